From an optimization exercise on the open Yosys and OpenROAD flow, aimed at small area; shortcuts taken in it are not production practice. RTL that was checked went through simulation tests only; none was proved equivalent to the original. The runs stand in the order in which they began. Some may have run side by side, so a run need not build on the results above it, and the first need not be the original design. Some runs may be left out. An edit can pass the tests and still lose a function that they never use. For run 3, only the layout was checked, not whether the RTL still works. No activity file was given, so power comes from the tool's default toggle rates.

==> flow/design.v <==
package nono_pkg;
    typedef enum logic [2:0] {
        end_board   = 3'b000,
        end_line    = 3'b001,
        or_commit   = 3'b010,
        and_assign  = 3'b101,
        start_line  = 3'b110,
        start_board = 3'b111
    } msg_flag_e;
    localparam int VAR_IDX_BITS = 4;
    localparam int OPT_BITS     = 2 ** VAR_IDX_BITS;  
    localparam int DIM_BITS     = 5;
    localparam int LINE_BITS    = 5;
    localparam int CNT_BITS     = 7;   
    typedef struct packed {
        logic [1:0]          spare_hi;
        logic [DIM_BITS-1:0] dim;       
        logic                spare_lo;
    } dim_payload_t;
    typedef struct packed {
        logic [2:0]              spare;
        logic [VAR_IDX_BITS-1:0] var_idx;  
        logic                    value;    
    } assign_payload_t;
    typedef union packed {
        dim_payload_t    dim;
        assign_payload_t asg;
    } payload_u;
    typedef struct packed {
        msg_flag_e flag;
        payload_u  payload;
    } token_t;
    typedef struct packed {
        logic [LINE_BITS-1:0] line;
        logic [OPT_BITS-1:0]  bits;
    } option_rec_t;
endpackage
module token_decoder (
    input  logic             clk,
    input  logic             rst,
    input  logic [7:0]       byte_in,
    input  logic             byte_valid,
    output nono_pkg::token_t tok,
    output logic             tok_valid
);
    logic       phase;     
    logic [2:0] flag_buf;  
    always_ff @(posedge clk) begin
        if (rst) begin
            phase     <= 1'b0;
            tok_valid <= 1'b0;
        end else begin
            tok_valid <= 1'b0;
            if (byte_valid) begin
                phase <= ~phase;
                if (phase) begin
                    tok_valid <= 1'b1;
                end
            end
        end
    end
    always_ff @(posedge clk) begin
        if (byte_valid) begin
            if (!phase) begin
                flag_buf <= byte_in[7:5];
            end else begin
                tok.flag    <= nono_pkg::msg_flag_e'(flag_buf);
                tok.payload <= byte_in;  
            end
        end
    end
endmodule
module option_builder #(
    parameter int MAX_LINES = 22
) (
    input  logic                          clk,
    input  logic                          rst,
    input  nono_pkg::token_t              tok,
    input  logic                          tok_valid,
    output nono_pkg::option_rec_t         rec,
    output logic                          rec_valid,
    output logic                          line_open,
    output logic                          board_start,
    output logic                          board_done,
    output logic [nono_pkg::DIM_BITS-1:0] n,
    output logic [nono_pkg::DIM_BITS-1:0] m
);
    localparam logic [nono_pkg::LINE_BITS-1:0] LAST_LINE = nono_pkg::LINE_BITS'(MAX_LINES - 1);
    logic                 dim_sel;   
    logic [nono_pkg::LINE_BITS-1:0] line_idx;
    logic [nono_pkg::OPT_BITS-1:0]  cur_opt;   
    always_ff @(posedge clk) begin
        if (rst) begin
            dim_sel     <= 1'b0;
            line_idx    <= '0;
            cur_opt     <= '0;
            n           <= '0;
            m           <= '0;
            rec_valid   <= 1'b0;
            line_open   <= 1'b0;
            board_start <= 1'b0;
            board_done  <= 1'b0;
        end else begin
            rec_valid   <= 1'b0;
            line_open   <= 1'b0;
            board_start <= 1'b0;
            board_done  <= 1'b0;
            if (tok_valid) begin
                case (tok.flag)
                    nono_pkg::start_board: begin
                        dim_sel <= ~dim_sel;
                        if (!dim_sel) begin
                            n           <= tok.payload.dim.dim;
                            line_idx    <= '0;
                            cur_opt     <= '0;
                            board_start <= 1'b1;  
                        end else begin
                            m <= tok.payload.dim.dim;
                        end
                    end
                    nono_pkg::start_line: begin
                        line_open <= 1'b1;
                        cur_opt   <= '0;
                    end
                    nono_pkg::and_assign: begin
                        cur_opt[tok.payload.asg.var_idx] <= tok.payload.asg.value;
                    end
                    nono_pkg::or_commit: begin
                        rec_valid <= 1'b1;
                        cur_opt   <= '0;
                    end
                    nono_pkg::end_line: begin
                        rec_valid <= 1'b1;
                        cur_opt   <= '0;
                        if (line_idx != LAST_LINE) begin
                            line_idx <= line_idx + 1'b1;  
                        end
                    end
                    nono_pkg::end_board: begin
                        board_done <= 1'b1;
                    end
                    default: ;  
                endcase
            end
        end
    end
    always_ff @(posedge clk) begin
        if (tok_valid) begin
            case (tok.flag)
                nono_pkg::start_line: begin
                    rec.line <= line_idx;
                end
                nono_pkg::or_commit, nono_pkg::end_line: begin
                    rec.line <= line_idx;
                    rec.bits <= cur_opt;
                end
                default: ;
            endcase
        end
    end
endmodule
module option_store #(
    parameter  int MAX_LINES   = 22,
    parameter  int STORE_DEPTH = 64,
    localparam int ADDR_BITS   = $clog2(STORE_DEPTH)
) (
    input  logic                                          clk,
    input  logic                                          rst,
    input  nono_pkg::option_rec_t                         rec,
    input  logic                                          rec_valid,
    input  logic                                          line_open,
    input  logic                                          board_start,
    input  logic [ADDR_BITS-1:0]                          rd_addr,
    output nono_pkg::option_rec_t                         rd_data,
    input  logic [nono_pkg::LINE_BITS-1:0]                rd_line,
    output logic [ADDR_BITS-1:0]                          line_base_addr,
    output logic [MAX_LINES-1:0][nono_pkg::CNT_BITS-1:0]  options_per_line,
    output logic                                          opt_valid,
    output nono_pkg::option_rec_t                         opt_rec
);
    logic [nono_pkg::LINE_BITS+nono_pkg::OPT_BITS-1:0] mem [STORE_DEPTH];  
    logic [ADDR_BITS-1:0] line_base [MAX_LINES];  
    logic [ADDR_BITS:0]   wr_ptr;                 
    logic                 full;
    logic                 wr_en;
    assign full  = (wr_ptr == (ADDR_BITS + 1)'(STORE_DEPTH));
    assign wr_en = rec_valid && !full;  
    assign opt_valid = wr_en;
    assign opt_rec   = rec;
    assign line_base_addr = (rd_line < MAX_LINES) ? line_base[rd_line] : '0;
    always_ff @(posedge clk) begin
        if (rst) begin
            wr_ptr           <= '0;
            options_per_line <= '0;
        end else if (board_start) begin
            wr_ptr           <= '0;
            options_per_line <= '0;
        end else begin
            if (line_open) begin
                options_per_line[rec.line] <= '0;
            end
            if (wr_en) begin
                wr_ptr <= wr_ptr + 1'b1;
                if (options_per_line[rec.line] != '1) begin
                    options_per_line[rec.line] <= options_per_line[rec.line] + 1'b1;
                end
            end
        end
    end
    always_ff @(posedge clk) begin
        if (wr_en) begin
            mem[wr_ptr[ADDR_BITS-1:0]] <= rec;
        end
        if (line_open) begin
            line_base[rec.line] <= wr_ptr[ADDR_BITS-1:0];
        end
    end
    always_ff @(posedge clk) begin
        rd_data <= mem[rd_addr];
    end
endmodule
module board_parser_top #(
    parameter  int MAX_LINES   = 22,
    parameter  int STORE_DEPTH = 64,
    localparam int ADDR_BITS   = $clog2(STORE_DEPTH)
) (
    input  logic                                          clk,
    input  logic                                          rst,
    input  logic [7:0]                                    byte_in,
    input  logic                                          byte_valid,
    output logic                                          board_done,
    output logic [nono_pkg::DIM_BITS-1:0]                 n,
    output logic [nono_pkg::DIM_BITS-1:0]                 m,
    output logic                                          opt_valid,
    output nono_pkg::option_rec_t                         opt_rec,
    output logic [MAX_LINES-1:0][nono_pkg::CNT_BITS-1:0]  options_per_line,
    input  logic [ADDR_BITS-1:0]                          rd_addr,
    output nono_pkg::option_rec_t                         rd_data,
    input  logic [nono_pkg::LINE_BITS-1:0]                rd_line,
    output logic [ADDR_BITS-1:0]                          line_base_addr
);
    nono_pkg::token_t      tok;
    logic        tok_valid;
    nono_pkg::option_rec_t rec;
    logic        rec_valid;
    logic        line_open;
    logic        board_start;
    token_decoder token_decoder_inst (
        .clk        (clk),
        .rst        (rst),
        .byte_in    (byte_in),
        .byte_valid (byte_valid),
        .tok        (tok),
        .tok_valid  (tok_valid)
    );
    option_builder #(
        .MAX_LINES (MAX_LINES)
    ) option_builder_inst (
        .clk         (clk),
        .rst         (rst),
        .tok         (tok),
        .tok_valid   (tok_valid),
        .rec         (rec),
        .rec_valid   (rec_valid),
        .line_open   (line_open),
        .board_start (board_start),
        .board_done  (board_done),
        .n           (n),
        .m           (m)
    );
    option_store #(
        .MAX_LINES   (MAX_LINES),
        .STORE_DEPTH (STORE_DEPTH)
    ) option_store_inst (
        .clk              (clk),
        .rst              (rst),
        .rec              (rec),
        .rec_valid        (rec_valid),
        .line_open        (line_open),
        .board_start      (board_start),
        .rd_addr          (rd_addr),
        .rd_data          (rd_data),
        .rd_line          (rd_line),
        .line_base_addr   (line_base_addr),
        .options_per_line (options_per_line),
        .opt_valid        (opt_valid),
        .opt_rec          (opt_rec)
    );
endmodule
==> flow/run.sh <==
#!/bin/bash
# synth_recipe.tcl (not shown) runs the flow's synth.tcl, then flattens the netlist and writes it again
# the make line also repeats each setting of config.mk as NAME=value (left out here)
make -C /OpenROAD-flow-scripts/flow DESIGN_CONFIG=/design/flow/config.mk WORK_HOME=/design/flow/orfs CLKGATE_MAP_FILE= SYNTH_SCRIPT=/design/flow/synth_recipe.tcl finish
==> flow/config.mk <==
export PLATFORM = sky130hd
export DESIGN_NAME = board_parser_top
export DESIGN_NICKNAME = board_parser_top
export VERILOG_FILES = /design/flow/design.v
export SDC_FILE = /design/flow/constraint.sdc
export NUM_CORES = 4
export LEC_CHECK = 0
export CAP_MARGIN = 20
export CORE_MARGIN = 2
export CORE_UTILIZATION = 40
export SLEW_MARGIN = 20
==> flow/constraint.sdc <==
create_clock -name core_clock -period 5.0 [get_ports {clk}]
set_input_delay 1.0000 -clock core_clock [delete_from_list [all_inputs] [get_ports {clk}]]
set_output_delay 1.0000 -clock core_clock [all_outputs]
set_load 0.01 [all_outputs]
==> results.sh, run 1 <==
export IMPL_status="timing/DRC/antenna clean"
export IMPL_ir_worst_vdd_uv=381.7
export IMPL_crit_fanout=12
export IMPL_r2r_slack_ps=640
export IMPL_die_w_um=414.3
export IMPL_multi_input_area_mm2=0.01680
export IMPL_worstMarginPinSlew_ps=1075
export IMPL_die_h_um=414.3
export IMPL_cap_violations=0
export IMPL_area_delta_synth_final_pct=17.29
export IMPL_cts_tree="done"
export IMPL_mostFrequentLayoutCells="1509 x edfxtp_1, 465 x mux4_2, 229 x clkdlybuf4s50_1"
export IMPL_grt_pass1_wl_um=268100
export IMPL_ctsHoldBuffers=0
export IMPL_synth_area_leaders="edfxtp_1 67%, mux4_2 16%, dfxtp_1 6.5%"
export IMPL_maxSlewHeadroom=0.2805
export IMPL_yosys_area_share_xor_xnor=0.002453
export IMPL_worstSetupPathType="in -> out"
export IMPL_route_detailed_drc=0
export IMPL_yosys_warnings=3
export IMPL_slew_violations=0
export IMPL_synthSimpleGateAreaFrac=0.03031
export IMPL_first_iter_violations=4125
export IMPL_core_mm2=0.1672
export IMPL_sw_frac_of_total=0.2139
export IMPL_clk_latency_ps=820
export IMPL_grt_max_degree=66
export IMPL_cts_max_level=4
export IMPL_ys_types=78
export IMPL_cts_setup_buffers=0
export IMPL_register_area_mm2=0.04972
export IMPL_grt_remaining_overflow=0
export IMPL_async_reset_ff_frac=0
export IMPL_seqPwrFrac=0.528
export IMPL_fmax_mhz=223.8
export IMPL_cts_path_max_buffers=3
export IMPL_finalSetupViolations=0
export IMPL_first_global_vias=35830
export IMPL_ys_flop_type="edfxtp_1"
export IMPL_synthCells=3398
export IMPL_finalHoldViolCount=0
export IMPL_place_congestion=0.9314
export IMPL_n_fill_cell=13810
export IMPL_end_kind="primary output"
export IMPL_root_buffer="clkbuf_16"
export IMPL_port_buffers=235
export IMPL_arrival_ps=3470
export IMPL_yosysTopAreaCellShare=0.6731
export IMPL_pin_count=236
export IMPL_dr_pass1_iters=5
export IMPL_rows=150
export IMPL_cts_clk_slew_worst_paths_ps=50
export IMPL_final_antenna_net_count=0
export IMPL_skew_ps=55.51
export IMPL_cp_start_kind="primary input"
export IMPL_num_vias=35920
export IMPL_synth_edf_count=1509
export IMPL_finalPower_mw=29.46
export IMPL_track_usage=0.2181
export IMPL_intPower_mw=23.16
export IMPL_yosysTopAreaCell="edfxtp_1"
export IMPL_final_area_mm2=0.07896
export IMPL_worstPathRequired_ps=4000
export IMPL_initial_utilization=0.4026
export IMPL_layout_nets=3826
export IMPL_p_per_area_mw_per_mm2=373.1
export IMPL_postCtsResizedCells=0
export IMPL_min_period_ps=4468
export IMPL_synthMuxAreaShare=0.1713
export IMPL_synth_seq_cells=1729
export IMPL_dieArea_mm2=0.1716
export IMPL_numCtsBuffers=176
export IMPL_rsz0062_at_grt="false"
export IMPL_tns_ps=0
export IMPL_period_share=0.8936
export IMPL_p_switching_mw=6.303
export IMPL_power_share_combinational=0.039
export IMPL_hold_path_class="reg -> reg"
export IMPL_detailed_place_hpwl_um=116400
export IMPL_synth_compound_area_frac=0.04042
export IMPL_syn_avg_cell_area_um2=19.81
export IMPL_clkSinkCount=1729
export IMPL_viasPerCell=5.844
export IMPL_avgRoutedWirePerCell_um=30.68
export IMPL_drive_gt1_frac=0.2552
export IMPL_p_clk_frac=0.433
export IMPL_synthAdderAreaFrac=0.002416
export IMPL_syn_area_mm2=0.06732
export IMPL_layout_commonest_cell="edfxtp_1"
export IMPL_antenna_found_initial=13
export IMPL_power_leakage_nw=24.62
export IMPL_wl_um=188500
export IMPL_yosysSeqAreaShare=0.7385
export IMPL_synth_comb_area_leader="multiplexers"
export IMPL_placed_cell_area_mm2=0.07333
[logic make-up (layout without fill, tap and decap cells)]
kind of cell,count (synthesis),in the layout
multiplexers,569,569
flip-flops,1729,1729
buffers and inverters,232,772
AO/OA/AOI/OAI,415,415
adder cells (fa/ha/maj),13,13
XOR/XNOR,18,18
other,0,4
AND/OR/NAND/NOR,422,422
[registers in the layout, summed over array words and instances (netlist names), 3 cells and up]
register                            flops
option_builder_inst.cur_opt            16
option_builder_inst.line_idx            5
option_builder_inst.m                   5
option_builder_inst.n                   5
option_builder_inst.rec                21
option_store_inst.line_base           132
option_store_inst.mem                1344
option_store_inst.options_per_line    154
option_store_inst.rd_data              21
option_store_inst.wr_ptr                7
token_decoder_inst.flag_buf             3
token_decoder_inst.tok                  9
[per-stage QoR]
stage | cells | hold WS, ps | util | setup slack (ps)
after floorplan | 3398 | 400.3 | - | 751.1
after global placement | 5817 | 408.2 | 0.4385 | 486.1
after detailed placement | 5817 | 404.5 | 0.4385 | 502.3
after CTS | 6142 | 418.6 | 0.4721 | 498.4
after global routing | 6142 | 422.5 | 0.4721 | 400.8
final | 6146 | 418.1 | 0.4722 | 531.8
[cell type report]
type / count / area share
clock buffers: 236 / 0.05993
multi-input cells: 1437 / 0.2128
clock inverters: 89 / 0.01131
well taps: 2204 / 0.03492
diodes: 4 / 0.0001268
repair buffers: 413 / 0.04971
inverters: 34 / 0.001616
flip-flops and latches: 1729 / 0.6296
[worst max-delay path: stages]
cell and delay (ps):
clkdlybuf4s50_1 600, nor2b_1 230, buf_4 180, a221oi_1 430
o21a_1 200, a221oi_1 50, o22ai_1 210, clkdlybuf4s50_1 570
[per-layer routing]
metal | GRT usage | up-vias | routed length, um
met5 | 0 | - | 27
met4 | 0.07581 | 4 | 6543
met3 | 0.04478 | 338 | 16440
met2 | 0.3442 | 1751 | 89110
met1 | 0.3025 | 18980 | 76420
li1 | - | 14850 | -
[path summary, 6_finish.rpt]
check	start	endpoint	cells after the start
min	token_decoder_inst.flag_buf[2]	token_decoder_inst.tok[10]	0
max	rd_line[2]	line_base_addr[0]	8
min reg2reg	token_decoder_inst.flag_buf[2]	token_decoder_inst.tok[10]	0
max reg2reg	option_builder_inst.rec[17]	option_store_inst.options_per_line[13]	11
[synthesized netlist by cell type (4+ instances only)]
| library cell | instances |
|---|---|
| mux2i_1 | 88 |
| buf_1 | 45 |
| mux2_2 | 16 |
| nor4_1 | 5 |
| a32o_1 | 20 |
| nand2_1 | 104 |
| o21ai_0 | 91 |
| xor2_1 | 8 |
| nand2b_1 | 5 |
| clkbuf_1 | 117 |
| xnor2_1 | 9 |
| o22ai_1 | 48 |
| o221ai_1 | 4 |
| nor2b_1 | 7 |
| dfxtp_1 | 220 |
| mux4_2 | 465 |
| or3_1 | 5 |
| nor3_1 | 22 |
| nor2_1 | 154 |
| buf_4 | 4 |
| and3_1 | 5 |
| o21a_1 | 13 |
| a22o_1 | 21 |
| a221oi_1 | 12 |
| ha_1 | 13 |
| a32oi_1 | 4 |
| buf_6 | 9 |
| buf_2 | 23 |
| nor3b_1 | 4 |
| edfxtp_1 | 1509 |
| o211ai_1 | 13 |
| a21oi_2 | 5 |
| and2_1 | 11 |
| or2_2 | 7 |
| o2bb2ai_1 | 19 |
| nand3b_1 | 6 |
| nand3_1 | 50 |
| a21oi_1 | 120 |
| nand4_1 | 8 |
| o21ai_1 | 12 |
| inv_1 | 34 |
[power by group through the flow]
stage	logic, mW	registers (mW)	clock network, mW
floorplan	0.681	15.9	0
global placement	1.15	15.9	0
detailed placement	1.16	15.9	0
CTS	1.16	15.6	13.0
global route	1.20	15.5	13.6
finish	1.15	15.6	12.8
==> run 2: changes to the inputs <==
==> flow/design.v (replaced) <==
package nono_pkg;
    typedef enum logic [2:0] {
        end_board   = 3'b000,
        end_line    = 3'b001,
        or_commit   = 3'b010,
        and_assign  = 3'b101,
        start_line  = 3'b110,
        start_board = 3'b111
    } msg_flag_e;
    localparam int VAR_IDX_BITS = 4;
    localparam int OPT_BITS     = 2 ** VAR_IDX_BITS;  
    localparam int DIM_BITS     = 5;
    localparam int LINE_BITS    = 5;
    localparam int CNT_BITS     = 7;   
    typedef struct packed {
        logic [1:0]          spare_hi;
        logic [DIM_BITS-1:0] dim;       
        logic                spare_lo;
    } dim_payload_t;
    typedef struct packed {
        logic [2:0]              spare;
        logic [VAR_IDX_BITS-1:0] var_idx;  
        logic                    value;    
    } assign_payload_t;
    typedef union packed {
        dim_payload_t    dim;
        assign_payload_t asg;
    } payload_u;
    typedef struct packed {
        msg_flag_e flag;
        payload_u  payload;
    } token_t;
    typedef struct packed {
        logic [LINE_BITS-1:0] line;
        logic [OPT_BITS-1:0]  bits;
    } option_rec_t;
endpackage
module token_decoder (
    input  logic             clk,
    input  logic             rst,
    input  logic [7:0]       byte_in,
    input  logic             byte_valid,
    output logic [2:0]       tok_flag,
    output logic [5:0]       tok_pay,
    output logic             tok_valid
);
    logic       phase;     
    logic [2:0] flag_buf;  
    always_ff @(posedge clk) begin
        if (rst) begin
            phase     <= 1'b0;
            tok_valid <= 1'b0;
        end else begin
            tok_valid <= byte_valid & phase;
            if (byte_valid) phase <= ~phase;
        end
    end
    always_ff @(posedge clk) begin
        if (byte_valid && !phase) flag_buf <= byte_in[7:5];
    end
    always_ff @(posedge clk) begin
        tok_flag <= flag_buf;
        tok_pay  <= byte_in[5:0];
    end
endmodule
module option_builder #(
    parameter int MAX_LINES = 22
) (
    input  logic                          clk,
    input  logic                          rst,
    input  logic [2:0]                    tok_flag,
    input  logic [5:0]                    tok_pay,
    input  logic                          tok_valid,
    output logic [nono_pkg::LINE_BITS-1:0] line_idx,
    output logic [nono_pkg::OPT_BITS-1:0] cur_opt,
    output logic                          rec_valid,
    output logic                          line_inc,
    output logic                          line_open,
    output logic                          board_start,
    output logic                          board_done,
    output logic [nono_pkg::DIM_BITS-1:0] n,
    output logic [nono_pkg::DIM_BITS-1:0] m
);
    localparam logic [nono_pkg::LINE_BITS-1:0] LAST_LINE = nono_pkg::LINE_BITS'(MAX_LINES - 1);
    logic dim_sel;   
    always_ff @(posedge clk) begin
        if (rst) begin
            dim_sel     <= 1'b0;
            n           <= '0;
            m           <= '0;
            rec_valid   <= 1'b0;
            line_inc    <= 1'b0;
            line_open   <= 1'b0;
            board_start <= 1'b0;
            board_done  <= 1'b0;
        end else begin
            rec_valid   <= 1'b0;
            line_inc    <= 1'b0;
            line_open   <= 1'b0;
            board_start <= 1'b0;
            board_done  <= 1'b0;
            if (tok_valid) begin
                case (tok_flag)
                    3'b111: begin
                        dim_sel <= ~dim_sel;
                        if (!dim_sel) begin
                            n           <= tok_pay[5:1];
                            board_start <= 1'b1;
                        end else begin
                            m <= tok_pay[5:1];
                        end
                    end
                    3'b110: line_open <= 1'b1;
                    3'b010: rec_valid <= 1'b1;
                    3'b001: begin
                        rec_valid <= 1'b1;
                        line_inc  <= (line_idx != LAST_LINE);
                    end
                    3'b000: board_done <= 1'b1;
                    default: ;
                endcase
            end
        end
    end
    always_ff @(posedge clk) begin
        if (rst || board_start) begin
            line_idx <= '0;
        end else if (line_inc) begin
            line_idx <= line_idx + 1'b1;
        end
    end
    always_ff @(posedge clk) begin
        if (rst || rec_valid || line_open || board_start) begin
            cur_opt <= '0;
        end else if (tok_valid && tok_flag == 3'b101) begin
            cur_opt[tok_pay[4:1]] <= tok_pay[0];
        end
    end
endmodule
module option_store #(
    parameter  int MAX_LINES   = 22,
    parameter  int STORE_DEPTH = 64,
    localparam int ADDR_BITS   = $clog2(STORE_DEPTH)
) (
    input  logic                                          clk,
    input  logic                                          rst,
    input  logic [nono_pkg::LINE_BITS-1:0]                line_idx,
    input  logic [nono_pkg::OPT_BITS-1:0]                 cur_opt,
    input  logic                                          rec_valid,
    input  logic                                          line_inc,
    input  logic                                          line_open,
    input  logic                                          board_start,
    input  logic [ADDR_BITS-1:0]                          rd_addr,
    output nono_pkg::option_rec_t                         rd_data,
    input  logic [nono_pkg::LINE_BITS-1:0]                rd_line,
    output logic [ADDR_BITS-1:0]                          line_base_addr,
    output logic [MAX_LINES-1:0][nono_pkg::CNT_BITS-1:0]  options_per_line,
    output logic                                          opt_valid,
    output nono_pkg::option_rec_t                         opt_rec
);
    localparam int LB = nono_pkg::LINE_BITS;
    localparam int CB = nono_pkg::CNT_BITS;
    logic [nono_pkg::OPT_BITS-1:0] mem [STORE_DEPTH];
    logic [ADDR_BITS-1:0] last_addr [MAX_LINES-1];  
    logic [ADDR_BITS:0]   wr_ptr;                   
    logic [CB-1:0]        cur_cnt;                  
    logic                 wr_en;
    assign wr_en     = rec_valid && !wr_ptr[ADDR_BITS];
    assign opt_valid = wr_en;
    assign opt_rec   = {line_idx, cur_opt};
    always_ff @(posedge clk) begin
        if (rst || board_start) begin
            wr_ptr <= '0;
        end else if (wr_en) begin
            wr_ptr <= wr_ptr + 1'b1;
        end
    end
    always_ff @(posedge clk) begin
        if (rst || board_start || line_open || line_inc) begin
            cur_cnt <= '0;
        end else if (wr_en) begin
            cur_cnt <= cur_cnt + 1'b1;
        end
    end
    always_ff @(posedge clk) begin
        for (int l = 0; l < MAX_LINES; l++) begin
            if (rst || board_start) begin
                options_per_line[l] <= '0;
            end else if (line_idx == LB'(l)) begin
                if (line_open) begin
                    options_per_line[l] <= '0;
                end else if (wr_en) begin
                    options_per_line[l] <= (l == 0) ? cur_cnt + 1'b1 : {1'b0, cur_cnt[CB-2:0] + 1'b1};
                end
            end
        end
    end
    always_ff @(posedge clk) begin
        if (wr_en) begin
            mem[wr_ptr[ADDR_BITS-1:0]] <= cur_opt;
        end
    end
    always_ff @(posedge clk) begin
        for (int l = 0; l < MAX_LINES - 1; l++) begin
            if (line_inc && line_idx == LB'(l)) begin
                last_addr[l] <= wr_ptr[ADDR_BITS-1:0] | {ADDR_BITS{wr_ptr[ADDR_BITS]}};
            end
        end
    end
    logic [MAX_LINES-2:0] below;
    logic [LB-1:0]        rd_line_of;
    always_comb begin
        for (int l = 0; l < MAX_LINES - 1; l++) begin
            below[l] = (LB'(l) < line_idx) && (last_addr[l] < rd_addr);
        end
        rd_line_of = '0;
        for (int l = 0; l < MAX_LINES - 1; l++) begin
            if (below[l] && (l == MAX_LINES - 2 || !below[l+1])) rd_line_of = rd_line_of | LB'(l + 1);
        end
    end
    always_ff @(posedge clk) begin
        rd_data <= {rd_line_of, mem[rd_addr]};
    end
    logic [ADDR_BITS-1:0] end_ptr;
    logic [ADDR_BITS-1:0] sel_cnt;
    always_comb begin
        end_ptr = wr_ptr[ADDR_BITS-1:0];
        sel_cnt = '0;
        for (int l = 0; l < MAX_LINES; l++) begin
            if (rd_line == LB'(l)) sel_cnt = options_per_line[l][ADDR_BITS-1:0];
        end
        for (int l = 0; l < MAX_LINES - 1; l++) begin
            if (rd_line == LB'(l) && LB'(l) < line_idx) end_ptr = last_addr[l] + 1'b1;
        end
    end
    assign line_base_addr = (rd_line < LB'(MAX_LINES)) ? end_ptr - sel_cnt : '0;
endmodule
module board_parser_top #(
    parameter  int MAX_LINES   = 22,
    parameter  int STORE_DEPTH = 64,
    localparam int ADDR_BITS   = $clog2(STORE_DEPTH)
) (
    input  logic                                          clk,
    input  logic                                          rst,
    input  logic [7:0]                                    byte_in,
    input  logic                                          byte_valid,
    output logic                                          board_done,
    output logic [nono_pkg::DIM_BITS-1:0]                 n,
    output logic [nono_pkg::DIM_BITS-1:0]                 m,
    output logic                                          opt_valid,
    output nono_pkg::option_rec_t                         opt_rec,
    output logic [MAX_LINES-1:0][nono_pkg::CNT_BITS-1:0]  options_per_line,
    input  logic [ADDR_BITS-1:0]                          rd_addr,
    output nono_pkg::option_rec_t                         rd_data,
    input  logic [nono_pkg::LINE_BITS-1:0]                rd_line,
    output logic [ADDR_BITS-1:0]                          line_base_addr
);
    logic [2:0]                      tok_flag;
    logic [5:0]                      tok_pay;
    logic                            tok_valid;
    logic [nono_pkg::LINE_BITS-1:0]  line_idx;
    logic [nono_pkg::OPT_BITS-1:0]   cur_opt;
    logic                            rec_valid;
    logic                            line_inc;
    logic                            line_open;
    logic                            board_start;
    token_decoder token_decoder_inst (
        .clk        (clk),
        .rst        (rst),
        .byte_in    (byte_in),
        .byte_valid (byte_valid),
        .tok_flag   (tok_flag),
        .tok_pay    (tok_pay),
        .tok_valid  (tok_valid)
    );
    option_builder #(
        .MAX_LINES (MAX_LINES)
    ) option_builder_inst (
        .clk         (clk),
        .rst         (rst),
        .tok_flag    (tok_flag),
        .tok_pay     (tok_pay),
        .tok_valid   (tok_valid),
        .line_idx    (line_idx),
        .cur_opt     (cur_opt),
        .rec_valid   (rec_valid),
        .line_inc    (line_inc),
        .line_open   (line_open),
        .board_start (board_start),
        .board_done  (board_done),
        .n           (n),
        .m           (m)
    );
    option_store #(
        .MAX_LINES   (MAX_LINES),
        .STORE_DEPTH (STORE_DEPTH)
    ) option_store_inst (
        .clk              (clk),
        .rst              (rst),
        .line_idx         (line_idx),
        .cur_opt          (cur_opt),
        .rec_valid        (rec_valid),
        .line_inc         (line_inc),
        .line_open        (line_open),
        .board_start      (board_start),
        .rd_addr          (rd_addr),
        .rd_data          (rd_data),
        .rd_line          (rd_line),
        .line_base_addr   (line_base_addr),
        .options_per_line (options_per_line),
        .opt_valid        (opt_valid),
        .opt_rec          (opt_rec)
    );
endmodule
==> run 2 against run 1 <==
Against the previous run: now fails the layout checks on negative setup slack; worst hold slack got worse by 76 ps; critical path depth grew 11; wire length fell by 11%; count of clock-buffer cells in the layout down 38; critical endpoint is now line_base_addr[5]; highest routed layer is now met4.
==> results.sh, run 2 <==
export IMPL_status="complete, but fails checks"
export IMPL_so_faults="negative setup slack"
export IMPL_grt_max_degree=110
export IMPL_die_w_um=385.1
export IMPL_final_antenna_net_count=0
export IMPL_path_delay_family="simple AND/OR/NAND/NOR gates"
export IMPL_critPathBufInv=4
export IMPL_grt_pass1_wl_um=241900
export IMPL_synth_commonest_cells="1153 x edfxtp_1, 346 x mux4_2, 319 x nor2_1"
export IMPL_finalSetupViolations=5
export IMPL_cp_start_kind="register"
export IMPL_layout_commonest_cell="edfxtp_1"
export IMPL_synth_edf_count=1153
export IMPL_max_stage_delay_ps=570
export IMPL_first_global_vias=34360
export IMPL_track_usage=0.2255
export IMPL_dr_pass1_iters=5
export IMPL_place_congestion=0.9217
export IMPL_hold_path_class="reg -> reg"
export IMPL_synth_seq_cells=1369
export IMPL_worstMarginPinSlew_ps=1051
export IMPL_first_iter_violations=3851
export IMPL_finalPower_mw=23.64
export IMPL_async_reset_ff_frac=0
export IMPL_worstSetupPathType="reg -> out"
export IMPL_route_detailed_drc=0
export IMPL_die_h_um=385.1
export IMPL_finalHoldViolCount=0
export IMPL_top_layer_used="met4"
export IMPL_largest_reg_flops=1024
export IMPL_layout_nets=4249
export IMPL_ys_types=77
export IMPL_root_buffer="clkbuf_16"
export IMPL_clkSinkCount=1369
export IMPL_min_period_ps=5522
export IMPL_stdcell_count=6105
export IMPL_arrival_ps=4520
export IMPL_cts_tree="done"
export IMPL_mostFrequentLayoutCells="1153 x edfxtp_1, 358 x buf_4, 346 x mux4_2"
export IMPL_area_delta_synth_final_pct=20.52
export IMPL_grt_remaining_overflow=0
export IMPL_maxSlewHeadroom=0.2965
export IMPL_synth_area_leaders="edfxtp_1 60%, mux4_2 13%, dfxtp_1 7.4%"
export IMPL_fin_ws_ps=-521.7
export IMPL_rsz0062_at_grt="true"
export IMPL_wl_um=168100
export IMPL_yosys_warnings=5
export IMPL_cp_cell_sequence="buf_4 > buf_12 > and2_2 > a21oi_4 > nor3_2 > buf_4 > or4_1 > nor4_4 > a21o_1 > ha_1 > nor2b_4 > o21ai_2 > nand2b_1 > a21o_1 > a21oi_2 > xnor2_2 > or4_4 > nand2_4 > buf_6"
export IMPL_period_share=1.104
export IMPL_initial_utilization=0.4038
export IMPL_viasPerCell=5.714
export IMPL_cp_slowest_cell="or4_1"
export IMPL_power_leakage_nw=24.48
export IMPL_wl_met2_um=78030
export IMPL_yosysSeqAreaShare=0.6705
export IMPL_p_per_area_mw_per_mm2=337.8
export IMPL_ys_flop_type="edfxtp_1"
export IMPL_ir_worst_vdd_uv=326.8
export IMPL_cts_clk_slew_worst_paths_ps=70
export IMPL_tns_ps=-996.9
export IMPL_port_buffers=214
export IMPL_num_vias=34890
export IMPL_syn_avg_cell_area_um2=16.47
export IMPL_holdWs_ps=341.9
export IMPL_cap_violations=0
export IMPL_clk_latency_ps=780
export IMPL_wl_met1_um=73620
export IMPL_end_kind="primary output"
export IMPL_crit_fanout=10
export IMPL_cts_path_max_buffers=3
export IMPL_cts_max_level=4
export IMPL_detailed_place_hpwl_um=110400
export IMPL_syn_area_mm2=0.05808
export IMPL_met3_length_um=12940
export IMPL_drive_gt1_frac=0.2679
export IMPL_worstPathRequired_ps=4000
export IMPL_fmax_mhz=181.1
export IMPL_place_inst=5826
export IMPL_pin_count=236
export IMPL_avgRoutedWirePerCell_um=27.53
export IMPL_slew_violations=0
export IMPL_yosysMostFrequentCell="edfxtp_1"
export IMPL_yosysTopAreaCellShare=0.5961
export IMPL_numCtsBuffers=144
export IMPL_dpl_worst_slack_ps=-1552
export IMPL_dieArea_mm2=0.1483
export IMPL_core_mm2=0.1438
export IMPL_yosysTopAreaCell="edfxtp_1"
export IMPL_antenna_found_initial=11
export IMPL_rows=139
export IMPL_skew_ps=31.08
export IMPL_synthCells=3526
[run 2: cell types whose count changed after synthesis, moves of 48 or more]
cell      previous run  this run
edfxtp_1          1509      1153
nor2_1             154       319
ha_1                13       141
mux4_2             465       346
nand3_1             50       112
a21o_1               0        58
xor2_1               8        56
[run 2: worst register-to-register path, delay by kind of cell (launching register included)]
family | cells | cell delay, ps
buf+inv | 1 | 500
flops | 1 | 430
simple gates | 6 | 2150
compound gates | 1 | 60
[run 2: final cells by class]
class                      count  area [um^2]
antenna                        2        5.005
multi-input combinational   1941        18730
timing repair buffer         599         5225
clock inverter                63        593.1
inverter                      30        117.6
tap                         1903         2381
sequential                  1369        38970
fill                       12050        73830
clock buffer                 198         3981
[run 2: power by group]
part | total (mW) | switching (mW) | internal, mW
clock network | 10.3 | 4.53 | 5.80
registers | 12.2 | 0.0167 | 12.2
logic | 1.08 | 0.570 | 0.511
[run 2: kinds of logic (layout without fill, tap and decap cells)]
group / Yosys count / in the layout / share of synthesized area
flops: 1369 / 1369 / 0.6705
simple gates: 775 / 775 / 0.06167
mux: 460 / 460 / 0.1539
compound gates: 438 / 438 / 0.04899
buf+inv: 236 / 890 / 0.01825
fa+ha+maj: 142 / 142 / 0.03072
xor+xnor: 105 / 105 / 0.01583
other cells: 1 / 23 / 0.00006456
[run 2: timing repair]
item                                    4_1_cts  5_1_grt
gates resized for setup                     109       27
hold buffers                                  0        0
endpoints found under the setup margin        6        6
setup buffers                                14        2
pin swaps                                    45       22
gates cloned                                  0        0
[run 2: worst paths after layout]
check	from	end	slack [ps]	cells past startpoint
max	option_builder_inst.line_idx[2]	line_base_addr[5]	-520	19
min	token_decoder_inst.flag_buf[0]	token_decoder_inst.tok_flag[0]	340	0
max reg2reg	option_builder_inst.rec_valid	option_store_inst.options_per_line[91]	1790	8
min reg2reg	token_decoder_inst.flag_buf[0]	token_decoder_inst.tok_flag[0]	340	0
[run 2: stage by stage]
stage / instance area [um^2] / utilization
after detailed placement: 64880 / 0.4511
after global placement: 64860 / 0.4509
final: 70000 / 0.4867
after global routing: 70000 / 0.4867
after floorplan: 58230 / -
after CTS: 69830 / 0.4855
[run 2: per-layer routing]
| metal | up-vias | GRT usage |
|---|---|---|
| li1 | 15090 | - |
| met1 | 18070 | 0.3315 |
| met2 | 1493 | 0.3516 |
| met3 | 236 | 0.03743 |
| met4 | 0 | 0.05273 |
| met5 | - | 0 |
==> run 3: changes to the inputs <==
--- a/flow/design.v
+++ b/flow/design.v
@@ -162,20 +162,21 @@
     localparam int CB = nono_pkg::CNT_BITS;
     logic [nono_pkg::OPT_BITS-1:0] mem [STORE_DEPTH];
-    logic [ADDR_BITS-1:0] last_addr [MAX_LINES-1];  
-    logic [ADDR_BITS:0]   wr_ptr;                   
-    logic [CB-1:0]        cur_cnt;                  
+    logic [ADDR_BITS-1:0] line_end [MAX_LINES-1];  
+    logic [ADDR_BITS:0]   wr_ptr;                  
+    logic [ADDR_BITS:0]   wr_ptr_nx;
+    logic [CB-1:0]        cur_cnt;                 
     logic                 wr_en;
+    logic                 clr_all;
+    assign clr_all   = rst || board_start;
     assign wr_en     = rec_valid && !wr_ptr[ADDR_BITS];
+    assign wr_ptr_nx = wr_ptr + (ADDR_BITS + 1)'(wr_en);
     assign opt_valid = wr_en;
     assign opt_rec   = {line_idx, cur_opt};
     always_ff @(posedge clk) begin
-        if (rst || board_start) begin
-            wr_ptr <= '0;
-        end else if (wr_en) begin
-            wr_ptr <= wr_ptr + 1'b1;
-        end
+        if (clr_all) wr_ptr <= '0;
+        else         wr_ptr <= wr_ptr_nx;
     end
     always_ff @(posedge clk) begin
-        if (rst || board_start || line_open || line_inc) begin
+        if (clr_all || line_open || line_inc) begin
             cur_cnt <= '0;
         end else if (wr_en) begin
@@ -183,14 +184,18 @@
         end
     end
+    logic                 opl_clr;
+    logic [CB-1:0]        opl_d;
+    logic [MAX_LINES-1:0] opl_we;
+    assign opl_clr = clr_all || line_open;
+    assign opl_d   = opl_clr ? '0 : cur_cnt + 1'b1;
+    always_comb begin
+        for (int l = 0; l < MAX_LINES; l++) begin
+            opl_we[l] = clr_all || ((line_idx == LB'(l)) && (line_open || wr_en));
+        end
+    end
     always_ff @(posedge clk) begin
         for (int l = 0; l < MAX_LINES; l++) begin
-            if (rst || board_start) begin
-                options_per_line[l] <= '0;
-            end else if (line_idx == LB'(l)) begin
-                if (line_open) begin
-                    options_per_line[l] <= '0;
-                end else if (wr_en) begin
-                    options_per_line[l] <= (l == 0) ? cur_cnt + 1'b1 : {1'b0, cur_cnt[CB-2:0] + 1'b1};
-                end
+            if (opl_we[l]) begin
+                options_per_line[l] <= (l == 0) ? opl_d : {1'b0, opl_d[CB-2:0]};
             end
         end
@@ -204,35 +209,69 @@
         for (int l = 0; l < MAX_LINES - 1; l++) begin
             if (line_inc && line_idx == LB'(l)) begin
-                last_addr[l] <= wr_ptr[ADDR_BITS-1:0] | {ADDR_BITS{wr_ptr[ADDR_BITS]}};
+                line_end[l] <= wr_ptr_nx[ADDR_BITS-1:0];
             end
         end
     end
-    logic [MAX_LINES-2:0] below;
+    function automatic logic le6(input logic [ADDR_BITS-1:0] a, input logic [ADDR_BITS-1:0] b);
+        logic r;
+        r = 1'b1;
+        for (int i = 0; i < ADDR_BITS; i++) begin
+            r = (~a[i] & b[i]) | ((~a[i] | b[i]) & r);
+        end
+        le6 = r;
+    endfunction
+    logic [MAX_LINES-2:0] done;
     logic [LB-1:0]        rd_line_of;
     always_comb begin
         for (int l = 0; l < MAX_LINES - 1; l++) begin
-            below[l] = (LB'(l) < line_idx) && (last_addr[l] < rd_addr);
+            done[l] = (LB'(l) < line_idx) && (line_end[l] != '0) && le6(line_end[l], rd_addr);
         end
         rd_line_of = '0;
         for (int l = 0; l < MAX_LINES - 1; l++) begin
-            if (below[l] && (l == MAX_LINES - 2 || !below[l+1])) rd_line_of = rd_line_of | LB'(l + 1);
+            if (done[l] && (l == MAX_LINES - 2 || !done[l+1])) rd_line_of = rd_line_of | LB'(l + 1);
+        end
+    end
+    logic [nono_pkg::OPT_BITS-1:0] rd_bits;
+    always_comb begin
+        rd_bits = '0;
+        for (int k = 0; k < STORE_DEPTH; k++) begin
+            rd_bits = rd_bits | (mem[k] & {nono_pkg::OPT_BITS{rd_addr == ADDR_BITS'(k)}});
         end
     end
     always_ff @(posedge clk) begin
-        rd_data <= {rd_line_of, mem[rd_addr]};
+        rd_data <= {rd_line_of, rd_bits};
     end
-    logic [ADDR_BITS-1:0] end_ptr;
+    logic [MAX_LINES-1:0] rd_dec;    
+    logic [MAX_LINES-1:0] rd_past;   
+    logic [ADDR_BITS-1:0] sel_end;
     logic [ADDR_BITS-1:0] sel_cnt;
     always_comb begin
-        end_ptr = wr_ptr[ADDR_BITS-1:0];
-        sel_cnt = '0;
         for (int l = 0; l < MAX_LINES; l++) begin
-            if (rd_line == LB'(l)) sel_cnt = options_per_line[l][ADDR_BITS-1:0];
+            rd_dec[l]  = (rd_line == LB'(l));
+            rd_past[l] = rd_dec[l] && (LB'(l) < line_idx);
         end
+        sel_end = wr_ptr[ADDR_BITS-1:0] & {ADDR_BITS{|(rd_dec & ~rd_past)}};
+        sel_cnt = '0;
         for (int l = 0; l < MAX_LINES - 1; l++) begin
-            if (rd_line == LB'(l) && LB'(l) < line_idx) end_ptr = last_addr[l] + 1'b1;
+            sel_end = sel_end | (line_end[l] & {ADDR_BITS{rd_past[l]}});
         end
+        for (int l = 0; l < MAX_LINES; l++) begin
+            sel_cnt = sel_cnt | (options_per_line[l][ADDR_BITS-1:0] & {ADDR_BITS{rd_dec[l]}});
+        end
+    end
+    logic [ADDR_BITS-1:0] sub_b;
+    logic [ADDR_BITS-1:0] pg_g, pg_p, cy;
+    always_comb begin
+        sub_b = ~sel_cnt;
+        pg_g  = sel_end & sub_b;
+        pg_p  = sel_end ^ sub_b;
+        cy[0] = 1'b1;
+        cy[1] = pg_g[0] | pg_p[0];
+        cy[2] = pg_g[1] | (pg_p[1] & pg_g[0]) | (pg_p[1] & pg_p[0]);
+        cy[3] = pg_g[2] | (pg_p[2] & pg_g[1]) | (pg_p[2] & pg_p[1] & (pg_g[0] | pg_p[0]));
+        cy[4] = pg_g[3] | (pg_p[3] & pg_g[2]) | (pg_p[3] & pg_p[2] & cy[2]);
+        cy[5] = pg_g[4] | (pg_p[4] & pg_g[3]) | (pg_p[4] & pg_p[3] & cy[3]);
     end
-    assign line_base_addr = (rd_line < LB'(MAX_LINES)) ? end_ptr - sel_cnt : '0;
+    assign line_base_addr = pg_p ^ cy;
 endmodule
 module board_parser_top #(
--- a/flow/config.mk
+++ b/flow/config.mk
@@ -8,4 +8,5 @@
 export CAP_MARGIN = 20
 export CORE_MARGIN = 2
-export CORE_UTILIZATION = 40
+export CORE_UTILIZATION = 45
+export CTS_BUF_LIST = sky130_fd_sc_hd__clkbuf_4 sky130_fd_sc_hd__clkbuf_8 sky130_fd_sc_hd__clkbuf_16
 export SLEW_MARGIN = 20
==> run 3 against run 2 <==
Against the previous run: maximum frequency grew 7.0%; combinational power shrank 14%; the layout still fails its checks (negative setup slack); critical path depth shrank 2; sequential share of layout area grew 5.8 points; synthesized area shrank 8.7%; sequential power is essentially flat; register-to-register slack lost 550 ps; non-clock buffer count grew 56.
==> results.sh, run 3 <==
export IMPL_antenna_found_initial=12
export IMPL_r2r_slack_ps=1240
export IMPL_end_kind="primary output"
export IMPL_avgRoutedWirePerCell_um=40.38
export IMPL_layout_nets=4076
export IMPL_maxSlewHeadroom=0.1813
export IMPL_clkSinkCount=1369
export IMPL_arrival_ps=4160
export IMPL_fmax_mhz=193.7
export IMPL_clk_latency_ps=780
export IMPL_wl_um=229600
export IMPL_grt_pass1_wl_um=306600
export IMPL_root_buffer="clkbuf_16"
export IMPL_worstPathRequired_ps=4000
export IMPL_async_reset_ff_frac=0
export IMPL_pin_count=236
export IMPL_route_detailed_drc=0
export IMPL_synth_seq_cells=1369
export IMPL_stdcell_count=5686
export IMPL_cp_start_kind="register"
export IMPL_yosysSeqAreaShare=0.7599
export IMPL_yosys_warnings=5
export IMPL_initial_utilization=0.4549
export IMPL_dieArea_mm2=0.1205
export IMPL_core_mm2=0.1165
export IMPL_layout_commonest_cell="edfxtp_1"
export IMPL_yosysTopAreaCellShare=0.7286
export IMPL_p_per_area_mw_per_mm2=370.7
export IMPL_synth_commonest_cells="1286 x edfxtp_1, 481 x a22oi_1, 251 x nor2_1"
export IMPL_tns_ps=-184.3
export IMPL_fin_ws_ps=-162.9
export IMPL_worstMarginPinSlew_ps=1227
export IMPL_place_inst=5406
export IMPL_finalHoldViolCount=0
export IMPL_hold_path_end="token_decoder_inst.tok_flag[0]"
export IMPL_ir_worst_vdd_uv=329.2
export IMPL_power_leakage_nw=21.98
export IMPL_num_vias=38770
export IMPL_drive_gt1_frac=0.2259
export IMPL_synthCells=3385
export IMPL_yosysMostFrequentCell="edfxtp_1"
export IMPL_track_usage=0.3752
export IMPL_first_iter_violations=7529
export IMPL_timing_rr_start="option_store_inst.wr_ptr[6]"
export IMPL_holdWs_ps=340.5
export IMPL_dr_pass1_iters=6
export IMPL_min_from="token_decoder_inst.flag_buf[0]"
export IMPL_worstSetupPathType="reg -> out"
export IMPL_cts_max_level=4
export IMPL_area_delta_synth_final_pct=23.73
export IMPL_detailed_place_hpwl_um=155900
export IMPL_place_congestion=1.006
export IMPL_so_faults="negative setup slack"
export IMPL_port_buffers=214
export IMPL_ys_types=89
export IMPL_fin_util=0.5628
export IMPL_crit_fanout=4
export IMPL_rows=125
export IMPL_status="complete, but fails checks"
export IMPL_first_global_vias=35920
export IMPL_largest_reg_flops=1024
export IMPL_min_period_ps=5163
export IMPL_die_w_um=347.2
export IMPL_syn_avg_cell_area_um2=15.66
export IMPL_slew_violations=0
export IMPL_grt_max_degree=66
export IMPL_yosysTopAreaCell="edfxtp_1"
export IMPL_hold_path_class="reg -> reg"
export IMPL_dpl_worst_slack_ps=-1262
export IMPL_grt_remaining_overflow=0
export IMPL_die_h_um=347.2
export IMPL_synth_area_leaders="edfxtp_1 73%, a22oi_1 6.8%, dfxtp_1 3.1%"
export IMPL_mostFrequentLayoutCells="1286 x edfxtp_1, 478 x a22oi_1, 422 x buf_4"
export IMPL_n_fill_cell=9103
export IMPL_regToRegEndpoint="option_store_inst.mem[46][13]"
export IMPL_cap_violations=0
export IMPL_cts_clk_slew_worst_paths_ps=60
export IMPL_rr_worst_depth=5
export IMPL_rsz0062_at_grt="true"
export IMPL_syn_area_mm2=0.05300
export IMPL_synth_edf_count=1286
export IMPL_cts_path_max_buffers=3
export IMPL_skew_ps=28.36
export IMPL_cts_tree="done"
export IMPL_numCtsBuffers=142
export IMPL_min_path_cells=0
export IMPL_ys_flop_type="edfxtp_1"
export IMPL_period_share=1.033
export IMPL_final_antenna_net_count=0
export IMPL_finalSetupViolations=2
export IMPL_viasPerCell=6.818
-- run 3: changes by cell type after synthesis, sizes merged, moves of 64 or more --
cell / change
a22o: +80
a21oi: -72
a221oi: +78
mux2i: -101
edfxtp: +133
a22oi: +457
dfxtp: -133
ha: -125
nor2: -64
nand4: +69
mux4: -346
-- run 3: cell type report --
class	count	area [um^2]	share of cell area
flip-flops and latches	1369	40310	0.6147
multi-input cells	1824	12780	0.1950
repair buffers	655	5588	0.08521
clock buffers	187	4029	0.06144
well taps	1524	1907	0.02908
clock inverters	71	764.5	0.01166
inverters	46	172.7	0.002633
diodes	10	25.02	0.0003816
-- run 3: report_power, final --
part / switching (mW) / total (mW) / internal, mW
registers: 0.0784 / 12.5 / 12.4
logic: 0.558 / 0.929 / 0.371
clock network: 4.57 / 10.9 / 6.30
-- run 3: worst max-delay path by stage --
stage	slack, ps	start	cells past startpoint	to
3_5_place_dp	-1260	rd_line[2]	17	line_base_addr[5]
3_3_place_gp	-1350	rd_line[2]	17	line_base_addr[5]
6_report	-160	option_builder_inst.line_idx[0]	17	line_base_addr[5]
2_1_floorplan	300	rd_line[2]	15	line_base_addr[5]
5_1_grt	-340	option_builder_inst.line_idx[1]	19	line_base_addr[5]
4_1_cts	-310	option_builder_inst.line_idx[3]	16	line_base_addr[5]
-- run 3: worst max-delay path, stage by stage, from the launching register on --
cell and delay, ps:
dfxtp_1 320, or2_4 270, buf_4 180, a21oi_4 200, buf_6 130, nor3_1 80, buf_4 170, a22oi_1 230
nand3_1 110, or4_4 590, ha_4 290, inv_2 40, a21oi_2 130, o21ai_1 80, nand2b_1 90, xnor2_1 130
xnor2_1 180, buf_2 190
-- run 3: stage by stage --
stage	instance area (um^2)	power [mW]
CTS	65270	24.27
global placement	60220	13.64
finish	65580	24.31
global route	65550	24.79
detailed placement	60240	13.63
floorplan	53080	13.07
-- run 3: logic make-up (layout without fill, tap and decap cells) --
kind of cell               Yosys count  count (layout)  synth area share
AOI/OAI and AO/OA                  858             858            0.1234
xor gates and xnor gates            25              25          0.004131
adders and majority gates           38              38          0.007955
buffers and inverters              212             959           0.01813
DFF                               1369            1369            0.7599
muxes                                9               9          0.001747
other                                1              31        0.00007075
and+or+nand+nor                    873             873           0.08460
-- run 3: per-layer routing --
layer,share of wire,up-vias,track usage
li1,-,15130,-
met1,0.36,19410,0.5018
met2,0.43,3534,0.5552
met3,0.14,685,0.1099
met4,0.063,10,0.1977
met5,0.00029,-,0.001200
-- run 3: repair_timing --
| action | CTS | global route |
|---|---|---|
| setup buffers | 7 | 6 |
| pin swaps | 18 | 27 |
| endpoints found under the setup margin | 6 | 4 |
| hold buffers | 0 | 0 |
| gates resized for setup | 87 | 63 |
==> run 4: changes to the inputs <==
--- a/flow/design.v
+++ b/flow/design.v
@@ -244,6 +244,6 @@
     logic [MAX_LINES-1:0] rd_dec;    
     logic [MAX_LINES-1:0] rd_past;   
-    logic [ADDR_BITS-1:0] sel_end;
-    logic [ADDR_BITS-1:0] sel_cnt;
+    logic [ADDR_BITS-1:0] cur_base;
+    assign cur_base = wr_ptr[ADDR_BITS-1:0] - cur_cnt[ADDR_BITS-1:0];
     always_comb begin
         for (int l = 0; l < MAX_LINES; l++) begin
@@ -251,27 +251,10 @@
             rd_past[l] = rd_dec[l] && (LB'(l) < line_idx);
         end
-        sel_end = wr_ptr[ADDR_BITS-1:0] & {ADDR_BITS{|(rd_dec & ~rd_past)}};
-        sel_cnt = '0;
+        line_base_addr = cur_base & {ADDR_BITS{|(rd_dec & ~rd_past)}};
         for (int l = 0; l < MAX_LINES - 1; l++) begin
-            sel_end = sel_end | (line_end[l] & {ADDR_BITS{rd_past[l]}});
+            line_base_addr = line_base_addr |
+                ((line_end[l] - options_per_line[l][ADDR_BITS-1:0]) & {ADDR_BITS{rd_past[l]}});
         end
-        for (int l = 0; l < MAX_LINES; l++) begin
-            sel_cnt = sel_cnt | (options_per_line[l][ADDR_BITS-1:0] & {ADDR_BITS{rd_dec[l]}});
-        end
-    end
-    logic [ADDR_BITS-1:0] sub_b;
-    logic [ADDR_BITS-1:0] pg_g, pg_p, cy;
-    always_comb begin
-        sub_b = ~sel_cnt;
-        pg_g  = sel_end & sub_b;
-        pg_p  = sel_end ^ sub_b;
-        cy[0] = 1'b1;
-        cy[1] = pg_g[0] | pg_p[0];
-        cy[2] = pg_g[1] | (pg_p[1] & pg_g[0]) | (pg_p[1] & pg_p[0]);
-        cy[3] = pg_g[2] | (pg_p[2] & pg_g[1]) | (pg_p[2] & pg_p[1] & (pg_g[0] | pg_p[0]));
-        cy[4] = pg_g[3] | (pg_p[3] & pg_g[2]) | (pg_p[3] & pg_p[2] & cy[2]);
-        cy[5] = pg_g[4] | (pg_p[4] & pg_g[3]) | (pg_p[4] & pg_p[3] & cy[3]);
     end
-    assign line_base_addr = pg_p ^ cy;
 endmodule
 module board_parser_top #(
==> flow/flow/run.sh (new file) <==
#!/bin/bash
# Standard ORFS layout (standard.sh) with these changes: port buffers
# use a small plain buffer cell, CTS inserts no dummy loads and uses small
# clock buffers. Every tool's output stays in the ORFS logs under orfs/logs;
# this script's output goes to run.log.
set -e
bash standard.sh finish \
  "BUFFER_PORTS_ARGS=-buffer_cell sky130_fd_sc_hd__buf_1" \
  "CTS_ARGS=-sink_clustering_enable -repair_clock_nets -dont_use_dummy_load -buf_list {sky130_fd_sc_hd__clkbuf_4 sky130_fd_sc_hd__clkbuf_8}" \
  > run.log 2>&1
==> flow/standard.sh (new file) <==
#!/bin/bash
# synth_recipe.tcl (not shown) runs the flow's synth.tcl, then flattens the netlist and writes it again
# the make line also repeats each setting of config.mk as NAME=value (left out here)
make -C /OpenROAD-flow-scripts/flow DESIGN_CONFIG=/design/flow/config.mk WORK_HOME=/design/flow/orfs CLKGATE_MAP_FILE= SYNTH_SCRIPT=/design/flow/synth_recipe.tcl "${@:-finish}"
--- a/flow/config.mk
+++ b/flow/config.mk
@@ -9,4 +9,3 @@
 export CORE_MARGIN = 2
 export CORE_UTILIZATION = 45
-export CTS_BUF_LIST = sky130_fd_sc_hd__clkbuf_4 sky130_fd_sc_hd__clkbuf_8 sky130_fd_sc_hd__clkbuf_16
 export SLEW_MARGIN = 20
removed: flow/run.sh
==> run 4 against run 3 <==
Against the previous run: first-iteration DRC count decreased by 3.8%; worst hold slack lost 87 ps; wire length increased by 3.0%; now clean on timing, DRC and antenna; critical path depth fell by 9; highest routed layer unchanged; power down 13%; via count up 3.4%; largest power group unchanged; die area up 5.7%; worst setup slack better by 210 ps; count of clock-buffer cells in the layout rose by 26; synthesized area grew 5.8%; clock skew up 110 ps.
==> results.sh, run 4 <==
export IMPL_status="timing/DRC/antenna clean"
export IMPL_rsz0062_at_grt="true"
export IMPL_ys_flop_type="edfxtp_1"
export IMPL_synth_comb_area_leader="compound AO/OA/AOI/OAI gates"
export IMPL_finalSetupViolations=0
export IMPL_min_period_ps=4956
export IMPL_p_per_area_mw_per_mm2=332.1
export IMPL_place_congestion=0.9945
export IMPL_layout_commonest_cell="edfxtp_1"
export IMPL_route_detailed_drc=0
export IMPL_register_area_mm2=0.04030
export IMPL_synthMuxAreaShare=0.001116
export IMPL_async_reset_ff_frac=0
export IMPL_first_global_vias=36910
export IMPL_yosysTopAreaCell="edfxtp_1"
export IMPL_arrival_ps=3960
export IMPL_core_mm2=0.1236
export IMPL_cts_tree="done"
export IMPL_cts_clk_slew_worst_paths_ps=60
export IMPL_crit_fanout=17
export IMPL_largest_reg_flops=1024
export IMPL_syn_area_mm2=0.05608
export IMPL_antenna_found_initial=23
export IMPL_grt_remaining_overflow=0
export IMPL_skew_ps=136.9
export IMPL_synthSimpleGateAreaFrac=0.06932
export IMPL_maxSlewHeadroom=0.1671
export IMPL_syn_avg_cell_area_um2=15.06
export IMPL_mostFrequentLayoutCells="1286 x edfxtp_1, 225 x buf_4, 219 x a221oi_1"
export IMPL_worstPathRequired_ps=4000
export IMPL_grt_pass1_wl_um=313400
export IMPL_num_vias=40070
export IMPL_final_antenna_net_count=0
export IMPL_ir_worst_vdd_uv=270.2
export IMPL_cap_violations=0
export IMPL_period_share=0.9912
export IMPL_pin_count=236
export IMPL_clk_latency_ps=970
export IMPL_cts_setup_buffers=0
export IMPL_synth_seq_cells=1369
export IMPL_initial_utilization=0.4536
export IMPL_cts_max_level=4
export IMPL_rows=129
export IMPL_detailed_place_hpwl_um=162000
export IMPL_dr_pass1_iters=9
export IMPL_ys_types=73
export IMPL_grt_max_degree=66
export IMPL_track_usage=0.3653
export IMPL_yosysTopAreaCellShare=0.6886
export IMPL_synthAdderAreaFrac=0.03969
export IMPL_die_w_um=357.0
export IMPL_viasPerCell=6.806
export IMPL_end_kind="primary output"
export IMPL_tns_ps=0
export IMPL_synth_edf_count=1286
export IMPL_numCtsBuffers=213
export IMPL_hold_path_class="in -> reg"
export IMPL_clkSinkCount=1369
export IMPL_slew_violations=0
export IMPL_fmax_mhz=201.8
export IMPL_synth_commonest_cells="1286 x edfxtp_1, 242 x nor2_1, 219 x a221oi_1"
export IMPL_cp_start_kind="register"
export IMPL_yosys_area_share_xor_xnor=0.01827
export IMPL_fin_ws_ps=43.97
export IMPL_layout_nets=4407
export IMPL_dpl_worst_slack_ps=452.3
export IMPL_yosysMostFrequentCell="edfxtp_1"
export IMPL_synthCells=3725
export IMPL_port_buffers=214
export IMPL_yosys_warnings=5
export IMPL_stdcell_count=5887
export IMPL_drive_gt1_frac=0.1495
export IMPL_ctsHoldBuffers=0
export IMPL_cts_path_max_buffers=3
export IMPL_wl_um=236600
export IMPL_r2r_slack_ps=1680
export IMPL_finalHoldViolCount=0
export IMPL_worstMarginPinSlew_ps=1246
export IMPL_multi_input_area_mm2=0.01508
export IMPL_place_inst=5664
export IMPL_yosysSeqAreaShare=0.7182
export IMPL_synth_area_leaders="edfxtp_1 69%, a221oi_1 3.4%, a22o_1 3.3%"
export IMPL_avgRoutedWirePerCell_um=40.18
export IMPL_area_delta_synth_final_pct=13.51
export IMPL_dieArea_mm2=0.1275
export IMPL_worstSetupPathType="reg -> out"
export IMPL_final_area_mm2=0.06366
export IMPL_first_iter_violations=7245
export IMPL_die_h_um=357.0
export IMPL_root_buffer="clkbuf_8"
export IMPL_power_leakage_nw=21.30
export IMPL_finalPower_mw=21.14
export IMPL_synth_compound_area_frac=0.1285
export IMPL_placed_cell_area_mm2=0.06062
export IMPL_n_fill_cell=10480
-- run 4: changes by cell type after synthesis, sizes merged, moves of 23 or more --
cell	before	now
a22oi	481	133
inv	46	185
a22o	81	213
a221oi	92	219
ha	16	120
xnor2	19	79
o21ai	51	103
nand3	100	50
a21oi	49	95
xor2	6	38
buf	70	43
o22ai	9	35
a21o	4	27
-- run 4: critical path, stage by stage, from the launching register on --
cell and delay [ps]:
dfxtp_1 480, buf_4 280, or3_1 390, nor2_1 430, or3_1 330, o22ai_1 160, nor4_1 470, nand4_1 280
buf_1 200
-- run 4: power by group --
group	switching, mW	internal, mW
sequential	0.0769	12.4
clock	4.04	3.72
combinational	0.606	0.252
-- run 4: cells by family after synthesis --
family                   count (synthesis)
flip-flops                            1369
buffers and inverters                  345
AO/OA/AOI/OAI                          949
XOR/XNOR                               117
other                                    1
multiplexers                             6
AND/OR/NAND/NOR                        768
adder cells (fa/ha/maj)                170
-- run 4: final cells by class --
| type | instances | area share |
|---|---|---|
| sequential | 1369 | 0.6331 |
| multi-input combinational | 2031 | 0.2369 |
| clock buffer | 213 | 0.04605 |
| timing repair buffer | 443 | 0.04057 |
| tap | 1637 | 0.03217 |
| inverter | 185 | 0.01091 |
| antenna | 9 | 0.0003538 |
-- run 4: routing by layer --
metal | track usage | part of all wire
met2 | 0.5487 | 0.44
met3 | 0.1137 | 0.14
met5 | 0 | 0.00063
met4 | 0.1413 | 0.045
met1 | 0.4981 | 0.37
-- run 4: final timing paths --
check / from / endpoint / cells past startpoint
worst max-delay path: option_builder_inst.line_idx[3] / line_base_addr[5] / 8
worst min-delay path: byte_in[3] / token_decoder_inst.tok_pay[3] / 1
worst max register to register: option_store_inst.wr_ptr[6] / option_store_inst.mem[45][1] / 5
worst min register to register: token_decoder_inst.flag_buf[1] / token_decoder_inst.tok_flag[1] / 0
-- run 4: metrics by stage --
stage	utilization	hold WS, ps
2_1_floorplan	-	323.3
3_3_place_gp	0.4901	325.7
3_5_place_dp	0.4903	326.9
4_1_cts	0.5142	168.7
5_1_grt	0.5148	212.2
6_report	0.5149	253.2
-- run 4: timing repair --
item                       4_1_cts  5_1_grt
pin swaps                        3        0
setup endpoints to repair        6        5
resized for setup                6        7
hold endpoints to repair         0        0
==> run 5: changes to the inputs <==
--- a/flow/design.v
+++ b/flow/design.v
@@ -161,9 +161,10 @@
     localparam int LB = nono_pkg::LINE_BITS;
     localparam int CB = nono_pkg::CNT_BITS;
+    localparam int HB = ADDR_BITS / 2;          
     logic [nono_pkg::OPT_BITS-1:0] mem [STORE_DEPTH];
-    logic [ADDR_BITS-1:0] line_end [MAX_LINES-1];  
-    logic [ADDR_BITS:0]   wr_ptr;                  
+    logic [ADDR_BITS-1:0] line_end [MAX_LINES];  
+    logic [ADDR_BITS:0]   wr_ptr;                
     logic [ADDR_BITS:0]   wr_ptr_nx;
-    logic [CB-1:0]        cur_cnt;                 
+    logic [CB-1:0]        cur_cnt;               
     logic                 wr_en;
     logic                 clr_all;
@@ -206,9 +207,16 @@
         end
     end
+    logic [ADDR_BITS-1:0] end_d;
+    logic [MAX_LINES-1:0] end_we;
+    assign end_d = clr_all ? '0 : wr_ptr_nx[ADDR_BITS-1:0];
+    always_comb begin
+        for (int l = 0; l < MAX_LINES; l++) begin
+            end_we[l] = clr_all || ((wr_en || line_inc) && line_idx == LB'(l))
+                                || (line_inc && l > 0 && line_idx == LB'(l - 1));
+        end
+    end
     always_ff @(posedge clk) begin
-        for (int l = 0; l < MAX_LINES - 1; l++) begin
-            if (line_inc && line_idx == LB'(l)) begin
-                line_end[l] <= wr_ptr_nx[ADDR_BITS-1:0];
-            end
+        for (int l = 0; l < MAX_LINES; l++) begin
+            if (end_we[l]) line_end[l] <= end_d;
         end
     end
@@ -225,5 +233,5 @@
     always_comb begin
         for (int l = 0; l < MAX_LINES - 1; l++) begin
-            done[l] = (LB'(l) < line_idx) && (line_end[l] != '0) && le6(line_end[l], rd_addr);
+            done[l] = (line_end[l] != '0) && le6(line_end[l], rd_addr);
         end
         rd_line_of = '0;
@@ -242,19 +250,26 @@
         rd_data <= {rd_line_of, rd_bits};
     end
-    logic [MAX_LINES-1:0] rd_dec;    
-    logic [MAX_LINES-1:0] rd_past;   
-    logic [ADDR_BITS-1:0] cur_base;
-    assign cur_base = wr_ptr[ADDR_BITS-1:0] - cur_cnt[ADDR_BITS-1:0];
+    logic [MAX_LINES-1:0] lo_borrow;
+    logic [MAX_LINES-1:0] rd_dec;
+    logic [ADDR_BITS-1:0] sel_end;
+    logic [ADDR_BITS-1:0] sel_cnt;
+    logic                 sel_borrow;
     always_comb begin
         for (int l = 0; l < MAX_LINES; l++) begin
-            rd_dec[l]  = (rd_line == LB'(l));
-            rd_past[l] = rd_dec[l] && (LB'(l) < line_idx);
+            lo_borrow[l] = line_end[l][HB-1:0] < options_per_line[l][HB-1:0];
+            rd_dec[l]    = (rd_line == LB'(l));
         end
-        line_base_addr = cur_base & {ADDR_BITS{|(rd_dec & ~rd_past)}};
-        for (int l = 0; l < MAX_LINES - 1; l++) begin
-            line_base_addr = line_base_addr |
-                ((line_end[l] - options_per_line[l][ADDR_BITS-1:0]) & {ADDR_BITS{rd_past[l]}});
+        sel_end    = '0;
+        sel_cnt    = '0;
+        sel_borrow = 1'b0;
+        for (int l = 0; l < MAX_LINES; l++) begin
+            sel_end    = sel_end | (line_end[l] & {ADDR_BITS{rd_dec[l]}});
+            sel_cnt    = sel_cnt | (options_per_line[l][ADDR_BITS-1:0] & {ADDR_BITS{rd_dec[l]}});
+            sel_borrow = sel_borrow | (lo_borrow[l] & rd_dec[l]);
         end
     end
+    assign line_base_addr[HB-1:0]         = sel_end[HB-1:0] - sel_cnt[HB-1:0];
+    assign line_base_addr[ADDR_BITS-1:HB] = sel_end[ADDR_BITS-1:HB] - sel_cnt[ADDR_BITS-1:HB]
+                                            - (ADDR_BITS-HB)'(sel_borrow);
 endmodule
 module board_parser_top #(
==> flow/flow/run.sh (replaced) <==
#!/bin/bash
# Standard ORFS layout (standard.sh) with these changes: port buffers
# use a small plain buffer cell; CTS inserts no dummy loads, uses small clock
# buffers and somewhat larger sink clusters. Every tool's output stays in the
# ORFS logs under orfs/logs; this script's output goes to run.log.
set -e
bash standard.sh finish \
  "BUFFER_PORTS_ARGS=-buffer_cell sky130_fd_sc_hd__buf_1" \
  "CTS_ARGS=-sink_clustering_enable -repair_clock_nets -dont_use_dummy_load -sink_clustering_size 14 -sink_clustering_max_diameter 70 -buf_list {sky130_fd_sc_hd__clkbuf_4 sky130_fd_sc_hd__clkbuf_8}" \
  > run.log 2>&1
--- a/flow/config.mk
+++ b/flow/config.mk
@@ -9,3 +9,4 @@
 export CORE_MARGIN = 2
 export CORE_UTILIZATION = 45
+export SETUP_SLACK_MARGIN = 0.2
 export SLEW_MARGIN = 20
==> run 5 against run 4 <==
Against the previous run: still clean; wire length shrank 4.0%; via count is 6.8% lower; worst hold slack worse by 9.3 ps; final area down 5.4%; maximum frequency grew 1.0%; critical path type unchanged.
==> results.sh, run 5 <==
export IMPL_finalSetupViolations=0
export IMPL_worstSetupPathType="reg -> out"
export IMPL_place_congestion=1.003
export IMPL_path_delay_family="adder cells"
export IMPL_wl_um=227100
export IMPL_place_inst=5245
export IMPL_crit_top_cell="fa_2"
export IMPL_ys_types=66
export IMPL_grt_remaining_overflow=0
export IMPL_worstPathRequired_ps=4000
export IMPL_layout_commonest_cell="edfxtp_1"
export IMPL_crit_fanout=2
export IMPL_fin_util=0.5098
export IMPL_tns_ps=0
export IMPL_synth_edf_count=1292
export IMPL_route_detailed_drc=0
export IMPL_antenna_found_initial=14
export IMPL_yosysTopAreaCell="edfxtp_1"
export IMPL_synth_area_leaders="edfxtp_1 72%, a221oi_1 4.0%, a22o_1 3.8%"
export IMPL_viasPerCell=6.921
export IMPL_hold_path_class="in -> reg"
export IMPL_wl_met2_um=102400
export IMPL_clk_latency_ps=920
export IMPL_grt_max_degree=67
export IMPL_worstMarginPinSlew_ps=1299
export IMPL_min_path_cells=1
export IMPL_skew_ps=164.6
export IMPL_synthAdderAreaFrac=0.01899
export IMPL_avgRoutedWirePerCell_um=42.10
export IMPL_period_share=0.9814
export IMPL_status="timing/DRC/antenna clean"
export IMPL_ys_flop_type="edfxtp_1"
export IMPL_ctsHoldBuffers=0
export IMPL_crit_cells=13
export IMPL_synthCells=3382
export IMPL_async_reset_ff_frac=0
export IMPL_final_antenna_net_count=0
export IMPL_syn_avg_cell_area_um2=15.84
export IMPL_critPathBufInv=2
export IMPL_dieArea_mm2=0.1218
export IMPL_synth_commonest_cells="1292 x edfxtp_1, 247 x nor2_1, 243 x a221oi_1"
export IMPL_met3_length_um=27010
export IMPL_synthMuxAreaShare=0.0007474
export IMPL_arrival_ps=3910
export IMPL_synthSimpleGateAreaFrac=0.06535
export IMPL_clkSinkCount=1375
export IMPL_slew_violations=0
export IMPL_min_period_ps=4907
export IMPL_finalHoldViolCount=0
export IMPL_first_global_vias=34070
export IMPL_detailed_place_hpwl_um=152300
export IMPL_cap_violations=0
export IMPL_layout_nets=3935
export IMPL_yosysTopAreaCellShare=0.7243
export IMPL_power_leakage_nw=19.76
export IMPL_max_stage_delay_ps=550
export IMPL_maxSlewHeadroom=0.1332
export IMPL_fmax_mhz=203.8
export IMPL_numCtsBuffers=112
export IMPL_p_per_area_mw_per_mm2=319.0
export IMPL_grt_pass1_wl_um=301200
export IMPL_dr_pass1_iters=6
export IMPL_rows=126
export IMPL_track_usage=0.3677
export IMPL_area_delta_synth_final_pct=12.38
export IMPL_initial_utilization=0.4537
export IMPL_die_h_um=349.0
export IMPL_synth_compound_area_frac=0.1350
export IMPL_cts_max_level=3
export IMPL_root_buffer="clkbuf_8"
export IMPL_synth_comb_area_leader="compound AO/OA/AOI/OAI gates"
export IMPL_finalPower_mw=19.21
export IMPL_yosysMostFrequentCell="edfxtp_1"
export IMPL_cts_path_max_buffers=3
export IMPL_pin_count=236
export IMPL_yosys_area_share_xor_xnor=0.003761
export IMPL_drive_gt1_frac=0.1571
export IMPL_die_w_um=349.0
export IMPL_num_vias=37330
export IMPL_top_layer_used="met5"
export IMPL_core_mm2=0.1181
export IMPL_rsz0062_at_grt="true"
export IMPL_cts_clk_slew_worst_paths_ps=100
export IMPL_stdcell_count=5394
export IMPL_wl_met1_um=79560
export IMPL_holdWs_ps=244.0
export IMPL_first_iter_violations=6677
export IMPL_yosysSeqAreaShare=0.7553
export IMPL_cts_tree="done"
export IMPL_cp_start_kind="register"
export IMPL_rr_worst_depth=5
export IMPL_ir_worst_vdd_uv=235.1
export IMPL_cp_cell_sequence="ha_1 > a21o_1 > a2111oi_2 > a31oi_1 > nand3_1 > a311oi_1 > nand2_1 > fa_2 > inv_2 > fa_2 > xor2_2 > xnor2_1 > buf_2"
export IMPL_end_kind="primary output"
export IMPL_port_buffers=214
export IMPL_mostFrequentLayoutCells="1292 x edfxtp_1, 275 x buf_4, 243 x a221oi_1"
export IMPL_largest_reg_flops=1024
export IMPL_yosys_warnings=5
export IMPL_synth_seq_cells=1375
export IMPL_syn_area_mm2=0.05357
export IMPL_cp_slowest_cell="edfxtp_1"
-- run 5: changes by cell type in the layout (fill, tap and decap cells not counted), sizes merged, moves of 29 or more --
| cell | before | now |
|---|---|---|
| buf | 441 | 500 |
| clkbuf | 215 | 114 |
| nor3 | 60 | 27 |
| a21oi | 95 | 47 |
| xnor2 | 79 | 14 |
| a22oi | 133 | 199 |
| xor2 | 38 | 9 |
| inv | 185 | 105 |
| ha | 120 | 57 |
| o21ai | 103 | 70 |
-- run 5: final timing paths --
| kind | start | endpoint | slack, ps |
|---|---|---|---|
| worst max-delay path | option_store_inst.line_end[13][1] | line_base_addr[5] | 90 |
| worst max register to register | option_store_inst.wr_ptr[6] | option_store_inst.mem[45][1] | 1130 |
| worst min-delay path | byte_in[0] | token_decoder_inst.tok_pay[0] | 240 |
| worst min register to register | token_decoder_inst.flag_buf[2] | token_decoder_inst.tok_flag[2] | 350 |
-- run 5: kinds of logic after synthesis --
| family | count (synthesis) |
|---|---|
| xor+xnor | 23 |
| buf+inv | 270 |
| fa+ha+maj | 84 |
| other cells | 1 |
| compound gates | 918 |
| flops | 1375 |
| mux | 4 |
| simple gates | 707 |
-- run 5: routing by layer --
| layer | up-vias | GRT usage |
|---|---|---|
| li1 | 14570 | - |
| met3 | 755 | 0.09139 |
| met1 | 18850 | 0.4629 |
| met2 | 3142 | 0.5709 |
| met5 | - | 0 |
| met4 | 14 | 0.2328 |
-- run 5: worst register-to-register path, stage by stage, from the launching register on --
cell	delay [ps]
dfxtp_1	340
nand2b_1	380
inv_1	730
nand3_1	610
nor2_2	1020
buf_4	480
-- run 5: timing repair --
| action | CTS | global route |
|---|---|---|
| setup endpoints to repair | 4 | 3 |
| gates cloned | 0 | 0 |
| setup buffers | 13 | 16 |
| pin swaps | 14 | 13 |
| endpoints found under the hold margin | 0 | 0 |
| resized for setup | 42 | 20 |
-- run 5: area by class of cell --
type / count / area, um^2
Clock buffer: 112 / 1541
Multi-Input combinational cell: 1757 / 12710
Tap cell: 1536 / 1922
Timing Repair Buffer: 502 / 3134
Sequential cell: 1375 / 40480
Inverter: 105 / 394.1
Fill cell: 9877 / 57880
Antenna cell: 7 / 17.52
-- run 5: power breakdown --
part	switching, mW	internal, mW
clock	3.55	1.98
sequential	0.169	12.5
combinational	0.650	0.319
total	4.37	14.8
-- run 5: metrics by stage --
step / instance area [um^2] / setup slack (ps)
2_1_floorplan: 53640 / 653.7
3_3_place_gp: 58140 / -151.8
3_5_place_dp: 58220 / -81.58
4_1_cts: 59980 / 73.10
5_1_grt: 60180 / 35.50
6_report: 60200 / 93.04
==> run 6: changes to the inputs <==
--- a/flow/flow/run.sh
+++ b/flow/flow/run.sh
@@ -7,4 +7,4 @@
 bash standard.sh finish \
   "BUFFER_PORTS_ARGS=-buffer_cell sky130_fd_sc_hd__buf_1" \
-  "CTS_ARGS=-sink_clustering_enable -repair_clock_nets -dont_use_dummy_load -sink_clustering_size 14 -sink_clustering_max_diameter 70 -buf_list {sky130_fd_sc_hd__clkbuf_4 sky130_fd_sc_hd__clkbuf_8}" \
+  "CTS_ARGS=-sink_clustering_enable -repair_clock_nets -dont_use_dummy_load -sink_clustering_size 16 -sink_clustering_max_diameter 80 -buf_list {sky130_fd_sc_hd__clkbuf_4 sky130_fd_sc_hd__clkbuf_8}" \
   > run.log 2>&1
==> run 6 against run 5 <==
Against the previous run: critical path type unchanged; sequential power about the same; wire length hardly changed; largest power group unchanged; synthesized cell count is the same; combinational power fell by 1%; highest routed layer unchanged.
==> results.sh, run 6 <==
export IMPL_fmax_mhz=205.1
export IMPL_fin_ws_ps=124.0
export IMPL_drive_gt1_frac=0.1520
export IMPL_cts_max_level=3
export IMPL_antenna_found_initial=16
export IMPL_skew_ps=122.6
export IMPL_die_w_um=349.0
export IMPL_yosysTopAreaCell="edfxtp_1"
export IMPL_layout_commonest_cell="edfxtp_1"
export IMPL_register_area_mm2=0.04048
export IMPL_worstPathRequired_ps=4000
export IMPL_initial_utilization=0.4537
export IMPL_p_per_area_mw_per_mm2=315.2
export IMPL_detailed_place_hpwl_um=152300
export IMPL_cts_path_max_buffers=3
export IMPL_sw_frac_of_total=0.2272
export IMPL_place_inst=5245
export IMPL_numCtsBuffers=98
export IMPL_die_h_um=349.0
export IMPL_grt_remaining_overflow=0
export IMPL_num_vias=37170
export IMPL_yosysMostFrequentCell="edfxtp_1"
export IMPL_placed_cell_area_mm2=0.05822
export IMPL_track_usage=0.3678
export IMPL_yosysTopAreaCellShare=0.7243
export IMPL_crit_fanout=2
export IMPL_synth_edf_count=1292
export IMPL_root_buffer="clkbuf_8"
export IMPL_rr_worst_depth=5
export IMPL_n_fill_cell=9873
export IMPL_core_mm2=0.1181
export IMPL_avgRoutedWirePerCell_um=42.21
export IMPL_mostFrequentLayoutCells="1292 x edfxtp_1, 273 x buf_4, 243 x a221oi_1"
export IMPL_yosysSeqAreaShare=0.7553
export IMPL_status="timing/DRC/antenna clean"
export IMPL_final_area_mm2=0.05993
export IMPL_grt_pass1_wl_um=301000
export IMPL_end_kind="primary output"
export IMPL_p_switching_mw=4.293
export IMPL_stdcell_count=5378
export IMPL_p_clk_frac=0.277
export IMPL_dpl_worst_slack_ps=-81.58
export IMPL_rsz0062_at_grt="true"
export IMPL_synth_commonest_cells="1292 x edfxtp_1, 247 x nor2_1, 243 x a221oi_1"
export IMPL_largest_reg_flops=1024
export IMPL_dr_pass1_iters=6
export IMPL_final_antenna_net_count=0
export IMPL_rows=126
export IMPL_yosys_warnings=5
export IMPL_finalHoldViolCount=0
export IMPL_async_reset_ff_frac=0
export IMPL_first_iter_violations=6314
export IMPL_fin_util=0.5075
export IMPL_finalSetupViolations=0
export IMPL_ir_worst_vdd_uv=253.2
export IMPL_place_congestion=1.003
export IMPL_cp_start_kind="register"
export IMPL_maxSlewHeadroom=0.1502
export IMPL_power_share_combinational=0.051
export IMPL_grt_max_degree=67
export IMPL_dieArea_mm2=0.1218
export IMPL_multi_input_area_mm2=0.01265
export IMPL_clkSinkCount=1375
export IMPL_seqPwrFrac=0.673
export IMPL_arrival_ps=3880
export IMPL_min_period_ps=4876
export IMPL_cts_clk_slew_worst_paths_ps=100
export IMPL_synthCells=3382
export IMPL_layout_nets=3919
export IMPL_first_global_vias=34050
export IMPL_cap_violations=0
export IMPL_worstMarginPinSlew_ps=1272
export IMPL_wl_um=227000
export IMPL_power_leakage_nw=19.62
export IMPL_viasPerCell=6.911
export IMPL_port_buffers=214
export IMPL_hold_path_class="in -> reg"
export IMPL_clk_latency_ps=850
export IMPL_ys_types=66
export IMPL_syn_area_mm2=0.05357
export IMPL_synth_area_leaders="edfxtp_1 72%, a221oi_1 4.0%, a22o_1 3.8%"
export IMPL_intPower_mw=14.60
export IMPL_area_delta_synth_final_pct=11.88
export IMPL_worstSetupPathType="reg -> out"
export IMPL_pin_count=236
export IMPL_slew_violations=0
export IMPL_syn_avg_cell_area_um2=15.84
export IMPL_route_detailed_drc=0
export IMPL_period_share=0.9752
export IMPL_cts_tree="done"
export IMPL_min_path_cells=1
export IMPL_ys_flop_type="edfxtp_1"
export IMPL_synth_seq_cells=1375
==> run 6: changes by cell type in the layout (fill, tap and decap cells not counted), moves of 2 or more <==
cell and delta:
nand3_1 +3, buf_4 -2, a31oi_1 +2, nand3_2 -3, clkbuf_8 -14
==> run 6: worst paths after layout <==
kind / from / end / slack (ps)
min reg2reg: token_decoder_inst.flag_buf[1] / token_decoder_inst.tok_flag[1] / 360
min: byte_in[0] / token_decoder_inst.tok_pay[0] / 300
max: option_store_inst.line_end[13][1] / line_base_addr[5] / 120
max reg2reg: option_store_inst.wr_ptr[6] / option_store_inst.mem[31][2] / 1110
==> run 6: power by group through the flow <==
| stage | Combinational [mW] | Sequential, mW | Clock (mW) |
|---|---|---|---|
| 3_3_place_gp | 0.888 | 13.0 | 0 |
| 4_1_cts | 0.918 | 12.7 | 5.24 |
| 6_report | 0.957 | 12.7 | 5.23 |
| 2_1_floorplan | 0.445 | 12.9 | 0 |
| 3_5_place_dp | 0.888 | 13.0 | 0 |
| 5_1_grt | 0.997 | 12.7 | 5.59 |
==> run 6: final cells by class <==
type,instances,area share
inverter,105,0.006576
clock buffer,98,0.02251
timing repair buffer,500,0.05194
antenna,7,0.0002923
tap,1536,0.03207
sequential,1375,0.6755
multi-input combinational,1757,0.2111
==> run 6: worst max-delay path, cell delays in order, from the launching register on <==
cell and delay (ps):
edfxtp_1 560, ha_1 340, a21o_1 170, a2111oi_0 460
a31oi_1 120, nand3_1 120, a311oi_1 50, nand2_1 130
fa_2 220, inv_2 40, fa_2 380, xor2_2 190
xnor2_1 190, buf_2 170
==> run 6: metrics by stage <==
step                hold slack, ps  TNS, ps  power [mW]
floorplan                    323.3        0       13.34
global placement             331.9   -228.9       13.86
detailed placement           331.2   -120.6       13.86
CTS                          227.1        0       18.86
global route                 265.7        0       19.29
finish                       296.5        0       18.89
==> run 6: cell families (layout without fill, tap and decap cells) <==
group	Yosys count	after routing	synth area share
DFF	1375	1375	0.7553
and+or+nand+nor	707	707	0.06535
buffers and inverters	270	703	0.02076
muxes	4	4	0.0007475
other	1	28	0.00007000
AOI/OAI and AO/OA	918	918	0.1350
adders and majority gates	84	84	0.01899
xor gates and xnor gates	23	23	0.003761
==> run 6: repair_timing <==
item / CTS / global route
pin swaps: 12 / 14
resized for setup: 36 / 16
setup buffers: 13 / 14
setup endpoints to repair: 5 / 3
cloned: 0 / 0
hold buffers: 0 / 0
==> run 6: routing by layer <==
| metal | vias up | GRT usage | wire length [um] |
|---|---|---|---|
| li1 | 14550 | - | - |
| met1 | 18660 | 0.4583 | 78950 |
| met2 | 3185 | 0.5724 | 102300 |
| met3 | 758 | 0.09410 | 27520 |
| met4 | 18 | 0.2351 | 18100 |
| met5 | - | 0.005202 | 179 |

[afterwards: timing with drivers on the ports]
The results above use ideal ports. As a check the final layouts listed here were re-extracted and re-timed, cells and wires unchanged. Step 1, drivers: a clkbuf_16 drives clk and a buf_2 each remaining input, both assumed. Step 2 adds t to the input delays and takes it off the output delays; t is the mean of the earliest and latest rising clock arrival at the registers after step 1. Input paths then give back, and output paths get back, about the clock's delay inside the block. Three values: ideal, step 1, step 2; two values: the first two.
run	shift t [ns]	setup WS [ns]	clock arrival spread, ns
run 1	0.883	0.532 / 0.510 / 0.510	0.079 / 0.079
run 2	0.848	-0.522 / -0.605 / -0.605	0.039 / 0.038
run 3	0.841	-0.163 / -0.242 / -0.186	0.035 / 0.034
run 4	0.970	0.044 / -0.027 / 0.401	0.138 / 0.138
run 5	0.904	0.093 / 0.013 / 0.103	0.192 / 0.192
run 6	0.867	0.124 / 0.044 / 0.132	0.156 / 0.157
The setup slack of run 2, which loses most, moves by -0.083 ns with the drivers and by -0.083 ns with both steps.
